Context: an optimization exercise on an open-source flow, tuned for small area and a short achievable clock period. The choices shown serve that exercise and are no tape-out recipe. Where RTL was checked, it was by simulation tests only, not by an equivalence proof against the original. Order is by start time. A run may have started before the one above it ended, and the first run may already hold edits. The series may have gaps, and a smaller design here may also do less where the tests do not look. The RTL of runs 1 and 2 was laid out without a check of its function. The clock cells of runs 5 to 8 come from the design's own scripts or RTL, not from TritonCTS. The flow treats the clock pin as an ideal source. Dropping or thinning the clock tree relies on that and would not hold on a real chip. Power figures rest on the tool's default switching activity, not on a simulated workload.

## flow/config.mk

```make
export PLATFORM = sky130hd
export DESIGN_NAME = ex_top
export DESIGN_NICKNAME = ex_top
export VERILOG_FILES = /design/flow/design.v
export SDC_FILE = /design/flow/constraint.sdc
export NUM_CORES = 4
export LEC_CHECK = 0
export CAP_MARGIN = 20
export CORE_MARGIN = 2
export CORE_UTILIZATION = 40
export SETUP_SLACK_MARGIN = 0.3
export SLEW_MARGIN = 20
```

## flow/constraint.sdc

```tcl
create_clock -name core_clock -period 7.0 [get_ports {clk}]
set_input_delay 1.4000 -clock core_clock [delete_from_list [all_inputs] [get_ports {clk}]]
set_output_delay 1.4000 -clock core_clock [all_outputs]
set_load 0.01 [all_outputs]
```

## flow/design.v

```verilog
package core_pkg;
	localparam int unsigned gpr_width = 32;
	localparam int unsigned pc_width = 16;
	localparam int unsigned reg_addr_width = 4;
	localparam int unsigned reg_count = 1 << reg_addr_width;
	typedef logic [reg_addr_width-1:0] reg_addr_t;
	localparam reg_addr_t zero_reg = reg_addr_t'(0);
	localparam reg_addr_t link_reg = reg_addr_t'(reg_count - 1);
endpackage
package ex_ctrl_pkg;
	typedef logic [5:0] alu_funct_t;
	localparam alu_funct_t alu_add = 6'd0;
	localparam alu_funct_t alu_sub = 6'd1;
	localparam alu_funct_t alu_and = 6'd2;
	localparam alu_funct_t alu_or = 6'd3;
	localparam alu_funct_t alu_xor = 6'd4;
	localparam alu_funct_t alu_nor = 6'd5;
	localparam alu_funct_t alu_sll = 6'd6;  
	localparam alu_funct_t alu_srl = 6'd7;  
	localparam alu_funct_t alu_slt = 6'd8;  
	localparam alu_funct_t alu_pass_b = 6'd9;  
	typedef logic [1:0] fwd_sel_t;
	localparam fwd_sel_t fwd_none = 2'd0;  
	localparam fwd_sel_t fwd_ex = 2'd1;  
	localparam fwd_sel_t fwd_mem = 2'd2;  
	typedef logic [1:0] reg_dst_t;
	localparam reg_dst_t dst_rd = 2'd0;
	localparam reg_dst_t dst_rt = 2'd1;
	localparam reg_dst_t dst_link = 2'd2;
	localparam logic alu_src_reg = 1'b0;
	localparam logic alu_src_imm = 1'b1;
	localparam int unsigned flag_width = 5;
	localparam int unsigned flag_zero = 0;
	localparam int unsigned flag_neg = 1;
	localparam int unsigned flag_carry = 2;  
	localparam int unsigned flag_ovf = 3;
	localparam int unsigned flag_true = 4;  
endpackage
`timescale 1ns/1ps
module alu (
	input  logic [31:0] op1,
	input  logic [31:0] op2,
	input  logic [3:0]  fn,
	input  logic        sub,    
	output logic [31:0] result,
	output logic [4:0]  flags
);
	logic [31:0] op2x;
	logic [32:0] wide;
	logic        ovf;
	logic        lt;
	logic        is_arith;
	assign op2x = op2 ^ {32{sub}};
	assign wide = {1'b0, op1} + {1'b0, op2x} + {32'b0, sub};
	assign ovf = (op1[31] == op2x[31]) && (wide[31] != op1[31]);
	assign lt = wide[31] ^ ovf;
	always_comb begin
		case (fn)
			4'd0, 4'd1: result = wide[31:0];
			4'd2: result = op1 & op2;
			4'd3: result = op1 | op2;
			4'd4: result = op1 ^ op2;
			4'd5: result = ~(op1 | op2);
			4'd6: result = op1 << op2[4:0];
			4'd7: result = op1 >> op2[4:0];
			4'd8: result = {31'b0, lt};
			4'd9: result = op2;
			default: result = '0;
		endcase
	end
	assign is_arith = (fn == 4'd0) || (fn == 4'd1);
	always_comb begin
		flags[0] = (result == '0);
		flags[1] = result[31];
		flags[2] = is_arith && (wide[32] ^ sub);  
		flags[3] = is_arith && ovf;
		flags[4] = 1'b1;
	end
endmodule
`timescale 1ns/1ps
module flag_reg (
	input  logic       clk,
	input  logic       rst,
	input  logic [4:0] flags_in,
	output logic [4:0] flags
);
	always_ff @(posedge clk or posedge rst) begin
		if (rst) begin
			flags <= '0;
		end else begin
			flags <= flags_in;
		end
	end
endmodule
`timescale 1ns/1ps
module branch_unit (
	input  logic       is_branch,
	input  logic       sel_jflag_branch,
	input  logic       sel_beq_bne,
	input  logic       sel_jt_jf,
	input  logic [3:0] flag_code,
	input  logic [4:0] flags,
	output logic       taken
);
	logic flag_bit;
	always_comb begin
		case (flag_code)
			4'd0: flag_bit = flags[0] ^ sel_jt_jf;
			4'd1: flag_bit = flags[1] ^ sel_jt_jf;
			4'd2: flag_bit = flags[2] ^ sel_jt_jf;
			4'd3: flag_bit = flags[3] ^ sel_jt_jf;
			4'd4: flag_bit = flags[4] ^ sel_jt_jf;
			default: flag_bit = 1'b0;
		endcase
	end
	assign taken = is_branch && (sel_jflag_branch ? flag_bit : (flags[0] ^ sel_beq_bne));
endmodule
`timescale 1ns/1ps
module forward_unit (
	input  logic [3:0]  src,
	input  logic [3:0]  ex_mem_dest,
	input  logic        ex_mem_write,
	input  logic [3:0]  mem_wb_dest,
	input  logic        mem_wb_write,
	input  logic [31:0] ex_mem_data,
	input  logic [31:0] mem_wb_data,
	input  logic [31:0] reg_data,
	output logic [31:0] value
);
	logic hit_ex;
	logic hit_mem;
	assign hit_ex = (src != 4'd0) && ex_mem_write && (ex_mem_dest == src);
	assign hit_mem = (src != 4'd0) && mem_wb_write && (mem_wb_dest == src);
	assign value = hit_ex ? ex_mem_data : (hit_mem ? mem_wb_data : reg_data);
endmodule
`timescale 1ns/1ps
module ex_stage (
	input  logic        clk,
	input  logic        rst,
	input  logic [5:0]  alu_funct,
	input  logic        alu_src,
	input  logic [1:0]  reg_dst,
	input  logic        fl_write_enable,
	input  logic        mem_write_enable,
	input  logic        is_branch,
	input  logic        sel_jflag_branch,
	input  logic        sel_beq_bne,
	input  logic        sel_jt_jf,
	input  logic [1:0]  wb_res_mux,
	input  logic        reg_write_enable,
	input  logic [3:0]  rs,
	input  logic [3:0]  rt,
	input  logic [3:0]  rd,
	input  logic [31:0] data_rs,
	input  logic [31:0] data_rt,
	input  logic [31:0] imm,
	input  logic [15:0] next_pc,
	input  logic [31:0] mem_wb_data,
	input  logic [3:0]  mem_wb_dest,
	input  logic        mem_wb_write,
	output logic        out_mem_write_enable,
	output logic [1:0]  out_wb_res_mux,
	output logic        out_reg_write_enable,
	output logic [31:0] out_imm,
	output logic [15:0] out_next_pc,
	output logic [15:0] out_branch_addr,
	output logic [31:0] out_alu_res,
	output logic [31:0] out_mem_addr,
	output logic [31:0] out_mem_data,
	output logic [3:0]  out_reg_dest,
	output logic        branch_taken
);
	logic        mwe_q;
	logic [1:0]  wbm_q;
	logic        rwe_q;
	logic [31:0] imm_q;
	logic [15:0] npc_q;
	logic [31:0] a_q;
	logic [31:0] b_q;
	logic [3:0]  dest_q;
	logic        taken_q;
	logic        src_q;   
	logic [3:0]  fn_q;    
	logic        sub_q;   
	logic        flw_q;   
	logic [31:0] op2;
	logic [31:0] res;
	logic [4:0]  alu_flags;
	logic [4:0]  flags_q;
	logic [4:0]  flags_now;  
	logic [31:0] a_val;
	logic [31:0] b_val;
	logic [3:0]  dest;
	logic [3:0]  fn;
	logic        taken;
	logic        squash;
	assign squash = taken_q;
	assign op2 = src_q ? imm_q : b_q;
	alu u_alu (
		.op1(a_q),
		.op2(op2),
		.fn(fn_q),
		.sub(sub_q),
		.result(res),
		.flags(alu_flags)
	);
	assign flags_now = flw_q ? alu_flags : flags_q;
	flag_reg u_flags (
		.clk(clk),
		.rst(rst),
		.flags_in(flags_now),
		.flags(flags_q)
	);
	branch_unit u_bru (
		.is_branch(is_branch),
		.sel_jflag_branch(sel_jflag_branch),
		.sel_beq_bne(sel_beq_bne),
		.sel_jt_jf(sel_jt_jf),
		.flag_code(rs),
		.flags(flags_now),
		.taken(taken)
	);
	forward_unit u_fwd_a (
		.src(rs),
		.ex_mem_dest(dest_q),
		.ex_mem_write(rwe_q),
		.mem_wb_dest(mem_wb_dest),
		.mem_wb_write(mem_wb_write),
		.ex_mem_data(res),
		.mem_wb_data(mem_wb_data),
		.reg_data(data_rs),
		.value(a_val)
	);
	forward_unit u_fwd_b (
		.src(rt),
		.ex_mem_dest(dest_q),
		.ex_mem_write(rwe_q),
		.mem_wb_dest(mem_wb_dest),
		.mem_wb_write(mem_wb_write),
		.ex_mem_data(res),
		.mem_wb_data(mem_wb_data),
		.reg_data(data_rt),
		.value(b_val)
	);
	always_comb begin
		case (reg_dst)
			2'd0: dest = rd;
			2'd1: dest = rt;
			2'd2: dest = 4'd15;
			default: dest = 4'd0;
		endcase
	end
	assign fn = (alu_funct[5:4] == 2'b00) ? alu_funct[3:0] : 4'd15;
	always_ff @(posedge clk or posedge rst) begin
		if (rst) begin
			mwe_q <= 1'b0;
			wbm_q <= '0;
			rwe_q <= 1'b0;
			imm_q <= '0;
			npc_q <= '0;
			a_q <= '0;
			b_q <= '0;
			dest_q <= '0;
			taken_q <= 1'b0;
			src_q <= 1'b0;
			fn_q <= '0;
			sub_q <= 1'b0;
			flw_q <= 1'b0;
		end else if (squash) begin
			mwe_q <= 1'b0;
			wbm_q <= '0;
			rwe_q <= 1'b0;
			imm_q <= '0;
			npc_q <= '0;
			a_q <= '0;
			b_q <= '0;
			dest_q <= '0;
			taken_q <= 1'b0;
			src_q <= 1'b0;
			fn_q <= '0;
			sub_q <= 1'b0;
			flw_q <= 1'b0;
		end else begin
			mwe_q <= mem_write_enable;
			wbm_q <= wb_res_mux;
			rwe_q <= reg_write_enable;
			imm_q <= imm;
			npc_q <= next_pc;
			a_q <= a_val;
			b_q <= b_val;
			dest_q <= dest;
			taken_q <= taken;
			src_q <= alu_src;
			fn_q <= fn;
			sub_q <= (alu_funct == 6'd1) || (alu_funct == 6'd8);
			flw_q <= fl_write_enable;
		end
	end
	assign out_mem_write_enable = mwe_q;
	assign out_wb_res_mux = wbm_q;
	assign out_reg_write_enable = rwe_q;
	assign out_imm = imm_q;
	assign out_next_pc = npc_q;
	assign out_branch_addr = npc_q + imm_q[15:0];
	assign out_alu_res = res;
	assign out_mem_addr = a_q;
	assign out_mem_data = b_q;
	assign out_reg_dest = dest_q;
	assign branch_taken = taken_q;
endmodule
`timescale 1ns/1ps
module ex_top #(
	parameter int data_width = core_pkg::gpr_width,
	parameter int pc_width = core_pkg::pc_width
) (
	input  logic                    clk,
	input  logic                    rst,
	input  ex_ctrl_pkg::alu_funct_t alu_funct,
	input  logic                    alu_src,
	input  ex_ctrl_pkg::reg_dst_t   reg_dst,
	input  logic                    fl_write_enable,
	input  logic                    mem_write_enable,
	input  logic                    is_branch,
	input  logic                    sel_jflag_branch,
	input  logic                    sel_beq_bne,
	input  logic                    sel_jt_jf,
	input  logic [1:0]              wb_res_mux,
	input  logic                    reg_write_enable,
	input  core_pkg::reg_addr_t     rs,
	input  core_pkg::reg_addr_t     rt,
	input  core_pkg::reg_addr_t     rd,
	input  logic [data_width-1:0]   data_rs,
	input  logic [data_width-1:0]   data_rt,
	input  logic [data_width-1:0]   imm,
	input  logic [pc_width-1:0]     next_pc,
	input  logic [data_width-1:0]   mem_wb_data,   
	input  core_pkg::reg_addr_t     mem_wb_dest,
	input  logic                    mem_wb_write,
	output logic                    out_mem_write_enable,
	output logic [1:0]              out_wb_res_mux,
	output logic                    out_reg_write_enable,
	output logic [data_width-1:0]   out_imm,
	output logic [pc_width-1:0]     out_next_pc,
	output logic [pc_width-1:0]     out_branch_addr,
	output logic [data_width-1:0]   out_alu_res,
	output logic [data_width-1:0]   out_mem_addr,
	output logic [data_width-1:0]   out_mem_data,
	output core_pkg::reg_addr_t     out_reg_dest,
	output logic                    branch_taken
);
	ex_stage u_ex (
		.clk(clk),
		.rst(rst),
		.alu_funct(alu_funct),
		.alu_src(alu_src),
		.reg_dst(reg_dst),
		.fl_write_enable(fl_write_enable),
		.mem_write_enable(mem_write_enable),
		.is_branch(is_branch),
		.sel_jflag_branch(sel_jflag_branch),
		.sel_beq_bne(sel_beq_bne),
		.sel_jt_jf(sel_jt_jf),
		.wb_res_mux(wb_res_mux),
		.reg_write_enable(reg_write_enable),
		.rs(rs),
		.rt(rt),
		.rd(rd),
		.data_rs(data_rs),
		.data_rt(data_rt),
		.imm(imm),
		.next_pc(next_pc),
		.mem_wb_data(mem_wb_data),
		.mem_wb_dest(mem_wb_dest),
		.mem_wb_write(mem_wb_write),
		.out_mem_write_enable(out_mem_write_enable),
		.out_wb_res_mux(out_wb_res_mux),
		.out_reg_write_enable(out_reg_write_enable),
		.out_imm(out_imm),
		.out_next_pc(out_next_pc),
		.out_branch_addr(out_branch_addr),
		.out_alu_res(out_alu_res),
		.out_mem_addr(out_mem_addr),
		.out_mem_data(out_mem_data),
		.out_reg_dest(out_reg_dest),
		.branch_taken(branch_taken)
	);
endmodule
```

## flow/run.sh

```bash
#!/bin/bash
# synth_recipe.tcl (not shown) runs the flow's synth.tcl, then flattens the netlist and writes it again
# the make line also repeats each setting of config.mk as NAME=value (left out here)
make -C /OpenROAD-flow-scripts/flow DESIGN_CONFIG=/design/flow/config.mk WORK_HOME=/design/flow/orfs CLKGATE_MAP_FILE= SYNTH_SCRIPT=/design/flow/synth_recipe.tcl finish
```

==> results of run 1 <==
==> state kept, by name, indices dropped and copies added, names as in the netlist <==
| register | count |
|---|---|
| u_ex.a_q | 32 |
| u_ex.b_q | 32 |
| u_ex.dest_q | 4 |
| u_ex.flw_q | 1 |
| u_ex.fn_q | 4 |
| u_ex.imm_q | 32 |
| u_ex.mwe_q | 1 |
| u_ex.npc_q | 16 |
| u_ex.rwe_q | 1 |
| u_ex.src_q | 1 |
| u_ex.sub_q | 1 |
| u_ex.taken_q | 1 |
| u_ex.u_flags.flags | 5 |
| u_ex.wbm_q | 2 |
==> what timing repair did <==
item | CTS | global route
setup buffers | 0 | 0
gates resized for setup | 2 | 2
endpoints found under the setup margin | 2 | 4
pin swaps | 0 | 0
==> per-layer routing <==
layer / vias to the layer above / global-route usage (%) / wire length (um)
li1: 7471 / - / -
met1: 8293 / 52.6 / 32000
met2: 1043 / 59.5 / 34100
met3: 204 / 10.7 / 8410
met4: 6 / 18.2 / 3910
met5: - / 0 / 39
==> logic make-up (layout without fill, tap and decap cells) <==
kind of cell             Yosys count  after routing  share of synthesized area [%]
AO/OA/AOI/OAI                    465            465                           20.6
XOR/XNOR                          74             74                           4.26
adder cells (fa/ha/maj)          115            115                           9.55
buffers and inverters            244            586                           6.33
flip-flops                       133            133                           21.9
multiplexers                     226            226                           18.4
AND/OR/NAND/NOR                  612            612                           19.1
==> cell usage in the layout, fill, tap and decap left out, types with 58 or more instances in the layout <==
cell type / synthesis / routed
mux2i_1: 143 / 141
nand2_1: 154 / 154
o21ai_0: 70 / 67
inv_1: 114 / 113
a211oi_1: 62 / 62
dfrtp_1: 133 / 129
ha_1: 113 / 113
nor2_1: 209 / 206
a21oi_1: 118 / 118
nor2b_1: 63 / 62
clkdlybuf4s50_1: 0 / 349
buf_4: 3 / 85
xnor2_1: 58 / 58
==> per-stage QoR <==
step	hold WS, ns	utilization (%)	cells	area, sq um	total power [W]
3_5_place_dp	0.462	52.2	2690	19600	0.00386
5_1_grt	0.500	53.7	2722	20200	0.00504
4_1_cts	0.477	53.7	2722	20200	0.00475
3_3_place_gp	0.436	52.2	2690	19600	0.00386
6_report	0.475	53.7	2722	20200	0.00483
2_1_floorplan	0.418	-	1869	15200	0.00256
==> worst max path at each step <==
stage                from               to  slack (ns)  depth (start not counted)
2_1_floorplan  u_ex.src_q  out_alu_res[31]        1.04                         15
3_3_place_gp   u_ex.src_q  out_alu_res[31]        0.83                         12
3_5_place_dp   u_ex.src_q  out_alu_res[31]        0.64                         12
4_1_cts        u_ex.src_q  out_alu_res[25]        0.43                         13
5_1_grt        u_ex.src_q  out_alu_res[28]        0.31                         15
6_report       u_ex.src_q  out_alu_res[30]        0.33                         10
==> critical path: stages, from the launching register on <==
cell             delay (ns)
dfrtp_4                0.67
mux2i_4                0.39
buf_4                  0.60
mux4_2                 0.44
a21oi_1                0.75
mux2_2                 0.30
o21ai_0                0.12
a221oi_1               0.56
o311a_1                0.36
inv_1                  0.11
clkdlybuf4s50_1        0.49
==> cell type report <==
class | instances | area [sq um]
fillers | 3579 | 17400
multi-input cells | 1492 | 11000
repair buffers | 436 | 4170
flip-flops and latches | 133 | 3340
well taps | 511 | 639
inverters | 118 | 450
clock buffers | 17 | 425
clock inverters | 15 | 136
==> power by group <==
| group | leakage (nW) | internal (W) | total, W | switching [W] |
|---|---|---|---|---|
| clock network | 0.277 | 0.000469 | 0.000873 | 0.000404 |
| logic | 6.97 | 0.00119 | 0.00289 | 0.00170 |
| registers | 1.59 | 0.000855 | 0.00106 | 0.000210 |
| total | 8.83 | 0.00252 | 0.00483 | 0.00232 |
==> impl_metrics.tcl, run 1 <==
set metrics [dict create \
    yosys_most_used_dff "dfrtp_1" \
    die_h_um 199 \
    slew_headroom_pct 33.9 \
    cp_data_required_time_ns 5.60 \
    via_count 17017 \
    path_class "flop to output pin" \
    io_buffers 349 \
    via_per_inst 6.25 \
    yosysSeqAreaShare_pct 21.9 \
    syn-cell-area_sq_um 15200 \
    clkLatencyLatePin_ns 0.44 \
    hold_end "u_ex.u_flags.flags[2]" \
    finClkSkew_ns 0.0143 \
    die_area_sq_um 39600 \
    p_per_area_nw_per_um2 240 \
    hp-start "u_ex.u_flags.flags[2]" \
    finalWeightedCongestion 1.01 \
    finalCriticalPeriod_ns 6.67 \
    first_pass_iters 6 \
    synthCells 1869 \
    core-area_sq_um 37600 \
    syn_avg_cell_area_sq_um 8.15 \
    synth_edf_count 0 \
    crit_path_end_kind "output pin" \
    grt_setup_unrepaired "no" \
    synth_top_cell_area_share_pct 21.9 \
    finalSetupViolations 0 \
    r2r-end "u_ex.taken_q" \
    hpwl_mm 61.7 \
    ys_types 83 \
    synth_commonest_cells "209 x nor2_1, 154 x nand2_1, 143 x mux2i_1" \
    ctsHoldBuffers 0 \
    tns_ns 0 \
    final_nets 2494 \
    min_path_type "flop to flop" \
    initial_utilization_pct 40.5 \
    yosysMostFrequentCell "nor2_1" \
    cts_tree "built" \
    cp.arrival_ns 5.27 \
    rows 71 \
    grt_overflow 0 \
    diodes 0 \
    r2r_setup_slack_ns 0.97 \
    grt_max_degree 105 \
    synthArstFlopShare_pct 100 \
    dieWidth_um 199 \
    setup_ws_ns 0.326 \
    final_max_slew_viol_count 0 \
    h-tree-depth 4 \
    path_clk_slew_ns 0.06 \
    path_max_fanout 48 \
    status "no timing/DRC/antenna violations" \
    wl_per_cell_um 28.8 \
    tightest_slew_ns 0.987 \
    yosys.area.top_type "dfrtp_1" \
    power_leakage_nw 8.83 \
    reg2reg_depth 15 \
    track_usage_pct 39.5 \
    antenna_found_initial 3 \
    finalHoldViolCount 0 \
    drc 0 \
    drtAntennaViolNets 0 \
    dpl_worst_slack_ns 0.643 \
    drtIter0Drc 1903 \
    synth_nets 2165 \
    cp-start-kind "flop" \
    drive_gt1_share_pct 10.8 \
    cts_sinks 133 \
    cap_violations 0 \
    cts_made_buffers 17 \
    ys_ff_latch 133 \
    ys_warn_count 4 \
    io_pins 350 \
    holdPathStages 2 \
    vdd_drop_max_uv 156 \
    drt_wl_total_mm 78.5 \
    post-route-period-util_pct 95.3 \
    grt_pass1_wl_mm 113 \
    ys_top_cells_by_area "dfrtp_1 22%, mux2i_1 9.4%, ha_1 9.3%" \
    clockBufferDepth 2 \
    root_buffer "clkbuf_16" \
    fmaxAchievable_mhz 150 \
    reg2reg_from "u_ex.src_q" \
    grt_pass1_vias 16483 \
    syn_to_final_growth_pct 32.5 \
]
==> inputs of run 2 (changes only) <==
--- a/flow/design.v
+++ b/flow/design.v
@@ -51,23 +51,49 @@
 	logic        lt;
 	logic        is_arith;
+	logic        is_and, is_or, is_xor, is_nor, is_sll, is_srl, is_slt, is_pass;
 	assign op2x = op2 ^ {32{sub}};
 	assign wide = {1'b0, op1} + {1'b0, op2x} + {32'b0, sub};
 	assign ovf = (op1[31] == op2x[31]) && (wide[31] != op1[31]);
 	assign lt = wide[31] ^ ovf;
+	assign is_arith = (fn == 4'd0) || (fn == 4'd1);
+	assign is_and = (fn == 4'd2);
+	assign is_or = (fn == 4'd3);
+	assign is_xor = (fn == 4'd4);
+	assign is_nor = (fn == 4'd5);
+	assign is_sll = (fn == 4'd6);
+	assign is_srl = (fn == 4'd7);
+	assign is_slt = (fn == 4'd8);
+	assign is_pass = (fn == 4'd9);
+	logic [4:0]  s;
+	logic [4:0]  r;
+	logic [31:0] rot;
+	logic [31:0] therm;  
+	logic [31:0] keep;
+	assign s = op2[4:0];
+	assign r = is_sll ? (5'd0 - s) : s;
 	always_comb begin
-		case (fn)
-			4'd0, 4'd1: result = wide[31:0];
-			4'd2: result = op1 & op2;
-			4'd3: result = op1 | op2;
-			4'd4: result = op1 ^ op2;
-			4'd5: result = ~(op1 | op2);
-			4'd6: result = op1 << op2[4:0];
-			4'd7: result = op1 >> op2[4:0];
-			4'd8: result = {31'b0, lt};
-			4'd9: result = op2;
-			default: result = '0;
-		endcase
+		rot = op1;
+		for (int k = 0; k < 5; k++) begin
+			if (r[k]) rot = (rot >> (1 << k)) | (rot << (32 - (1 << k)));
+		end
+	end
+	always_comb begin
+		for (int k = 0; k < 32; k++) begin
+			therm[k] = ({27'b0, s} <= k);
+		end
+		for (int k = 0; k < 32; k++) begin
+			keep[k] = (is_sll && therm[k]) || (is_srl && therm[31 - k]);
+		end
+	end
+	always_comb begin
+		result = ({32{is_arith}} & wide[31:0])
+		       | ({32{is_and}} & (op1 & op2))
+		       | ({32{is_or}} & (op1 | op2))
+		       | ({32{is_xor}} & (op1 ^ op2))
+		       | ({32{is_nor}} & ~(op1 | op2))
+		       | ({32{is_pass}} & op2)
+		       | (keep & rot);
+		result[0] = result[0] | (is_slt && lt);
 	end
-	assign is_arith = (fn == 4'd0) || (fn == 4'd1);
 	always_comb begin
 		flags[0] = (result == '0);
==> flow/flow/run.sh (new file) <==
#!/bin/bash
# Standard layout, with every port buffered by the smallest buffer cell
cp standard.sh standard_sh.txt
cp config.mk config_mk.txt
export BUFFER_PORTS_ARGS="-buffer_cell sky130_fd_sc_hd__buf_1"
bash standard.sh > standard.log 2>&1
==> flow/standard.sh (new file) <==
#!/bin/bash
# synth_recipe.tcl (not shown) runs the flow's synth.tcl, then flattens the netlist and writes it again
# the make line also repeats each setting of config.mk as NAME=value (left out here)
make -C /OpenROAD-flow-scripts/flow DESIGN_CONFIG=/design/flow/config.mk WORK_HOME=/design/flow/orfs CLKGATE_MAP_FILE= SYNTH_SCRIPT=/design/flow/synth_recipe.tcl "${@:-finish}"
removed: flow/run.sh
==> run 2 against run 1 <==
Compared with the run above: critical endpoint is now out_alu_res[31]; fmax up 5.4%; final cell count decreased by 13%; clock skew about the same; design area decreased by 18%; clock power up 12%; highest routed layer is now met4; wire length down 24%; sequential share of layout area up 3.6 points; still clean on timing, DRC and antenna; worst setup slack better by 0.34 ns.
==> impl_metrics.tcl, run 2 <==
set metrics [dict create \
    status "no timing/DRC/antenna violations" \
    finalSetupViolations 0 \
    synthArstFlopShare_pct 100 \
    clockBufferDepth 2 \
    crit_chain "buf_12, mux2i_1, xnor2_1, ha_1, a21o_1, o21ba_2, o221ai_1, a21oi_1, a21oi_1, a221oi_1, mux2i_1, nor2_1, inv_1, buf_1" \
    syn_avg_cell_area_sq_um 8.75 \
    finalPower_w 0.00476 \
    track_usage_pct 32.1 \
    grt_max_degree 84 \
    post_cts_buffers 0 \
    drc 0 \
    h-tree-depth 4 \
    yosys_most_used_dff "dfrtp_1" \
    via_count 14439 \
    finClkSkew_ns 0.0144 \
    grt_overflow 0 \
    ctsHoldBuffers 0 \
    drtIter0Drc 1450 \
    yosysSeqAreaShare_pct 23.7 \
    path_class "flop to output pin" \
    r2r-end "u_ex.taken_q" \
    ff_latch_area_sq_um 3330 \
    p_per_area_nw_per_um2 288 \
    dp.cells 2341 \
    slew_headroom_pct 23.9 \
    synth_nets 1906 \
    ys_top_cells_by_area "dfrtp_1 24%, ha_1 11%, mux2i_1 10%" \
    cp-start-kind "flop" \
    cp.arrival_ns 4.93 \
    die_area_sq_um 36600 \
    ys_ff_latch 133 \
    cts_made_buffers 17 \
    core-area_sq_um 34500 \
    fin_cells 2374 \
    syn_to_final_growth_pct 17.7 \
    reg2reg_depth 16 \
    final_nets 2209 \
    vdd_drop_max_uv 203 \
    min_path_type "flop to flop" \
    finalHoldViolCount 0 \
    clkLatencyLatePin_ns 0.44 \
    drtAntennaViolNets 0 \
    crit_path_end_kind "output pin" \
    grt_setup_unrepaired "no" \
    antenna_found_initial 0 \
    ctsResizeCount 0 \
    yosysMostFrequentCell "mux2i_1" \
    finalWeightedCongestion 0.966 \
    dieWidth_um 191 \
    syn-cell-area_sq_um 14000 \
    setup_ws_ns 0.670 \
    root_buffer "clkbuf_16" \
    diodes 0 \
    io_buffers 349 \
    dpl_worst_slack_ns 1.19 \
    final_max_slew_viol_count 0 \
    layout_commonest_cell "buf_1" \
    tns_ns 0 \
    startpoint "u_ex.src_q" \
    via_per_inst 6.08 \
    synth_edf_count 0 \
    final_util_pct 47.8 \
    fmaxAchievable_mhz 158 \
    reg2reg_from "u_ex.src_q" \
    tightest_slew_ns 1.14 \
    post-route-period-util_pct 90.4 \
    first_pass_iters 5 \
    initial_utilization_pct 40.6 \
    grt_pass1_wl_mm 87.5 \
    top_regs "u_ex.a_q x32, u_ex.b_q x32, u_ex.imm_q x32" \
    cp_slowest_cell "a221oi_1" \
    grt_pass1_vias 13756 \
    yosys.area.top_type "dfrtp_1" \
    multi_input_area_sq_um 9960 \
    r2r_setup_slack_ns 1.33 \
    cp_data_required_time_ns 5.60 \
    cts_tree "built" \
    hpwl_mm 47.5 \
    rows 68 \
    io_pins 350 \
    cts_sinks 133 \
    synthCells 1603 \
    ys_warn_count 4 \
    drt_wl_total_mm 59.8 \
    path_max_fanout 30 \
    final_cell_mix "349 x buf_1, 142 x mux2i_1, 131 x dfrtp_1, 127 x nor2_1, 120 x ha_1" \
    path_clk_slew_ns 0.06 \
    hold_end "u_ex.u_flags.flags[4]" \
    die_h_um 191 \
    path_buf_inv 3 \
    nFillCells 3457 \
    synth_commonest_cells "143 x mux2i_1, 133 x dfrtp_1, 127 x nor2_1" \
    finalCriticalPeriod_ns 6.33 \
    cp_slowest_stage_delay_ns 0.71 \
    hp-start "u_ex.u_flags.flags[4]" \
    cap_violations 0 \
    holdPathStages 1 \
    drive_gt1_share_pct 9.48 \
    wl_per_cell_um 25.2 \
    power_leakage_nw 7.37 \
    path_delay_family "compound AO/OA/AOI/OAI gates" \
    synth_top_cell_area_share_pct 23.7 \
    ys_types 83 \
]
run 2: stage by stage:
stage                     hold slack, ns  area [sq um]
final                              0.465         16500
after CTS                          0.464         16500
after floorplan                    0.424         14000
after global placement             0.444         15900
after detailed placement           0.445         15900
after global routing               0.484         16500
run 2: how the worst max path moves through the flow:
stage | to | slack, ns | cells after the start
final | out_alu_res[31] | 0.67 | 14
after global routing | out_alu_res[31] | 0.43 | 14
after global placement | out_alu_res[31] | 1.28 | 14
after detailed placement | out_alu_res[31] | 1.19 | 14
after floorplan | out_alu_res[2] | 1.41 | 13
after CTS | out_alu_res[31] | 0.71 | 14
run 2: worst reg2reg max path: stages (launching register included):
cell     delay [ns]
dfrtp_2        0.60
buf_12         0.29
mux2i_1        0.69
xnor2_1        0.15
ha_1           0.44
a21o_1         0.27
a21o_1         0.19
a21oi_1        0.24
a31oi_1        0.16
or2_2          0.35
nor4b_1        0.16
or4_4          0.60
or4_1          0.43
or4_4          0.47
o31ai_4        0.22
mux2i_1        0.21
o31ai_1        0.08
run 2: cells by family (layout without fill, tap and decap cells):
group | after synthesis | in the layout | share of synthesized area [%]
buf+inv | 211 | 527 | 5.89
flops | 133 | 133 | 23.7
xor+xnor | 81 | 81 | 5.11
compound gates | 417 | 417 | 20.5
fa+ha+maj | 122 | 122 | 11.0
mux | 218 | 218 | 19.1
simple gates | 421 | 421 | 14.6
run 2: layout make-up:
type | instances | share of cell area [%]
Inverter | 108 | 2.49
Clock inverter | 14 | 1.21
Sequential cell | 133 | 20.2
Multi-Input combinational cell | 1259 | 60.3
Clock buffer | 18 | 2.60
Timing Repair Buffer | 387 | 9.74
Tap cell | 455 | 3.45
run 2: where the power goes:
group          switching, W  internal, W
clock network      0.000379     0.000601
registers          0.000211     0.000873
logic               0.00166      0.00104
total               0.00225      0.00251
run 2: metal layers:
metal / track usage, % / up-vias / share of wire, %
met5: 0 / - / 0
li1: - / 6507 / -
met4: 7.66 / 0 / 1.8
met2: 49.9 / 728 / 46
met3: 5.65 / 70 / 8.4
met1: 46.1 / 7134 / 44
==> inputs of run 3 (changes only) <==
--- a/flow/design.v
+++ b/flow/design.v
@@ -40,65 +40,56 @@
 module alu (
 	input  logic [31:0] op1,
-	input  logic [31:0] op2,
-	input  logic [3:0]  fn,
-	input  logic        sub,    
+	input  logic [31:0] op2x,      
+	input  logic        sub,       
+	input  logic        use_sum,   
+	input  logic        use_slt,   
+	input  logic        use_sh,    
+	input  logic        sh_left,   
+	input  logic [3:0]  lut,       
+	input  logic [4:0]  rot_amt,   
 	output logic [31:0] result,
 	output logic [4:0]  flags
 );
-	logic [31:0] op2x;
-	logic [32:0] wide;
+	logic [31:0] sum;
+	logic        cout;
 	logic        ovf;
 	logic        lt;
-	logic        is_arith;
-	logic        is_and, is_or, is_xor, is_nor, is_sll, is_srl, is_slt, is_pass;
-	assign op2x = op2 ^ {32{sub}};
-	assign wide = {1'b0, op1} + {1'b0, op2x} + {32'b0, sub};
-	assign ovf = (op1[31] == op2x[31]) && (wide[31] != op1[31]);
-	assign lt = wide[31] ^ ovf;
-	assign is_arith = (fn == 4'd0) || (fn == 4'd1);
-	assign is_and = (fn == 4'd2);
-	assign is_or = (fn == 4'd3);
-	assign is_xor = (fn == 4'd4);
-	assign is_nor = (fn == 4'd5);
-	assign is_sll = (fn == 4'd6);
-	assign is_srl = (fn == 4'd7);
-	assign is_slt = (fn == 4'd8);
-	assign is_pass = (fn == 4'd9);
-	logic [4:0]  s;
-	logic [4:0]  r;
+	logic [31:0] logic_res;
+	assign {cout, sum} = {1'b0, op1} + {1'b0, op2x} + {32'b0, sub};
+	assign ovf = (op1[31] == op2x[31]) && (sum[31] != op1[31]);
+	assign lt = sum[31] ^ ovf;
+	always_comb begin
+		for (int i = 0; i < 32; i++) begin
+			logic_res[i] = lut[{op1[i], op2x[i]}];
+		end
+	end
 	logic [31:0] rot;
-	logic [31:0] therm;  
+	logic [31:0] le;     
+	logic        rz;
 	logic [31:0] keep;
-	assign s = op2[4:0];
-	assign r = is_sll ? (5'd0 - s) : s;
 	always_comb begin
 		rot = op1;
 		for (int k = 0; k < 5; k++) begin
-			if (r[k]) rot = (rot >> (1 << k)) | (rot << (32 - (1 << k)));
+			if (rot_amt[k]) rot = (rot >> (1 << k)) | (rot << (32 - (1 << k)));
 		end
 	end
+	assign rz = (rot_amt == 5'd0);
 	always_comb begin
-		for (int k = 0; k < 32; k++) begin
-			therm[k] = ({27'b0, s} <= k);
+		for (int u = 0; u < 32; u++) begin
+			le[u] = ({27'b0, rot_amt} <= u);
 		end
-		for (int k = 0; k < 32; k++) begin
-			keep[k] = (is_sll && therm[k]) || (is_srl && therm[31 - k]);
+		for (int i = 0; i < 32; i++) begin
+			keep[i] = use_sh && (sh_left ? (!le[31 - i] || rz) : le[31 - i]);
 		end
 	end
 	always_comb begin
-		result = ({32{is_arith}} & wide[31:0])
-		       | ({32{is_and}} & (op1 & op2))
-		       | ({32{is_or}} & (op1 | op2))
-		       | ({32{is_xor}} & (op1 ^ op2))
-		       | ({32{is_nor}} & ~(op1 | op2))
-		       | ({32{is_pass}} & op2)
-		       | (keep & rot);
-		result[0] = result[0] | (is_slt && lt);
+		result = ({32{use_sum}} & sum) | logic_res | (keep & rot);
+		result[0] = result[0] | (use_slt && lt);
 	end
 	always_comb begin
 		flags[0] = (result == '0);
 		flags[1] = result[31];
-		flags[2] = is_arith && (wide[32] ^ sub);  
-		flags[3] = is_arith && ovf;
+		flags[2] = use_sum && (cout ^ sub);  
+		flags[3] = use_sum && ovf;
 		flags[4] = 1'b1;
 	end
@@ -206,7 +197,12 @@
 	logic [3:0]  dest_q;
 	logic        taken_q;
-	logic        src_q;   
-	logic [3:0]  fn_q;    
+	logic [31:0] opx_q;   
 	logic        sub_q;   
+	logic        sum_q;   
+	logic        slt_q;
+	logic        sh_q;    
+	logic        left_q;  
+	logic [3:0]  lut_q;   
+	logic [4:0]  rot_q;   
 	logic        flw_q;   
 	logic [31:0] op2;
@@ -218,14 +214,33 @@
 	logic [31:0] b_val;
 	logic [3:0]  dest;
-	logic [3:0]  fn;
+	logic        sub;
+	logic [3:0]  lut;
+	logic [4:0]  shamt;
 	logic        taken;
 	logic        squash;
 	assign squash = taken_q;
-	assign op2 = src_q ? imm_q : b_q;
+	assign op2 = alu_src ? imm : b_val;
+	assign shamt = op2[4:0];
+	assign sub = (alu_funct == 6'd1) || (alu_funct == 6'd8);
+	always_comb begin
+		case (alu_funct)
+			6'd2: lut = 4'b1000;  
+			6'd3: lut = 4'b1110;  
+			6'd4: lut = 4'b0110;  
+			6'd5: lut = 4'b0001;  
+			6'd9: lut = 4'b1010;  
+			default: lut = 4'b0000;
+		endcase
+	end
 	alu u_alu (
 		.op1(a_q),
-		.op2(op2),
-		.fn(fn_q),
+		.op2x(opx_q),
 		.sub(sub_q),
+		.use_sum(sum_q),
+		.use_slt(slt_q),
+		.use_sh(sh_q),
+		.sh_left(left_q),
+		.lut(lut_q),
+		.rot_amt(rot_q),
 		.result(res),
 		.flags(alu_flags)
@@ -277,5 +292,4 @@
 		endcase
 	end
-	assign fn = (alu_funct[5:4] == 2'b00) ? alu_funct[3:0] : 4'd15;
 	always_ff @(posedge clk or posedge rst) begin
 		if (rst) begin
@@ -289,7 +303,12 @@
 			dest_q <= '0;
 			taken_q <= 1'b0;
-			src_q <= 1'b0;
-			fn_q <= '0;
+			opx_q <= '0;
 			sub_q <= 1'b0;
+			sum_q <= 1'b0;
+			slt_q <= 1'b0;
+			sh_q <= 1'b0;
+			left_q <= 1'b0;
+			lut_q <= '0;
+			rot_q <= '0;
 			flw_q <= 1'b0;
 		end else if (squash) begin
@@ -303,7 +322,12 @@
 			dest_q <= '0;
 			taken_q <= 1'b0;
-			src_q <= 1'b0;
-			fn_q <= '0;
+			opx_q <= '0;
 			sub_q <= 1'b0;
+			sum_q <= 1'b0;
+			slt_q <= 1'b0;
+			sh_q <= 1'b0;
+			left_q <= 1'b0;
+			lut_q <= '0;
+			rot_q <= '0;
 			flw_q <= 1'b0;
 		end else begin
@@ -317,7 +341,12 @@
 			dest_q <= dest;
 			taken_q <= taken;
-			src_q <= alu_src;
-			fn_q <= fn;
-			sub_q <= (alu_funct == 6'd1) || (alu_funct == 6'd8);
+			opx_q <= op2 ^ {32{sub}};
+			sub_q <= sub;
+			sum_q <= (alu_funct == 6'd0) || (alu_funct == 6'd1);
+			slt_q <= (alu_funct == 6'd8);
+			sh_q <= (alu_funct == 6'd6) || (alu_funct == 6'd7);
+			left_q <= (alu_funct == 6'd6);
+			lut_q <= lut;
+			rot_q <= (alu_funct == 6'd6) ? (5'd0 - shamt) : shamt;
 			flw_q <= fl_write_enable;
 		end
==> flow/flow/run.sh (replaced) <==
#!/bin/bash
# The standard layout, with every port buffered by the smallest buffer cell
# instead of the delay buffer the resizer picks by default.
export BUFFER_PORTS_ARGS="-buffer_cell sky130_fd_sc_hd__buf_1"
bash standard.sh > standard.log 2>&1
--- a/flow/config.mk
+++ b/flow/config.mk
@@ -9,4 +9,4 @@
 export CORE_MARGIN = 2
 export CORE_UTILIZATION = 40
-export SETUP_SLACK_MARGIN = 0.3
+export SETUP_SLACK_MARGIN = 2.5
 export SLEW_MARGIN = 20
==> run 3 against run 2 <==
Compared with the run above: still clean on timing, DRC and antenna; global-route usage grew 3.4 points; synthesized cell count increased by 6.3%; combinational power increased by 14%; critical endpoint is now out_alu_res[20]; largest power group unchanged.
==> impl_metrics.tcl, run 3 <==
set metrics [dict create \
    path_buf_inv 2 \
    hold_end "u_ex.u_flags.flags[4]" \
    cp_data_required_time_ns 5.60 \
    fmaxAchievable_mhz 207 \
    finClkSkew_ns 0.0139 \
    synth_nets 1935 \
    ys_ff_latch 173 \
    cp_slowest_cell "fa_2" \
    p_per_area_nw_per_um2 281 \
    ctsHoldBuffers 0 \
    hp-start "u_ex.u_flags.flags[4]" \
    r2r-end "u_ex.taken_q" \
    syn_to_final_growth_pct 28.6 \
    grt_pass1_vias 15357 \
    path_max_fanout 4 \
    stdcell_area_sq_um 19500 \
    syn-cell-area_sq_um 15100 \
    synth_commonest_cells "235 x nor2_1, 173 x dfrtp_1, 119 x nand2_1" \
    h-tree-depth 4 \
    power_leakage_nw 7.96 \
    via_per_inst 6.25 \
    clkLatencyLatePin_ns 0.44 \
    dieWidth_um 199 \
    finalCriticalPeriod_ns 4.83 \
    drtAntennaViolNets 0 \
    dp.cells 2457 \
    cts_made_buffers 17 \
    first_pass_iters 6 \
    tightest_slew_ns 0.818 \
    dpl_worst_slack_ns 1.86 \
    cts_tree "built" \
    ys_types 82 \
    r2r_setup_slack_ns 2.40 \
    slew_headroom_pct 45.4 \
    synth_edf_count 0 \
    grt_pass1_wl_mm 102 \
    reg2reg_from "u_ex.rot_q[0]" \
    crit_chain "fa_2, fa_2, a211oi_4, o21ai_4, o21ai_1, buf_4, a211oi_1, or3_1, a311o_2, buf_6" \
    cp-start-kind "flop" \
    yosys_most_used_dff "dfrtp_1" \
    cts_sinks 173 \
    clockBufferDepth 2 \
    place_area_sq_um 16800 \
    cp_slowest_stage_delay_ns 0.43 \
    yosysSeqAreaShare_pct 28.6 \
    status "no timing/DRC/antenna violations" \
    grt_overflow 0 \
    syn_avg_cell_area_sq_um 8.88 \
    drc 0 \
    io_buffers 349 \
    cp.arrival_ns 3.43 \
    core-area_sq_um 37500 \
    via_count 16227 \
    fin_cells 2595 \
    io_pins 350 \
    root_buffer "clkbuf_16" \
    synthCells 1704 \
    drtIter0Drc 1707 \
    finalPower_w 0.00548 \
    grt_max_degree 69 \
    hpwl_mm 52.1 \
    track_usage_pct 35.5 \
    final_max_slew_viol_count 0 \
    ys_top_cells_by_area "dfrtp_1 29%, mux4_2 11%, mux2i_1 6.3%" \
    post-route-period-util_pct 68.9 \
    path_common_cell "fa_2" \
    diodes 0 \
    yosysMostFrequentCell "nor2_1" \
    path_clk_slew_ns 0.07 \
    tns_ns 0 \
    finalSetupViolations 0 \
    synthArstFlopShare_pct 100 \
    path_class "flop to output pin" \
    path_delay_family "compound AO/OA/AOI/OAI gates" \
    min_path_type "flop to flop" \
    wl_per_cell_um 27.5 \
    finalWeightedCongestion 1.06 \
    ys_warn_count 4 \
    setup_ws_ns 2.17 \
    final_cell_mix "323 x buf_1, 230 x nor2_1, 135 x dfrtp_1, 115 x nand2_1, 111 x buf_4" \
    synth_top_cell_area_share_pct 28.6 \
    yosys.area.top_type "dfrtp_1" \
    final_nets 2302 \
    rows 71 \
    vdd_drop_max_uv 174 \
    die_area_sq_um 39400 \
    holdPathStages 2 \
    crit_path_end_kind "output pin" \
    antenna_found_initial 2 \
    drive_gt1_share_pct 24.3 \
    cap_violations 0 \
    finalHoldViolCount 0 \
    drt_wl_total_mm 71.5 \
    layout_commonest_cell "buf_1" \
    initial_utilization_pct 40.4 \
    die_h_um 199 \
    grt_setup_unrepaired "yes" \
    reg2reg_depth 12 \
]
## run 3: changes by cell type in the layout (fill, tap and decap cells not counted), sizes merged, moves of 17 or more
cell,previous run,this run
a21oi,84,102
nand2,102,119
xor2,21,43
a211oi,77,49
inv,112,39
mux4,33,74
mux2i,147,95
buf,387,473
dfrtp,133,173
ha,120,47
nor2,128,235
## run 3: layout make-up
class	count	area [sq um]
Multi-Input combinational cell	1358	11000
Clock inverter	15	170
Timing Repair inverter	1	5.00
Sequential cell	173	4380
Inverter	36	155
Fill cell	3593	18000
Tap cell	511	639
Timing Repair Buffer	484	2690
Clock buffer	17	425
## run 3: worst reg2reg max path, delay by kind of cell (launching register included)
| family | cells | cell delay (ns) |
|---|---|---|
| DFF | 1 | 0.49 |
| muxes | 2 | 1.10 |
| and+or+nand+nor | 3 | 1.34 |
| buffers and inverters | 3 | 0.44 |
| AOI/OAI and AO/OA | 4 | 1.13 |
## run 3: timing repair
action / in CTS / in global routing
endpoints found under the setup margin: 39 / 40
gates resized for setup: 157 / 136
pin swaps: 44 / 54
setup buffers: 55 / 43
hold endpoints to repair: 0 / 0
cloned: 6 / 2
## run 3: worst max-delay path by stage
stage / startpoint / to / slack [ns] / depth (start not counted)
after floorplan: u_ex.a_q[0] / out_alu_res[18] / 2.64 / 8
after global placement: u_ex.a_q[0] / out_alu_res[18] / 1.90 / 9
after detailed placement: u_ex.a_q[0] / out_alu_res[18] / 1.86 / 9
after CTS: u_ex.opx_q[0] / out_alu_res[20] / 2.19 / 10
after global routing: u_ex.a_q[0] / out_alu_res[30] / 2.09 / 12
final: u_ex.a_q[0] / out_alu_res[20] / 2.17 / 10
## run 3: report_power, final
part	internal, W	switching (W)
logic	0.00127	0.00180
clock network	0.000479	0.000484
registers	0.00117	0.000274
## run 3: per-layer routing
metal | vias up | part of all wire, % | global-route usage (%)
met1 | 7908 | 39 | 46.6
met5 | - | 0.035 | 0
met2 | 1057 | 44 | 53.9
met4 | 4 | 5.5 | 16.7
met3 | 247 | 11 | 10.3
li1 | 7011 | - | -
## run 3: per-stage QoR
stage	hold WS [ns]	util [%]
CTS	0.447	49.4
floorplan	0.411	-
global route	0.497	51.9
global placement	0.425	44.7
detailed placement	0.429	44.7
finish	0.444	51.9
## run 3: logic make-up after synthesis
logic type	synth area share [%]
AO/OA/AOI/OAI	18.5
XOR/XNOR	5.09
adder cells (fa/ha/maj)	4.28
buffers and inverters	4.75
flip-flops	28.6
multiplexers	20.7
AND/OR/NAND/NOR	18.1
==> inputs of run 4 (changes only) <==
--- a/flow/design.v
+++ b/flow/design.v
@@ -40,5 +40,5 @@
 module alu (
 	input  logic [31:0] op1,
-	input  logic [31:0] op2x,      
+	input  logic [31:0] hp,        
 	input  logic        sub,       
 	input  logic        use_sum,   
@@ -49,17 +49,38 @@
 	input  logic [4:0]  rot_amt,   
 	output logic [31:0] result,
-	output logic [4:0]  flags
+	output logic        zero,      
+	output logic        carry,     
+	output logic        ovf        
 );
 	logic [31:0] sum;
 	logic        cout;
-	logic        ovf;
+	logic        ovf_raw;
 	logic        lt;
 	logic [31:0] logic_res;
-	assign {cout, sum} = {1'b0, op1} + {1'b0, op2x} + {32'b0, sub};
-	assign ovf = (op1[31] == op2x[31]) && (sum[31] != op1[31]);
-	assign lt = sum[31] ^ ovf;
+	logic [32:0] gk [0:6];
+	logic [32:0] pk [0:6];
+	always_comb begin
+		gk[0] = {op1 & ~hp, sub};
+		pk[0] = {hp, 1'b0};
+		for (int l = 0; l < 6; l++) begin
+			for (int j = 0; j < 33; j++) begin
+				if (j >= (1 << l)) begin
+					gk[l + 1][j] = gk[l][j] | (pk[l][j] & gk[l][j - (1 << l)]);
+					pk[l + 1][j] = pk[l][j] & pk[l][j - (1 << l)];
+				end else begin
+					gk[l + 1][j] = gk[l][j];
+					pk[l + 1][j] = pk[l][j];
+				end
+			end
+		end
+	end
+	assign sum = hp ^ gk[6][31:0];
+	assign cout = gk[6][32];
+	assign ovf_raw = !hp[31] && (sum[31] != op1[31]);
+	assign lt = sum[31] ^ ovf_raw;
 	always_comb begin
 		for (int i = 0; i < 32; i++) begin
-			logic_res[i] = lut[{op1[i], op2x[i]}];
+			logic_res[i] = (lut[3] && op1[i] && hp[i]) || (lut[2] && op1[i] && !hp[i])
+			            || (lut[1] && !op1[i] && hp[i]) || (lut[0] && !op1[i] && !hp[i]);
 		end
 	end
@@ -87,11 +108,17 @@
 		result[0] = result[0] | (use_slt && lt);
 	end
+	logic        zero_add;
+	logic [31:0] need;   
+	logic        zero_sh;
+	assign zero_add = (hp == ({op1[30:0] | hp[30:0], sub}));
 	always_comb begin
-		flags[0] = (result == '0);
-		flags[1] = result[31];
-		flags[2] = use_sum && (cout ^ sub);  
-		flags[3] = use_sum && ovf;
-		flags[4] = 1'b1;
+		for (int j = 0; j < 32; j++) begin
+			need[j] = sh_left ? (!le[j] || rz) : le[j];
+		end
 	end
+	assign zero_sh = !use_sh || ((op1 & need) == '0);
+	assign zero = use_sum ? zero_add : (use_slt ? !lt : ((logic_res == '0) && zero_sh));
+	assign carry = use_sum && (cout ^ sub);
+	assign ovf = use_sum && ovf_raw;
 endmodule
 `timescale 1ns/1ps
@@ -112,13 +139,22 @@
 `timescale 1ns/1ps
 module branch_unit (
-	input  logic       is_branch,
-	input  logic       sel_jflag_branch,
-	input  logic       sel_beq_bne,
-	input  logic       sel_jt_jf,
-	input  logic [3:0] flag_code,
-	input  logic [4:0] flags,
-	output logic       taken
+	input  logic        neg,
+	input  logic        zero,
+	input  logic        carry,
+	input  logic        ovf,
+	input  logic        flag_write,   
+	input  logic [4:0]  flags_old,    
+	input  logic        is_branch,
+	input  logic        sel_jflag_branch,
+	input  logic        sel_beq_bne,
+	input  logic        sel_jt_jf,
+	input  logic [3:0]  flag_code,
+	output logic [4:0]  flags,        
+	output logic        taken
 );
-	logic flag_bit;
+	logic [4:0] alu_flags;
+	logic       flag_bit;
+	assign alu_flags = {1'b1, ovf, carry, neg, zero};
+	assign flags = flag_write ? alu_flags : flags_old;
 	always_comb begin
 		case (flag_code)
@@ -152,4 +188,30 @@
 endmodule
 `timescale 1ns/1ps
+module pc_adder (
+	input  logic [15:0] a,
+	input  logic [15:0] b,
+	output logic [15:0] y
+);
+	logic [15:0] g [0:4];
+	logic [15:0] p [0:4];
+	logic [15:0] h;
+	assign h = a ^ b;
+	always_comb begin
+		g[0] = a & b;
+		p[0] = h;
+		for (int l = 0; l < 4; l++) begin
+			for (int j = 0; j < 16; j++) begin
+				if (j >= (1 << l)) begin
+					g[l + 1][j] = g[l][j] | (p[l][j] & g[l][j - (1 << l)]);
+					p[l + 1][j] = p[l][j] & p[l][j - (1 << l)];
+				end else begin
+					g[l + 1][j] = g[l][j];
+					p[l + 1][j] = p[l][j];
+				end
+			end
+		end
+	end
+	assign y = h ^ {g[4][14:0], 1'b0};
+endmodule
 module ex_stage (
 	input  logic        clk,
@@ -197,5 +259,5 @@
 	logic [3:0]  dest_q;
 	logic        taken_q;
-	logic [31:0] opx_q;   
+	logic [31:0] hp_q;    
 	logic        sub_q;   
 	logic        sum_q;   
@@ -206,34 +268,23 @@
 	logic [4:0]  rot_q;   
 	logic        flw_q;   
-	logic [31:0] op2;
+	logic [4:0]  flags_q;  
 	logic [31:0] res;
-	logic [4:0]  alu_flags;
-	logic [4:0]  flags_q;
-	logic [4:0]  flags_now;  
+	logic        alu_zero;
+	logic        alu_carry;
+	logic        alu_ovf;
+	logic [4:0]  flags_now;
 	logic [31:0] a_val;
 	logic [31:0] b_val;
+	logic [31:0] op2;
 	logic [3:0]  dest;
+	logic        taken;
+	logic        squash;
 	logic        sub;
 	logic [3:0]  lut;
 	logic [4:0]  shamt;
-	logic        taken;
-	logic        squash;
 	assign squash = taken_q;
-	assign op2 = alu_src ? imm : b_val;
-	assign shamt = op2[4:0];
-	assign sub = (alu_funct == 6'd1) || (alu_funct == 6'd8);
-	always_comb begin
-		case (alu_funct)
-			6'd2: lut = 4'b1000;  
-			6'd3: lut = 4'b1110;  
-			6'd4: lut = 4'b0110;  
-			6'd5: lut = 4'b0001;  
-			6'd9: lut = 4'b1010;  
-			default: lut = 4'b0000;
-		endcase
-	end
 	alu u_alu (
 		.op1(a_q),
-		.op2x(opx_q),
+		.hp(hp_q),
 		.sub(sub_q),
 		.use_sum(sum_q),
@@ -244,14 +295,15 @@
 		.rot_amt(rot_q),
 		.result(res),
-		.flags(alu_flags)
-	);
-	assign flags_now = flw_q ? alu_flags : flags_q;
-	flag_reg u_flags (
-		.clk(clk),
-		.rst(rst),
-		.flags_in(flags_now),
-		.flags(flags_q)
+		.zero(alu_zero),
+		.carry(alu_carry),
+		.ovf(alu_ovf)
 	);
 	branch_unit u_bru (
+		.neg(res[31]),
+		.zero(alu_zero),
+		.carry(alu_carry),
+		.ovf(alu_ovf),
+		.flag_write(flw_q),
+		.flags_old(flags_q),
 		.is_branch(is_branch),
 		.sel_jflag_branch(sel_jflag_branch),
@@ -262,4 +314,10 @@
 		.taken(taken)
 	);
+	flag_reg u_flags (
+		.clk(clk),
+		.rst(rst),
+		.flags_in(flags_now),
+		.flags(flags_q)
+	);
 	forward_unit u_fwd_a (
 		.src(rs),
@@ -284,4 +342,9 @@
 		.value(b_val)
 	);
+	pc_adder u_target (
+		.a(npc_q),
+		.b(imm_q[15:0]),
+		.y(out_branch_addr)
+	);
 	always_comb begin
 		case (reg_dst)
@@ -292,4 +355,17 @@
 		endcase
 	end
+	assign op2 = alu_src ? imm : b_val;
+	assign shamt = op2[4:0];
+	assign sub = (alu_funct == 6'd1) || (alu_funct == 6'd8);
+	always_comb begin
+		case (alu_funct)
+			6'd2: lut = 4'b0100;  
+			6'd3: lut = 4'b1110;  
+			6'd4: lut = 4'b1010;  
+			6'd5: lut = 4'b0001;  
+			6'd9: lut = 4'b0110;  
+			default: lut = 4'b0000;
+		endcase
+	end
 	always_ff @(posedge clk or posedge rst) begin
 		if (rst) begin
@@ -303,5 +379,4 @@
 			dest_q <= '0;
 			taken_q <= 1'b0;
-			opx_q <= '0;
 			sub_q <= 1'b0;
 			sum_q <= 1'b0;
@@ -310,8 +385,7 @@
 			left_q <= 1'b0;
 			lut_q <= '0;
-			rot_q <= '0;
 			flw_q <= 1'b0;
 		end else if (squash) begin
-			mwe_q <= 1'b0;
+			mwe_q <= 1'b0;  
 			wbm_q <= '0;
 			rwe_q <= 1'b0;
@@ -322,5 +396,4 @@
 			dest_q <= '0;
 			taken_q <= 1'b0;
-			opx_q <= '0;
 			sub_q <= 1'b0;
 			sum_q <= 1'b0;
@@ -329,5 +402,4 @@
 			left_q <= 1'b0;
 			lut_q <= '0;
-			rot_q <= '0;
 			flw_q <= 1'b0;
 		end else begin
@@ -341,5 +413,4 @@
 			dest_q <= dest;
 			taken_q <= taken;
-			opx_q <= op2 ^ {32{sub}};
 			sub_q <= sub;
 			sum_q <= (alu_funct == 6'd0) || (alu_funct == 6'd1);
@@ -348,8 +419,11 @@
 			left_q <= (alu_funct == 6'd6);
 			lut_q <= lut;
-			rot_q <= (alu_funct == 6'd6) ? (5'd0 - shamt) : shamt;
 			flw_q <= fl_write_enable;
 		end
 	end
+	always_ff @(posedge clk) begin
+		hp_q <= a_val ^ op2 ^ {32{sub}};
+		rot_q <= (alu_funct == 6'd6) ? (5'd0 - shamt) : shamt;
+	end
 	assign out_mem_write_enable = mwe_q;
 	assign out_wb_res_mux = wbm_q;
@@ -357,5 +431,4 @@
 	assign out_imm = imm_q;
 	assign out_next_pc = npc_q;
-	assign out_branch_addr = npc_q + imm_q[15:0];
 	assign out_alu_res = res;
 	assign out_mem_addr = a_q;
--- a/flow/config.mk
+++ b/flow/config.mk
@@ -8,5 +8,7 @@
 export CAP_MARGIN = 20
 export CORE_MARGIN = 2
-export CORE_UTILIZATION = 40
+export CORE_UTILIZATION = 60
 export SETUP_SLACK_MARGIN = 2.5
 export SLEW_MARGIN = 20
+export SYNTH_HIERARCHICAL = 1
+export SYNTH_MINIMUM_KEEP_SIZE = 0
==> run 4 against run 3 <==
Compared with the run above: still clean on timing, DRC and antenna; sequential power rose by 11%; clock skew rose by 0.0047 ns; first-iteration DRC count up 26%; worst hold slack gained 0.026 ns; global-route usage increased by 6.9 points; wire length shrank 15%; non-clock buffer count shrank 76; fmax up 6.8%; register-to-register slack gained 0.48 ns; synthesized cell count increased by 5.6%; critical path depth is 3 lower.
==> impl_metrics.tcl, run 4 <==
set metrics [dict create \
    status "no timing/DRC/antenna violations" \
    via_per_inst 6.78 \
    initial_utilization_pct 60.9 \
    cts_tree "built" \
    dieWidth_um 166 \
    nFillCells 2130 \
    yosysMostFrequentCell "o21ai_0" \
    fmaxAchievable_mhz 221 \
    grt-busiest-layer "met2" \
    cp_slowest_stage_delay_ns 0.67 \
    syn-cell-area_sq_um 15800 \
    slew_headroom_pct 27.9 \
    finalCriticalPeriod_ns 4.52 \
    final_util_pct 69.0 \
    io_buffers 349 \
    path_clk_slew_ns 0.09 \
    synth_edf_count 0 \
    diodes 0 \
    hpwl_mm 45.0 \
    path_max_fanout 13 \
    core-area_sq_um 25900 \
    ys_ff_latch 173 \
    path_delay_family "compound AO/OA/AOI/OAI gates" \
    synth_nets 1997 \
    tns_ns 0 \
    use_met3_pct 9.63 \
    finClkSkew_ns 0.0186 \
    grt_pass1_wl_mm 91.2 \
    synthArstFlopShare_pct 78.6 \
    synth_commonest_cells "169 x o21ai_0, 151 x nand2_1, 136 x dfrtp_1" \
    ys_warn_count 15 \
    vdd_drop_max_uv 217 \
    drtIter0Drc 2146 \
    path_buf_inv 2 \
    ys_types 98 \
    drc 0 \
    min_path_type "flop to flop" \
    grt_max_degree 91 \
    finalWeightedCongestion 1.06 \
    clockBufferDepth 2 \
    wl_per_cell_um 25.5 \
    final_nets 2243 \
    syn_to_final_growth_pct 13.2 \
    drt_wl_total_mm 61.0 \
    yosys.area.top_type "dfrtp_1" \
    crit_chain "inv_1, a21oi_1, nor2_1, a211o_1, a31oi_1, o21ai_1, buf_1" \
    grt_pass1_vias 15586 \
    die_area_sq_um 27600 \
    antenna_found_initial 1 \
    yosysSeqAreaShare_pct 26.3 \
    clkLatencyLatePin_ns 0.45 \
    met1_usage_pct 53.4 \
    use_met2_pct 68.0 \
    power_leakage_nw 6.63 \
    cp_data_required_time_ns 5.60 \
    track_usage_pct 42.4 \
    yosys_most_used_dff "dfrtp_1" \
    grt_overflow 0 \
    synth_top_cell_area_share_pct 21.6 \
    path_class "flop to output pin" \
    final_cell_mix "344 x buf_1, 149 x nand2_1, 143 x o21ai_0, 131 x xnor2_1, 124 x nor2b_1" \
    p_per_area_nw_per_um2 281 \
    cap_violations 0 \
    ctsHoldBuffers 0 \
    syn_avg_cell_area_sq_um 8.77 \
    die_h_um 166 \
    first_pass_iters 7 \
    grt_setup_unrepaired "yes" \
    synthCells 1799 \
    final_max_slew_viol_count 0 \
    tightest_slew_ns 1.08 \
    cp_slowest_cell "dfrtp_1" \
    root_buffer "clkbuf_16" \
    cp-start-kind "flop" \
    ys_top_cells_by_area "dfrtp_1 22%, mux4_2 8.6%, xnor2_1 7.3%" \
    drtAntennaViolNets 0 \
    via_count 16233 \
    finalSetupViolations 0 \
    io_pins 350 \
    drive_gt1_share_pct 17.3 \
    h-tree-depth 4 \
    rows 59 \
    cp.arrival_ns 3.12 \
    finalHoldViolCount 0 \
    post-route-period-util_pct 64.5 \
    layout_commonest_cell "buf_1" \
    cts_made_buffers 17 \
    cts_sinks 173 \
    crit_path_end_kind "output pin" \
]
run 4: cell count changes after synthesis, sizes merged, moves of 37 or more:
cell and delta:
xnor2 +86, nor2b +56, a211oi -39, dfrtp -37, nand3 +57, nor2 -156, o21ai +100, dfxtp +37
a31oi +80, nor3 +55
run 4: final timing paths:
check | slack [ns] | cells after the start | start | endpoint
hold / removal | 0.47 | 1 | u_ex.u_flags.flags[4] | u_ex.u_flags.flags[4]
hold reg to reg | 0.47 | 1 | u_ex.u_flags.flags[4] | u_ex.u_flags.flags[4]
setup reg to reg | 2.88 | 16 | u_ex.rot_q[3] | u_ex.taken_q
min in group asynchronous | 0.89 | 2 | rst | u_ex.u_flags.flags[0]
setup / recovery | 2.48 | 7 | u_ex.left_q | out_alu_res[14]
max in group asynchronous | 5.24 | 3 | rst | u_ex.a_q[13]
run 4: worst register-to-register path, delay by kind of cell (launching register included):
kind,cells,cell delay [ns]
compound gates,8,2.02
xor+xnor,1,0.16
mux,1,0.15
flops,1,0.52
simple gates,5,0.80
buf+inv,1,0.36
run 4: report_power, final:
group / total (W) / internal, W / switching (W) / leakage (nW)
Sequential: 0.00160 / 0.00120 / 0.000404 / 1.94
Clock: 0.000985 / 0.000489 / 0.000496 / 0.293
Combinational: 0.00244 / 0.000999 / 0.00144 / 4.39
Total: 0.00503 / 0.00269 / 0.00234 / 6.63
run 4: kinds of logic after synthesis:
logic type | count (synthesis) | synth area share [%]
XOR/XNOR | 153 | 8.49
multiplexers | 156 | 15.2
flip-flops | 173 | 26.3
AND/OR/NAND/NOR | 636 | 20.7
AO/OA/AOI/OAI | 455 | 20.5
buffers and inverters | 209 | 7.50
adder cells (fa/ha/maj) | 17 | 1.40
run 4: through the flow:
step                std cells  power, W  hold slack, ns  setup slack, ns  area [sq um]
floorplan                1799   0.00314           0.418             3.09         15800
global placement         2326   0.00379           0.433             2.34         16600
detailed placement       2326   0.00382           0.434             2.37         16600
CTS                      2376   0.00488           0.462             2.48         17600
global route             2393   0.00524           0.489             2.44         17900
finish                   2393   0.00503           0.470             2.48         17900
run 4: area by class of cell:
class	instances	area [sq um]	area share [%]
inverter	28	109	0.609
timing repair buffer	408	1860	10.4
sequential	173	4220	23.6
tap	335	419	2.35
clock buffer	17	425	2.38
multi-input combinational	1417	10700	59.7
clock inverter	15	185	1.04
run 4: layer usage:
metal | share of wire, % | wire [um] | up-vias
met5 | 0 | 0 | -
met4 | 6.2 | 3790 | 0
met3 | 12 | 7200 | 254
met2 | 46 | 28100 | 1257
met1 | 36 | 21900 | 7694
li1 | - | - | 7028
run 4: per-module statistics from Yosys (local to each module, per instance), a selection:
module	area, sq um	flip-flops and latches	cells inside	copies in the design
alu	6360	0	869	1
ex_stage	6150	168	467	1
forward_unit	1120	0	169	2
pc_adder	694	0	91	1
branch_unit	209	0	28	1
flag_reg	129	5	6	1
run 4: repair_timing:
action | CTS | global route
pin swaps | 3 | 11
hold endpoints to repair | 0 | 0
setup buffers | 18 | 15
gates cloned | 0 | 1
resized for setup | 71 | 52
setup endpoints to repair | 32 | 29
==> inputs of run 5 (changes only) <==
--- a/flow/design.v
+++ b/flow/design.v
@@ -58,11 +58,14 @@
 	logic        lt;
 	logic [31:0] logic_res;
-	logic [32:0] gk [0:6];
-	logic [32:0] pk [0:6];
+	logic [31:0] other;    
+	logic [31:0] gk [0:5];
+	logic [31:0] pk [0:5];
+	logic [31:0] cy;     
 	always_comb begin
-		gk[0] = {op1 & ~hp, sub};
-		pk[0] = {hp, 1'b0};
-		for (int l = 0; l < 6; l++) begin
-			for (int j = 0; j < 33; j++) begin
+		gk[0] = op1 & ~hp;
+		gk[0][0] = (op1[0] & ~hp[0]) | (hp[0] & sub);
+		pk[0] = hp;
+		for (int l = 0; l < 5; l++) begin
+			for (int j = 0; j < 32; j++) begin
 				if (j >= (1 << l)) begin
 					gk[l + 1][j] = gk[l][j] | (pk[l][j] & gk[l][j - (1 << l)]);
@@ -75,6 +78,7 @@
 		end
 	end
-	assign sum = hp ^ gk[6][31:0];
-	assign cout = gk[6][32];
+	assign cy = {gk[5][30:0], sub};
+	assign sum = hp ^ cy;
+	assign cout = gk[5][31];
 	assign ovf_raw = !hp[31] && (sum[31] != op1[31]);
 	assign lt = sum[31] ^ ovf_raw;
@@ -105,6 +109,9 @@
 	end
 	always_comb begin
-		result = ({32{use_sum}} & sum) | logic_res | (keep & rot);
-		result[0] = result[0] | (use_slt && lt);
+		other = logic_res | (keep & rot);
+		other[0] = other[0] | (use_slt && lt);
+		for (int i = 0; i < 32; i++) begin
+			result[i] = cy[i] ? ((use_sum && !hp[i]) || other[i]) : ((use_sum && hp[i]) || other[i]);
+		end
 	end
 	logic        zero_add;
@@ -170,4 +177,15 @@
 endmodule
 `timescale 1ns/1ps
+module fwd_bit (
+	input  logic sel_ex,
+	input  logic sel_mem,
+	input  logic sel_reg,
+	input  logic ex_data,
+	input  logic mem_data,
+	input  logic reg_data,
+	output logic value
+);
+	assign value = (sel_ex & ex_data) | (sel_mem & mem_data) | (sel_reg & reg_data);
+endmodule
 module forward_unit (
 	input  logic [3:0]  src,
@@ -176,8 +194,12 @@
 	input  logic [3:0]  mem_wb_dest,
 	input  logic        mem_wb_write,
+	input  logic        squash,
 	input  logic [31:0] ex_mem_data,
 	input  logic [31:0] mem_wb_data,
 	input  logic [31:0] reg_data,
-	output logic [31:0] value
+	output logic [31:0] value,
+	output logic        sel_ex,    
+	output logic        sel_mem,
+	output logic        sel_reg
 );
 	logic hit_ex;
@@ -185,5 +207,18 @@
 	assign hit_ex = (src != 4'd0) && ex_mem_write && (ex_mem_dest == src);
 	assign hit_mem = (src != 4'd0) && mem_wb_write && (mem_wb_dest == src);
-	assign value = hit_ex ? ex_mem_data : (hit_mem ? mem_wb_data : reg_data);
+	assign sel_ex = !squash && hit_ex;
+	assign sel_mem = !squash && !hit_ex && hit_mem;
+	assign sel_reg = !squash && !hit_ex && !hit_mem;
+	for (genvar i = 0; i < 32; i++) begin : g_bit
+		fwd_bit u_bit (
+			.sel_ex(sel_ex),
+			.sel_mem(sel_mem),
+			.sel_reg(sel_reg),
+			.ex_data(ex_mem_data[i]),
+			.mem_data(mem_wb_data[i]),
+			.reg_data(reg_data[i]),
+			.value(value[i])
+		);
+	end
 endmodule
 `timescale 1ns/1ps
@@ -282,5 +317,13 @@
 	logic        sub;
 	logic [3:0]  lut;
-	logic [4:0]  shamt;
+	logic        bsel_ex;
+	logic        bsel_mem;
+	logic        bsel_reg;
+	logic        left;
+	logic [4:0]  rot_ex;
+	logic [4:0]  rot_mem;
+	logic [4:0]  rot_reg;
+	logic [4:0]  rot_b;
+	logic [4:0]  rot_d;
 	assign squash = taken_q;
 	alu u_alu (
@@ -326,8 +369,12 @@
 		.mem_wb_dest(mem_wb_dest),
 		.mem_wb_write(mem_wb_write),
+		.squash(squash),
 		.ex_mem_data(res),
 		.mem_wb_data(mem_wb_data),
 		.reg_data(data_rs),
-		.value(a_val)
+		.value(a_val),
+		.sel_ex(),
+		.sel_mem(),
+		.sel_reg()
 	);
 	forward_unit u_fwd_b (
@@ -337,9 +384,29 @@
 		.mem_wb_dest(mem_wb_dest),
 		.mem_wb_write(mem_wb_write),
+		.squash(squash),
 		.ex_mem_data(res),
 		.mem_wb_data(mem_wb_data),
 		.reg_data(data_rt),
-		.value(b_val)
+		.value(b_val),
+		.sel_ex(bsel_ex),
+		.sel_mem(bsel_mem),
+		.sel_reg(bsel_reg)
 	);
+	assign left = (alu_funct == 6'd6);
+	assign rot_ex = left ? (5'd0 - res[4:0]) : res[4:0];
+	assign rot_mem = left ? (5'd0 - mem_wb_data[4:0]) : mem_wb_data[4:0];
+	assign rot_reg = left ? (5'd0 - data_rt[4:0]) : data_rt[4:0];
+	for (genvar i = 0; i < 5; i++) begin : g_rot
+		fwd_bit u_bit (
+			.sel_ex(bsel_ex),
+			.sel_mem(bsel_mem),
+			.sel_reg(bsel_reg),
+			.ex_data(rot_ex[i]),
+			.mem_data(rot_mem[i]),
+			.reg_data(rot_reg[i]),
+			.value(rot_b[i])
+		);
+	end
+	assign rot_d = alu_src ? (left ? (5'd0 - imm[4:0]) : imm[4:0]) : rot_b;
 	pc_adder u_target (
 		.a(npc_q),
@@ -356,5 +423,4 @@
 	end
 	assign op2 = alu_src ? imm : b_val;
-	assign shamt = op2[4:0];
 	assign sub = (alu_funct == 6'd1) || (alu_funct == 6'd8);
 	always_comb begin
@@ -375,6 +441,4 @@
 			imm_q <= '0;
 			npc_q <= '0;
-			a_q <= '0;
-			b_q <= '0;
 			dest_q <= '0;
 			taken_q <= 1'b0;
@@ -392,6 +456,4 @@
 			imm_q <= '0;
 			npc_q <= '0;
-			a_q <= '0;
-			b_q <= '0;
 			dest_q <= '0;
 			taken_q <= 1'b0;
@@ -409,6 +471,4 @@
 			imm_q <= imm;
 			npc_q <= next_pc;
-			a_q <= a_val;
-			b_q <= b_val;
 			dest_q <= dest;
 			taken_q <= taken;
@@ -417,12 +477,21 @@
 			slt_q <= (alu_funct == 6'd8);
 			sh_q <= (alu_funct == 6'd6) || (alu_funct == 6'd7);
-			left_q <= (alu_funct == 6'd6);
+			left_q <= left;
 			lut_q <= lut;
 			flw_q <= fl_write_enable;
 		end
 	end
+	always_ff @(posedge clk or posedge rst) begin
+		if (rst) begin
+			a_q <= '0;
+			b_q <= '0;
+		end else begin
+			a_q <= a_val;
+			b_q <= b_val;
+		end
+	end
 	always_ff @(posedge clk) begin
 		hp_q <= a_val ^ op2 ^ {32{sub}};
-		rot_q <= (alu_funct == 6'd6) ? (5'd0 - shamt) : shamt;
+		rot_q <= rot_d;
 	end
 	assign out_mem_write_enable = mwe_q;
==> flow/flow/run.sh (replaced) <==
#!/bin/bash
# The standard layout with two changes:
#  - every port is buffered by the smallest buffer cell instead of the delay
#    buffer the resizer picks by default;
#  - the clock tree (flow/my_cts.tcl, run in place of TritonCTS) is two levels:
#    four root clock buffers fed by the clock port, sixteen leaf buffers each
#    serving a compact cluster of about eleven registers. Every register sees
#    the same two buffers, and the insertion delay stays low.
export BUFFER_PORTS_ARGS="-buffer_cell sky130_fd_sc_hd__buf_1"
export PRE_CTS_TCL="$PWD/flow/my_cts.tcl"
bash standard.sh > standard.log 2>&1
==> flow/flow/my_cts.tcl (new file) <==
# Two-level clock tree: the clock port drives a few root clock buffers, each
# root drives a few leaf clock buffers, and each leaf drives the clock pins of
# one compact cluster of registers. Every register sees the same two buffers.
rename clock_tree_synthesis orfs_clock_tree_synthesis

proc my_cts_kmeans { pts k iters } {
  # pts: list of {item x y}; returns list of k clusters (lists of pts)
  set n [llength $pts]
  set sorted [lsort -integer -index 1 $pts]
  set cents {}
  for {set i 0} {$i < $k} {incr i} {
    set p [lindex $sorted [expr {int(($i + 0.5) * $n / $k)}]]
    lappend cents [list [lindex $p 1] [lindex $p 2]]
  }
  set cap [expr {int(ceil(double($n) / $k))}]
  for {set it 0} {$it < $iters} {incr it} {
    # capacity-limited assignment: farthest-choice-first greedy
    set cl {}
    for {set i 0} {$i < $k} {incr i} { lappend cl {} }
    set order {}
    foreach p $pts {
      set best 1e30; set second 1e30
      foreach c $cents {
        set d [expr {abs([lindex $p 1] - [lindex $c 0]) + abs([lindex $p 2] - [lindex $c 1])}]
        if {$d < $best} { set second $best; set best $d } elseif {$d < $second} { set second $d }
      }
      lappend order [list $p [expr {$second - $best}]]
    }
    set order [lsort -real -decreasing -index 1 $order]
    foreach o $order {
      set p [lindex $o 0]
      set bi -1; set bd 1e30
      for {set i 0} {$i < $k} {incr i} {
        if {[llength [lindex $cl $i]] >= $cap} continue
        set c [lindex $cents $i]
        set d [expr {abs([lindex $p 1] - [lindex $c 0]) + abs([lindex $p 2] - [lindex $c 1])}]
        if {$d < $bd} { set bd $d; set bi $i }
      }
      lset cl $bi [concat [lindex $cl $bi] [list $p]]
    }
    set cents {}
    foreach c $cl {
      set sx 0.0; set sy 0.0
      foreach p $c { set sx [expr {$sx + [lindex $p 1]}]; set sy [expr {$sy + [lindex $p 2]}] }
      set m [expr {max(1, [llength $c])}]
      lappend cents [list [expr {int($sx / $m)}] [expr {int($sy / $m)}]]
    }
  }
  return [list $cl $cents]
}

proc my_cts_buffer { block master name x y in_net sinks } {
  set inst [odb::dbInst_create $block $master $name]
  $inst setLocation $x $y
  $inst setPlacementStatus PLACED
  set net [odb::dbNet_create $block "${name}_net"]
  $net setSigType CLOCK
  foreach it $sinks {
    $it disconnect
    $it connect $net
  }
  [$inst findITerm X] connect $net
  [$inst findITerm A] connect $in_net
  return $inst
}

proc clock_tree_synthesis { args } {
  set nleaf 16
  set nroot 4
  set leaf_master_name sky130_fd_sc_hd__clkbuf_8
  set root_master_name sky130_fd_sc_hd__clkbuf_16
  set block [ord::get_db_block]
  set db [ord::get_db]
  set leaf_master [$db findMaster $leaf_master_name]
  set root_master [$db findMaster $root_master_name]
  set clk_net [$block findNet clk]
  set sinks {}
  foreach it [$clk_net getITerms] {
    set bb [[$it getInst] getBBox]
    lappend sinks [list $it [expr {([$bb xMin] + [$bb xMax]) / 2}] [expr {([$bb yMin] + [$bb yMax]) / 2}]]
  }
  puts "my_cts: [llength $sinks] clock sinks, $nleaf leaf and $nroot root buffers"
  lassign [my_cts_kmeans $sinks $nleaf 8] leaves lcents
  # Roots over the leaf centroids
  set lpts {}
  for {set i 0} {$i < $nleaf} {incr i} {
    lassign [lindex $lcents $i] x y
    lappend lpts [list $i $x $y]
  }
  # Roots: split the leaves in two by y, then each half in two by x
  set lpts [lsort -integer -index 2 $lpts]
  set h [expr {[llength $lpts] / 2}]
  set roots {}
  foreach half [list [lrange $lpts 0 [expr {$h - 1}]] [lrange $lpts $h end]] {
    set half [lsort -integer -index 1 $half]
    set q [expr {[llength $half] / 2}]
    lappend roots [lrange $half 0 [expr {$q - 1}]] [lrange $half $q end]
  }
  set rcents {}
  foreach r $roots {
    set sx 0; set sy 0
    foreach p $r { set sx [expr {$sx + [lindex $p 1]}]; set sy [expr {$sy + [lindex $p 2]}] }
    lappend rcents [list [expr {$sx / [llength $r]}] [expr {$sy / [llength $r]}]]
  }
  for {set r 0} {$r < $nroot} {incr r} {
    lassign [lindex $rcents $r] rx ry
    set rinst [my_cts_buffer $block $root_master "clkbuf_root_$r" $rx $ry $clk_net {}]
    set rnet [$block findNet "clkbuf_root_${r}_net"]
    foreach lp [lindex $roots $r] {
      set i [lindex $lp 0]
      lassign [lindex $lcents $i] x y
      set its {}
      foreach s [lindex $leaves $i] { lappend its [lindex $s 0] }
      my_cts_buffer $block $leaf_master "clkbuf_leaf_$i" $x $y $rnet $its
      puts "my_cts: leaf $i under root $r at ($x, $y) drives [llength $its] sinks"
    }
  }
  $clk_net setSigType CLOCK
  set_propagated_clock [all_clocks]
}
==> run 5 against run 4 <==
Compared with the run above: still clean; synthesized area down 7.6%; worst setup slack better by 0.016 ns; design area down 7.2%; sequential power up 6%; critical endpoint is now out_alu_res[20]; largest power group unchanged.
==> impl_metrics.tcl, run 5 <==
set metrics [dict create \
    track_usage_pct 39.5 \
    crit_path_end_kind "output pin" \
    synth_commonest_cells "136 x dfrtp_1, 128 x xnor2_1, 109 x nand2_1" \
    wl_per_cell_um 24.3 \
    yosysMostFrequentCell "dfrtp_1" \
    fin_cells 2192 \
    r2r_setup_slack_ns 2.72 \
    slew_headroom_pct 18.5 \
    cp_slowest_cell "dfxtp_4" \
    io_buffers 349 \
    path_clk_slew_ns 0.08 \
    rows 57 \
    io_pins 350 \
    crit_chain "buf_4, mux4_2, mux4_2, nand2_1, nand2_1, a31oi_1, o21ai_0, buf_1" \
    ys_top_cells_by_area "dfrtp_1 23%, mux4_2 11%, xnor2_1 7.7%" \
    diodes 0 \
    tightest_slew_ns 1.22 \
    synth_top_cell_area_share_pct 23.3 \
    grt_max_degree 132 \
    grt_setup_unrepaired "yes" \
    ctsHoldBuffers 0 \
    yosys_most_used_dff "dfrtp_1" \
    first_pass_iters 7 \
    synth_nets 1789 \
    die_area_sq_um 25600 \
    ys_types 101 \
    syn_avg_cell_area_sq_um 9.18 \
    hp-start "u_ex.u_flags.flags[4]" \
    via_per_inst 6.84 \
    path_max_fanout 22 \
    hpwl_mm 38.0 \
    syn-cell-area_sq_um 14600 \
    layout_commonest_cell "buf_1" \
    via_count 14990 \
    finalSetupViolations 0 \
    finalHoldViolCount 0 \
    finClkSkew_ns 0.0323 \
    tns_ns 0 \
    min_path_type "flop to flop" \
    hold_end "u_ex.u_flags.flags[4]" \
    nFillCells 1954 \
    vdd_drop_max_uv 238 \
    final_max_slew_viol_count 0 \
    path_class "flop to output pin" \
    dp.cells 2150 \
    status "no timing/DRC/antenna violations" \
    drc 0 \
    drtAntennaViolNets 0 \
    power_leakage_nw 6.55 \
    cp_data_required_time_ns 5.60 \
    drt_wl_total_mm 53.2 \
    synthArstFlopShare_pct 78.6 \
    post-route-period-util_pct 64.3 \
    p_per_area_nw_per_um2 302 \
    cap_violations 0 \
    r2r-end "u_ex.taken_q" \
    dieWidth_um 160 \
    die_h_um 160 \
    syn_to_final_growth_pct 13.8 \
    core-area_sq_um 24100 \
    cp-start-kind "flop" \
    holdPathStages 1 \
    finalCriticalPeriod_ns 4.50 \
    grt_pass1_wl_mm 80.0 \
    yosys.area.top_type "dfrtp_1" \
    synthCells 1588 \
    reg2reg_depth 14 \
    synth_edf_count 0 \
    drtIter0Drc 2259 \
    antenna_found_initial 0 \
    grt_pass1_vias 14104 \
    finalWeightedCongestion 1.11 \
    final_nets 2071 \
    fmaxAchievable_mhz 222 \
    final_cell_mix "348 x buf_1, 128 x xnor2_1, 124 x dfrtp_1, 107 x nand2_1, 100 x inv_1" \
    yosysSeqAreaShare_pct 28.4 \
    ys_ff_latch 173 \
    reg2reg_from "u_ex.rot_q[1]" \
    grt_overflow 0 \
    cp_slowest_stage_delay_ns 0.59 \
    clkLatencyLatePin_ns 0.30 \
    cp.arrival_ns 3.10 \
    drive_gt1_share_pct 12.6 \
    ys_warn_count 15 \
    initial_utilization_pct 60.5 \
]
-- run 5: cell types whose count changed after synthesis, sizes merged, moves of 17 or more --
cell / change
nor3: -43
a222oi: +69
inv: +76
buf: -17
nand3: -69
a31oi: -61
nand2: -42
clkbuf: -32
nor2b: -57
o21ai: -92
-- run 5: cell families after synthesis --
group,count (synthesis),share of synthesized area (%)
adder cells (fa/ha/maj),20,1.77
multiplexers,170,18.1
AO/OA/AOI/OAI,406,20.6
flip-flops,173,28.4
buffers and inverters,235,6.75
AND/OR/NAND/NOR,437,15.5
XOR/XNOR,147,8.83
-- run 5: metrics by stage --
| stage | worst slack [ns] | power [W] | util (%) | cell area, sq um | hold WS, ns |
|---|---|---|---|---|---|
| floorplan | 2.65 | 0.00341 | - | 14600 | 0.418 |
| global placement | 2.42 | 0.00416 | 66.0 | 15900 | 0.433 |
| detailed placement | 2.43 | 0.00420 | 66.0 | 15900 | 0.432 |
| CTS | 2.43 | 0.00486 | 67.6 | 16300 | 0.454 |
| global route | 2.42 | 0.00526 | 68.8 | 16600 | 0.486 |
| finish | 2.50 | 0.00500 | 68.8 | 16600 | 0.462 |
-- run 5: how the worst max path moves through the flow --
stage               slack (ns)         endpoint  cells after the start          start
finish                    2.50  out_alu_res[20]                      8  u_ex.rot_q[1]
global route              2.42  out_alu_res[29]                      9  u_ex.rot_q[1]
CTS                       2.43  out_alu_res[27]                      7  u_ex.rot_q[0]
detailed placement        2.43  out_alu_res[27]                      7  u_ex.rot_q[0]
global placement          2.42  out_alu_res[27]                      7  u_ex.rot_q[0]
floorplan                 2.65    u_ex.hp_q[10]                      8          rt[0]
-- run 5: worst max-delay path: cells and delay by family, from the launching register on --
family,cells,cell delay (ns)
AO/OA/AOI/OAI,2,0.55
multiplexers,2,0.91
flip-flops,1,0.59
AND/OR/NAND/NOR,2,0.20
buffers and inverters,2,0.53
-- run 5: metal layers --
layer	GRT usage, %	part of all wire, %
met2	65.0	46
met1	51.3	37
met5	0	0
met3	6.91	11
met4	17.8	5.3
-- run 5: area by class of cell --
class	instances	area [sq um]	share of cell area, %
flip-flops and latches	173	4180	25.2
multi-input cells	1180	9600	57.9
plain buffers	20	320	1.93
inverters	104	397	2.39
repair buffers	391	1680	10.2
well taps	324	405	2.44
-- run 5: modules after synthesis, one instance, submodules excluded, excerpt --
module / cells / flops+latches / copies in the design / cell area, sq um
fwd_bit: 2 / 0 / 69 / 13.8
branch_unit: 28 / 0 / 1 / 209
flag_reg: 6 / 5 / 1 / 129
pc_adder: 91 / 0 / 1 / 694
alu: 839 / 0 / 1 / 6260
ex_stage: 442 / 168 / 1 / 6000
forward_unit: 22 / 0 / 2 / 164
-- run 5: timing repair --
action / in CTS / in global routing
endpoints found under the setup margin: 31 / 30
gates resized for setup: 20 / 34
pin swaps: 2 / 6
setup buffers: 2 / 19
-- run 5: where the power goes --
group | total, W | internal, W | switching, W
sequential | 0.00170 | 0.00122 | 0.000481
clock | 0.000636 | 0.000308 | 0.000328
combinational | 0.00267 | 0.00113 | 0.00154
==> inputs of run 6 (changes only) <==
--- a/flow/design.v
+++ b/flow/design.v
@@ -68,7 +68,7 @@
 		for (int l = 0; l < 5; l++) begin
 			for (int j = 0; j < 32; j++) begin
-				if (j >= (1 << l)) begin
-					gk[l + 1][j] = gk[l][j] | (pk[l][j] & gk[l][j - (1 << l)]);
-					pk[l + 1][j] = pk[l][j] & pk[l][j - (1 << l)];
+				if (((j >> l) & 1) == 1) begin
+					gk[l + 1][j] = gk[l][j] | (pk[l][j] & gk[l][((j >> l) << l) - 1]);
+					pk[l + 1][j] = pk[l][j] & pk[l][((j >> l) << l) - 1];
 				end else begin
 					gk[l + 1][j] = gk[l][j];
--- a/flow/config.mk
+++ b/flow/config.mk
@@ -8,6 +8,6 @@
 export CAP_MARGIN = 20
 export CORE_MARGIN = 2
-export CORE_UTILIZATION = 60
-export SETUP_SLACK_MARGIN = 2.5
+export CORE_UTILIZATION = 70
+export SETUP_SLACK_MARGIN = 2.7
 export SLEW_MARGIN = 20
 export SYNTH_HIERARCHICAL = 1
==> run 6 against run 5 <==
Compared with the run above: combinational power grew 15%; global-route usage up 12 points; clock skew is 0.0011 ns higher; die area is 16% lower; synthesized cell count shrank 0.50%; core utilization rose by 16 points; still clean on timing, DRC and antenna; wire length rose by 16%; largest power group unchanged.
==> impl_metrics.tcl, run 6 <==
set metrics [dict create \
    rows 52 \
    slew_headroom_pct 18.7 \
    synth_commonest_cells "136 x dfrtp_1, 127 x nand2_1, 119 x xnor2_1" \
    fmaxAchievable_mhz 215 \
    die_area_sq_um 21500 \
    ys_top_cells_by_area "dfrtp_1 24%, mux4_2 10%, xnor2_1 7.3%" \
    drt_wl_total_mm 61.9 \
    clkLatencyLatePin_ns 0.31 \
    layout_commonest_cell "buf_1" \
    yosys.area.top_type "dfrtp_1" \
    synthArstFlopShare_pct 78.6 \
    first_pass_iters 17 \
    hp-start "u_ex.u_flags.flags[4]" \
    synth_top_cell_area_share_pct 23.9 \
    synth_nets 1781 \
    die_h_um 147 \
    setup_ws_ns 2.35 \
    ys_types 92 \
    tns_ns 0 \
    cp-start-kind "flop" \
    wl_per_cell_um 28.5 \
    grt_overflow 0 \
    drive_gt1_share_pct 17.2 \
    grt_setup_unrepaired "yes" \
    path_class "flop to output pin" \
    reg2reg_from "u_ex.a_q[24]" \
    drtAntennaViolNets 0 \
    r2r-end "u_ex.taken_q" \
    status "no timing/DRC/antenna violations" \
    reg2reg_depth 16 \
    yosys_most_used_dff "dfrtp_1" \
    drtIter0Drc 3514 \
    drc 0 \
    via_per_inst 7.63 \
    dpl_worst_slack_ns 2.32 \
    grt_pass1_wl_mm 87.1 \
    grt_max_degree 69 \
    tightest_slew_ns 1.22 \
    io_buffers 349 \
    path_max_fanout 9 \
    power_leakage_nw 6.88 \
    synth_edf_count 0 \
    post-route-period-util_pct 66.5 \
    holdPathStages 1 \
    grt_pass1_vias 15277 \
    dieWidth_um 147 \
    hpwl_mm 38.6 \
    ctsHoldBuffers 0 \
    ys_ff_latch 173 \
    syn_avg_cell_area_sq_um 9.02 \
    finalWeightedCongestion 1.10 \
    ys_warn_count 15 \
    via_count 16618 \
    io_pins 350 \
    initial_utilization_pct 70.9 \
    syn-cell-area_sq_um 14300 \
    finClkSkew_ns 0.0335 \
    antenna_found_initial 7 \
    crit_path_end_kind "output pin" \
    r2r_setup_slack_ns 2.51 \
    finalCriticalPeriod_ns 4.65 \
    cp.arrival_ns 3.25 \
    core-area_sq_um 20100 \
    finalHoldViolCount 0 \
    startpoint "u_ex.a_q[24]" \
    yosysMostFrequentCell "dfrtp_1" \
    min_path_type "flop to flop" \
    final_max_slew_viol_count 0 \
    path_clk_slew_ns 0.08 \
    final_nets 2106 \
    synthCells 1580 \
    vdd_drop_max_uv 245 \
    yosysSeqAreaShare_pct 29.1 \
    track_usage_pct 52.0 \
    syn_to_final_growth_pct 19.2 \
    hold_end "u_ex.u_flags.flags[4]" \
    cp_data_required_time_ns 5.60 \
    final_util_pct 84.5 \
    final_cell_mix "340 x buf_1, 126 x nand2_1, 119 x xnor2_1, 109 x dfrtp_1, 100 x inv_1" \
    finalSetupViolations 0 \
    p_per_area_nw_per_um2 315 \
    cap_violations 0 \
]
## run 6: cell types whose count changed in the layout (fill, tap and decap cells not counted), moves of 14 or more
cell	previous run	this run
buf_4	37	78
nand2_1	107	126
xor2_1	19	34
dfrtp_1	124	109
mux2_2	21	5
dfrtp_2	12	27
dfxtp_4	2	17
o21ai_1	13	27
## run 6: how the worst max path moves through the flow
stage          slack [ns]              end
2_1_floorplan        2.73    u_ex.hp_q[10]
3_5_place_dp         2.32  out_alu_res[29]
6_report             2.35  out_alu_res[31]
3_3_place_gp         2.35  out_alu_res[11]
4_1_cts              2.64  out_alu_res[26]
5_1_grt              2.05  out_alu_res[31]
## run 6: stage by stage
| step | std cells | total power [W] | hold WS, ns | instance area (sq um) |
|---|---|---|---|---|
| final | 2177 | 0.00535 | 0.489 | 17000 |
| after global routing | 2175 | 0.00550 | 0.510 | 17000 |
| after CTS | 2146 | 0.00488 | 0.490 | 16500 |
| after detailed placement | 2083 | 0.00405 | 0.469 | 15500 |
| after global placement | 2083 | 0.00396 | 0.440 | 15500 |
| after floorplan | 1580 | 0.00330 | 0.418 | 14300 |
## run 6: modules after synthesis (local to each module, per instance), a selection
module	cells inside	flip-flops and latches	cell area (sq um)
pc_adder	91	0	694
branch_unit	28	0	209
alu	831	0	5940
forward_unit	22	0	164
fwd_bit	2	0	13.8
flag_reg	6	5	129
ex_stage	442	168	6000
## run 6: repair_timing
item,CTS,global route
gates cloned,1,2
pin swaps,11,15
resized for setup,99,85
setup buffers,42,25
setup endpoints to repair,36,33
## run 6: routing by layer
layer | wire length, um | track usage [%]
met4 | 6840 | 36.1
met1 | 18600 | 61.7
met3 | 10200 | 16.3
met5 | 21 | 0
met2 | 26300 | 80.7
## run 6: cell families after synthesis
| kind of cell | Yosys count | share of synthesized area (%) |
|---|---|---|
| multiplexers | 155 | 16.7 |
| AND/OR/NAND/NOR | 443 | 15.8 |
| AO/OA/AOI/OAI | 399 | 20.5 |
| adder cells (fa/ha/maj) | 20 | 1.81 |
| flip-flops | 173 | 29.1 |
| buffers and inverters | 237 | 6.63 |
| XOR/XNOR | 153 | 9.40 |
## run 6: power by group
part | internal [W] | switching (W) | leakage (nW)
combinational | 0.00122 | 0.00185 | 4.77
clock | 0.000308 | 0.000343 | 0.164
sequential | 0.00124 | 0.000391 | 1.95
## run 6: layout make-up
type | count | area, sq um
fill | 1092 | 3110
buffer | 20 | 320
inverter | 103 | 399
timing repair buffer | 437 | 2130
sequential | 173 | 4250
antenna | 4 | 10.0
tap | 270 | 338
multi-input combinational | 1170 | 9540
## run 6: critical path: stages (launching register included)
cell and delay, ns:
dfrtp_1 0.47, buf_4 0.27, nand2b_1 0.10, a21o_1 0.18, a21oi_1 0.30, mux2i_1 0.20
o31ai_1 0.74, a41oi_4 0.10, xnor2_1 0.21, o21ai_2 0.22, buf_1 0.19
==> inputs of run 7 (changes only) <==
--- a/flow/design.v
+++ b/flow/design.v
@@ -237,7 +237,7 @@
 		for (int l = 0; l < 4; l++) begin
 			for (int j = 0; j < 16; j++) begin
-				if (j >= (1 << l)) begin
-					g[l + 1][j] = g[l][j] | (p[l][j] & g[l][j - (1 << l)]);
-					p[l + 1][j] = p[l][j] & p[l][j - (1 << l)];
+				if (((j >> l) & 1) == 1) begin
+					g[l + 1][j] = g[l][j] | (p[l][j] & g[l][((j >> l) << l) - 1]);
+					p[l + 1][j] = p[l][j] & p[l][((j >> l) << l) - 1];
 				end else begin
 					g[l + 1][j] = g[l][j];
@@ -303,4 +303,7 @@
 	logic [4:0]  rot_q;   
 	logic        flw_q;   
+	logic        live_q;  
+	logic [31:0] imm_out;
+	logic [15:0] npc_out;
 	logic [4:0]  flags_q;  
 	logic [31:0] res;
@@ -410,6 +413,6 @@
 	assign rot_d = alu_src ? (left ? (5'd0 - imm[4:0]) : imm[4:0]) : rot_b;
 	pc_adder u_target (
-		.a(npc_q),
-		.b(imm_q[15:0]),
+		.a(npc_out),
+		.b(imm_out[15:0]),
 		.y(out_branch_addr)
 	);
@@ -439,13 +442,9 @@
 			wbm_q <= '0;
 			rwe_q <= 1'b0;
-			imm_q <= '0;
-			npc_q <= '0;
 			dest_q <= '0;
 			taken_q <= 1'b0;
-			sub_q <= 1'b0;
 			sum_q <= 1'b0;
 			slt_q <= 1'b0;
 			sh_q <= 1'b0;
-			left_q <= 1'b0;
 			lut_q <= '0;
 			flw_q <= 1'b0;
@@ -454,13 +453,9 @@
 			wbm_q <= '0;
 			rwe_q <= 1'b0;
-			imm_q <= '0;
-			npc_q <= '0;
 			dest_q <= '0;
 			taken_q <= 1'b0;
-			sub_q <= 1'b0;
 			sum_q <= 1'b0;
 			slt_q <= 1'b0;
 			sh_q <= 1'b0;
-			left_q <= 1'b0;
 			lut_q <= '0;
 			flw_q <= 1'b0;
@@ -469,13 +464,9 @@
 			wbm_q <= wb_res_mux;
 			rwe_q <= reg_write_enable;
-			imm_q <= imm;
-			npc_q <= next_pc;
 			dest_q <= dest;
 			taken_q <= taken;
-			sub_q <= sub;
 			sum_q <= (alu_funct == 6'd0) || (alu_funct == 6'd1);
 			slt_q <= (alu_funct == 6'd8);
 			sh_q <= (alu_funct == 6'd6) || (alu_funct == 6'd7);
-			left_q <= left;
 			lut_q <= lut;
 			flw_q <= fl_write_enable;
@@ -484,4 +475,17 @@
 	always_ff @(posedge clk or posedge rst) begin
 		if (rst) begin
+			live_q <= 1'b0;
+		end else begin
+			live_q <= !squash;
+		end
+	end
+	always_ff @(posedge clk) begin
+		imm_q <= imm;
+		npc_q <= next_pc;
+	end
+	assign imm_out = imm_q & {32{live_q}};
+	assign npc_out = npc_q & {16{live_q}};
+	always_ff @(posedge clk or posedge rst) begin
+		if (rst) begin
 			a_q <= '0;
 			b_q <= '0;
@@ -494,10 +498,12 @@
 		hp_q <= a_val ^ op2 ^ {32{sub}};
 		rot_q <= rot_d;
+		sub_q <= sub;
+		left_q <= left;
 	end
 	assign out_mem_write_enable = mwe_q;
 	assign out_wb_res_mux = wbm_q;
 	assign out_reg_write_enable = rwe_q;
-	assign out_imm = imm_q;
-	assign out_next_pc = npc_q;
+	assign out_imm = imm_out;
+	assign out_next_pc = npc_out;
 	assign out_alu_res = res;
 	assign out_mem_addr = a_q;
--- a/flow/config.mk
+++ b/flow/config.mk
@@ -8,7 +8,8 @@
 export CAP_MARGIN = 20
 export CORE_MARGIN = 2
-export CORE_UTILIZATION = 70
-export SETUP_SLACK_MARGIN = 2.7
+export CORE_UTILIZATION = 60
+export SETUP_SLACK_MARGIN = 2.5
 export SLEW_MARGIN = 20
 export SYNTH_HIERARCHICAL = 1
 export SYNTH_MINIMUM_KEEP_SIZE = 0
+export TNS_END_PERCENT = 0
==> run 7 against run 6 <==
Compared with the run above: still clean on timing, DRC and antenna; wire length shrank 15%; fmax grew 2.8%; die area increased by 14%; flip-flop and latch count increased by 1; final cell count shrank 1.9%; power fell by 11%; via count decreased by 12%; design area is 5.8% lower; critical path type unchanged; critical endpoint unchanged.
==> impl_metrics.tcl, run 7 <==
set metrics [dict create \
    status "no timing/DRC/antenna violations" \
    ys_ff_latch 174 \
    grt_pass1_vias 13717 \
    path_max_fanout 10 \
    post-route-period-util_pct 64.7 \
    hpwl_mm 38.2 \
    vdd_drop_max_uv 207 \
    cp.arrival_ns 3.13 \
    yosys_most_used_dff "dfxtp_1" \
    dieWidth_um 157 \
    syn_avg_cell_area_sq_um 8.87 \
    rows 55 \
    syn_to_final_growth_pct 14.7 \
    first_pass_iters 10 \
    finClkSkew_ns 0.0435 \
    dpl_worst_slack_ns 2.22 \
    synthCells 1574 \
    cp_data_required_time_ns 5.60 \
    crit_chain "nor3b_2, a311oi_1, or3b_2, a2111oi_4, nor3_4, a41oi_4, xnor2_1, o21ai_2, buf_1" \
    hp-start "u_ex.u_flags.flags[4]" \
    tightest_slew_ns 1.28 \
    min_path_type "flop to flop" \
    drt_wl_total_mm 52.8 \
    synthArstFlopShare_pct 50.0 \
    r2r_setup_slack_ns 2.84 \
    synth_top_cell_area_share_pct 15.6 \
    holdPathStages 1 \
    synth_commonest_cells "131 x nand2_1, 112 x inv_1, 112 x xnor2_1" \
    synth_nets 1777 \
    ys_warn_count 15 \
    final_nets 2055 \
    ys_types 93 \
    yosys.area.top_type "dfrtp_1" \
    drtIter0Drc 2210 \
    drive_gt1_share_pct 11.7 \
    grt_max_degree 58 \
    setup_ws_ns 2.47 \
    grt_overflow 0 \
    io_pins 350 \
    cap_violations 0 \
    finalWeightedCongestion 1.04 \
    finalHoldViolCount 0 \
    reg2reg_from "u_ex.a_q[18]" \
    path_clk_slew_ns 0.08 \
    yosysMostFrequentCell "nand2_1" \
    reg2reg_depth 15 \
    grt_pass1_wl_mm 78.5 \
    p_per_area_nw_per_um2 297 \
    ys_top_cells_by_area "dfrtp_1 16%, dfxtp_1 12%, mux4_2 10%" \
    cp_slowest_stage_delay_ns 0.56 \
    cp-start-kind "flop" \
    drc 0 \
    fin_cells 2136 \
    finalSetupViolations 0 \
    power_leakage_nw 6.42 \
    ctsHoldBuffers 0 \
    track_usage_pct 41.3 \
    cp_slowest_cell "or3b_2" \
    drtAntennaViolNets 0 \
    via_count 14595 \
    grt_setup_unrepaired "yes" \
    dp.cells 2096 \
    slew_headroom_pct 13.7 \
    layout_commonest_cell "buf_1" \
    finalCriticalPeriod_ns 4.53 \
    core-area_sq_um 22700 \
    yosysSeqAreaShare_pct 28.1 \
    antenna_found_initial 1 \
    die_area_sq_um 24500 \
    clkLatencyLatePin_ns 0.31 \
    io_buffers 349 \
    hold_end "u_ex.u_flags.flags[4]" \
    final_max_slew_viol_count 0 \
    final_cell_mix "347 x buf_1, 130 x nand2_1, 112 x xnor2_1, 111 x inv_1, 87 x o21ai_0" \
    tns_ns 0 \
    path_class "flop to output pin" \
    crit_path_end_kind "output pin" \
    synth_edf_count 0 \
    die_h_um 157 \
    via_per_inst 6.83 \
    syn-cell-area_sq_um 14000 \
    r2r-end "u_ex.taken_q" \
    wl_per_cell_um 24.7 \
    initial_utilization_pct 61.5 \
    fmaxAchievable_mhz 221 \
]
-- run 7: logic make-up after synthesis --
kind of cell               Yosys count  share of synthesized area, %
muxes                              152                          16.7
buffers and inverters              245                          6.97
and+or+nand+nor                    443                          16.2
AOI/OAI and AO/OA                  391                          20.6
xor gates and xnor gates           147                          9.22
adders and majority gates           22                          2.19
DFF                                174                          28.1
-- run 7: report_power, final --
part	internal (W)	switching [W]
Sequential	0.00119	0.000446
Clock	0.000308	0.000326
Combinational	0.00107	0.00141
Total	0.00257	0.00219
-- run 7: area by class of cell --
class / instances / area [sq um]
Tap cell: 285 / 357
Inverter: 113 / 428
Timing Repair Buffer: 388 / 1710
Sequential cell: 174 / 3960
Antenna cell: 1 / 2.50
Multi-Input combinational cell: 1155 / 9230
Fill cell: 1869 / 6700
Buffer: 20 / 320
-- run 7: worst max-delay path: cells and delay by family, from the launching register on --
family,cells,cell delay (ns)
AO/OA/AOI/OAI,4,1.04
XOR/XNOR,1,0.12
buffers and inverters,1,0.19
flip-flops,1,0.52
AND/OR/NAND/NOR,3,0.96
-- run 7: per-stage QoR --
step           total power, W  utilization (%)  hold slack [ns]  area (sq um)
6_report              0.00475             70.5            0.458         16000
5_1_grt               0.00500             70.5            0.483         16000
4_1_cts               0.00459             69.3            0.456         15700
3_5_place_dp          0.00391             67.3            0.432         15300
3_3_place_gp          0.00388             67.3            0.430         15300
2_1_floorplan         0.00320                -            0.418         14000
-- run 7: timing repair --
item / in CTS / in global routing
cloned: 0 / 1
endpoints found under the setup margin: 33 / 34
setup buffers: 7 / 11
pin swaps: 5 / 3
resized for setup: 38 / 39
-- run 7: per-module statistics from Yosys, one instance, submodules excluded, excerpt --
module,area [sq um],flip-flops and latches
pc_adder,644,0
ex_stage,5760,169
alu,5940,0
fwd_bit,13.8,0
branch_unit,209,0
forward_unit,164,0
flag_reg,129,5
-- run 7: how the worst max path moves through the flow --
| stage | startpoint | end |
|---|---|---|
| floorplan | rt[0] | u_ex.hp_q[30] |
| finish | u_ex.a_q[18] | out_alu_res[31] |
| CTS | u_ex.live_q | out_branch_addr[9] |
| detailed placement | u_ex.rot_q[0] | out_alu_res[9] |
| global route | u_ex.hp_q[6] | out_alu_res[30] |
| global placement | u_ex.rot_q[0] | out_alu_res[9] |
-- run 7: layer usage --
metal | GRT usage (%) | share of wire, % | up-vias
met5 | 0 | 0 | -
li1 | - | - | 6353
met2 | 66.2 | 46 | 1152
met1 | 52.3 | 35 | 6862
met4 | 20.1 | 5.8 | 0
met3 | 10.3 | 13 | 228
==> inputs of run 8 (changes only) <==
--- a/flow/design.v
+++ b/flow/design.v
@@ -38,4 +38,33 @@
 endpackage
 `timescale 1ns/1ps
+module adder32 (
+	input  logic [31:0] op1,
+	input  logic [31:0] hp,
+	input  logic        cin,
+	output logic [31:0] cy,     
+	output logic        cout
+);
+	logic [31:0] gk [0:5];
+	logic [31:0] pk [0:5];
+	always_comb begin
+		gk[0] = op1 & ~hp;
+		gk[0][0] = (op1[0] & ~hp[0]) | (hp[0] & cin);
+		pk[0] = hp;
+		for (int l = 0; l < 5; l++) begin
+			for (int j = 0; j < 32; j++) begin
+				if (((j >> l) & 1) == 1) begin
+					gk[l + 1][j] = gk[l][j] | (pk[l][j] & gk[l][((j >> l) << l) - 1]);
+					pk[l + 1][j] = pk[l][j] & pk[l][((j >> l) << l) - 1];
+				end else begin
+					gk[l + 1][j] = gk[l][j];
+					pk[l + 1][j] = pk[l][j];
+				end
+			end
+		end
+	end
+	assign cy = {gk[5][30:0], cin};
+	assign cout = gk[5][31];
+endmodule
+`timescale 1ns/1ps
 module alu (
 	input  logic [31:0] op1,
@@ -59,26 +88,13 @@
 	logic [31:0] logic_res;
 	logic [31:0] other;    
-	logic [31:0] gk [0:5];
-	logic [31:0] pk [0:5];
 	logic [31:0] cy;     
-	always_comb begin
-		gk[0] = op1 & ~hp;
-		gk[0][0] = (op1[0] & ~hp[0]) | (hp[0] & sub);
-		pk[0] = hp;
-		for (int l = 0; l < 5; l++) begin
-			for (int j = 0; j < 32; j++) begin
-				if (((j >> l) & 1) == 1) begin
-					gk[l + 1][j] = gk[l][j] | (pk[l][j] & gk[l][((j >> l) << l) - 1]);
-					pk[l + 1][j] = pk[l][j] & pk[l][((j >> l) << l) - 1];
-				end else begin
-					gk[l + 1][j] = gk[l][j];
-					pk[l + 1][j] = pk[l][j];
-				end
-			end
-		end
-	end
-	assign cy = {gk[5][30:0], sub};
+	adder32 u_add (
+		.op1(op1),
+		.hp(hp),
+		.cin(sub),
+		.cy(cy),
+		.cout(cout)
+	);
 	assign sum = hp ^ cy;
-	assign cout = gk[5][31];
 	assign ovf_raw = !hp[31] && (sum[31] != op1[31]);
 	assign lt = sum[31] ^ ovf_raw;
==> run 8 against run 7 <==
Compared with the run above: still clean; design area hardly changed; die area is 0.41% higher; synthesized cell count is 0.76% lower; power is 0.13% lower; synthesized area is 0.42% higher; sequential share of layout area is 0.070 points lower; sequential power is 3% higher; critical path depth stayed put; combinational power is 3% lower; worst setup slack better by 0.0052 ns; clock power is 3% higher; core utilization is 0.15 points lower.
==> impl_metrics.tcl, run 8 <==
set metrics [dict create \
    status "no timing/DRC/antenna violations" \
    final_max_slew_viol_count 0 \
    fmaxAchievable_mhz 221 \
    layout_commonest_cell "buf_1" \
    synth_top_cell_area_share_pct 15.5 \
    finalWeightedCongestion 1.03 \
    finalSetupViolations 0 \
    core-area_sq_um 22800 \
    finalHoldViolCount 0 \
    crit_path_end_kind "output pin" \
    power_leakage_nw 6.45 \
    synthCells 1562 \
    ys_top_cells_by_area "dfrtp_1 16%, dfxtp_1 12%, mux4_2 10%" \
    cp-start-kind "flop" \
    synth_nets 1765 \
    post-route-period-util_pct 64.6 \
    reg2reg_from "u_ex.a_q[18]" \
    p_per_area_nw_per_um2 296 \
    slew_headroom_pct 24.4 \
    r2r-end "u_ex.rot_q[2]" \
    via_per_inst 6.69 \
    place_area_sq_um 15400 \
    antenna_found_initial 1 \
    min_path_type "flop to flop" \
    grt_overflow 0 \
    io_pins 350 \
    clkLatencyLatePin_ns 0.33 \
    yosys.area.top_type "dfrtp_1" \
    startpoint "u_ex.a_q[18]" \
    cp_data_required_time_ns 5.60 \
    drt_wl_total_mm 50.3 \
    tns_ns 0 \
    io_buffers 349 \
    dieWidth_um 157 \
    die_h_um 157 \
    synth_commonest_cells "141 x nand2_1, 108 x inv_1, 87 x dfrtp_1, 87 x dfxtp_1, 85 x xnor2_1" \
    grt_pass1_wl_mm 75.5 \
    final_nets 2069 \
    grt_pass1_vias 13569 \
    finalPower_w 0.00475 \
    reg2reg_depth 17 \
    path_class "flop to output pin" \
    drc 0 \
    yosysMostFrequentCell "nand2_1" \
    track_usage_pct 39.1 \
    crit_chain "nor3b_1, a311o_1, o221ai_1, a221oi_2, a31oi_2, buf_4, xor2_1, a221o_1, buf_1" \
    cp.arrival_ns 3.12 \
    syn_avg_cell_area_sq_um 8.97 \
    final_cell_mix "347 x buf_1, 140 x nand2_1, 106 x inv_1, 85 x xnor2_1" \
    hpwl_mm 35.7 \
    finalCriticalPeriod_ns 4.52 \
    yosysSeqAreaShare_pct 28.0 \
    ys_warn_count 16 \
    drive_gt1_share_pct 11.3 \
    grt_setup_unrepaired "yes" \
    yosys_most_used_dff "dfxtp_1" \
    ys_types 91 \
    vdd_drop_max_uv 238 \
    rows 55 \
    cap_violations 0 \
    initial_utilization_pct 61.5 \
    cp_slowest_cell "dfrtp_1" \
    via_count 14579 \
    path_clk_slew_ns 0.09 \
    cp_slowest_stage_delay_ns 0.61 \
    cp-endpoint "out_alu_res[31]" \
    syn-cell-area_sq_um 14000 \
    die_area_sq_um 24600 \
    drtAntennaViolNets 0 \
    holdWs_ns 0.452 \
    wl_per_cell_um 23.1 \
    synthArstFlopShare_pct 50.0 \
    ys_ff_latch 174 \
    syn_to_final_growth_pct 14.3 \
    drtIter0Drc 2300 \
    grt_max_degree 75 \
    stdcell_area_sq_um 16000 \
    tightest_slew_ns 1.13 \
    synth_edf_count 0 \
    r2r_setup_slack_ns 3.02 \
    first_pass_iters 8 \
    path_max_fanout 11 \
    finClkSkew_ns 0.0569 \
]
[run 8: cell count changes after synthesis, sizes merged, moves of 7 or more]
| cell | before | now |
|---|---|---|
| xor2 | 35 | 49 |
| mux2i | 82 | 75 |
| a221o | 0 | 7 |
| o22ai | 8 | 20 |
| clkbuf | 81 | 53 |
| xnor2 | 112 | 85 |
| nand2 | 131 | 141 |
| o21a | 18 | 39 |
| nor3 | 43 | 57 |
| o21ai | 102 | 74 |
[run 8: how the worst min path moves through the flow]
stage | start | to | slack, ns | cells after the start
3_5_place_dp | u_ex.u_flags.flags[4] | u_ex.u_flags.flags[4] | 0.43 | 1
6_report | u_ex.u_flags.flags[4] | u_ex.u_flags.flags[4] | 0.45 | 1
3_3_place_gp | u_ex.u_flags.flags[4] | u_ex.u_flags.flags[4] | 0.43 | 1
4_1_cts | u_ex.u_flags.flags[4] | u_ex.u_flags.flags[4] | 0.45 | 1
5_1_grt | u_ex.u_flags.flags[4] | u_ex.u_flags.flags[4] | 0.50 | 1
2_1_floorplan | u_ex.u_flags.flags[4] | u_ex.u_flags.flags[4] | 0.42 | 1
[run 8: through the flow]
stage                     worst slack [ns]  util [%]  std cells
after floorplan                       2.65         -       1562
after global placement                2.50      67.6       2142
after detailed placement              2.42      67.6       2142
after CTS                             2.43      69.2       2163
after global routing                  2.35      70.3       2177
final                                 2.48      70.3       2178
[run 8: modules after synthesis, one instance, submodules excluded, a selection]
module	times used	cells	flip-flops and latches	area, sq um
pc_adder	1	80	0	644
ex_stage	1	447	169	5760
forward_unit	2	22	0	164
adder32	1	135	0	815
alu	1	684	0	5180
fwd_bit	69	2	0	13.8
branch_unit	1	28	0	209
flag_reg	1	6	5	129
[run 8: kinds of logic (layout without fill, tap and decap cells)]
kind of cell               Yosys count  in the layout  share of synthesized area, %
AOI/OAI and AO/OA                  408            408                          21.8
xor gates and xnor gates           134            134                          8.37
adders and majority gates           22             22                          2.18
buffers and inverters              212            514                          6.61
muxes                              148            148                          16.4
DFF                                174            174                          28.0
other                                0              1                             0
and+or+nand+nor                    464            464                          16.7
[run 8: report_power, final]
| group | total [W] | switching, W | internal [W] | leakage, nW |
|---|---|---|---|---|
| clock | 0.000654 | 0.000346 | 0.000308 | 0.164 |
| combinational | 0.00242 | 0.00136 | 0.00106 | 4.50 |
| sequential | 0.00168 | 0.000493 | 0.00118 | 1.79 |
| total | 0.00475 | 0.00220 | 0.00255 | 6.45 |
[run 8: final cells by class]
type	count	area, sq um
Timing Repair Buffer	384	1650
Multi-Input combinational cell	1176	9280
Inverter	110	419
Tap cell	313	392
Buffer	20	320
Fill cell	1929	6760
Antenna cell	1	2.50
Sequential cell	174	3960
[run 8: worst max-delay path, delay by kind of cell, from the launching register on]
| family | cells | cell delay (ns) |
|---|---|---|
| AOI/OAI and AO/OA | 5 | 1.47 |
| buffers and inverters | 2 | 0.33 |
| and+or+nand+nor | 1 | 0.28 |
| DFF | 1 | 0.61 |
| xor gates and xnor gates | 1 | 0.13 |
[run 8: repair_timing]
action,in CTS,in global routing
setup endpoints to repair,30,33
hold endpoints to repair,0,0
hold buffers,0,0
setup buffers,1,12
pin swaps,1,8
gates resized for setup,12,33
cloned,0,1
[run 8: routing by layer]
metal | part of all wire, % | vias up | GRT usage (%)
li1 | - | 6450 | -
met5 | 0.022 | - | 0
met2 | 45 | 1108 | 60.7
met4 | 4.4 | 2 | 15.8
met3 | 13 | 184 | 9.30
met1 | 38 | 6835 | 52.6

-- re-timing with driven ports --
No port has a modelled driver above. Below, the same layouts with a new extraction and two added sets of constraints. Step 1 sets driving cells, clkbuf_16 on the clock port and buf_2 on the other inputs (assumed; they add their load-dependent delay and slew). Step 2 moves the port delays by t, midway between the first and last clock arrival at a register: inputs arrive t later, outputs are due t later. That takes back most of the time a late clock gives input paths. a / b / c = ideal / step 1 / step 2; a / b = the first two.
run	t, ns	setup WS [ns]	slew at the worst register clock pin (ns)
run 1	0.484	0.326 / 0.273 / 0.757	0.07 / 0.07
run 2	0.481	0.670 / 0.620 / 1.102	0.07 / 0.07
run 3	0.487	2.175 / 2.122 / 2.169	0.08 / 0.08
run 4	0.486	2.483 / 2.433 / 2.429	0.09 / 0.09
run 5	0.392	2.498 / 2.393 / 2.723	0.08 / 0.08
run 6	0.407	2.347 / 2.233 / 2.512	0.08 / 0.08
run 7	0.394	2.472 / 2.367 / 2.762	0.08 / 0.08
run 8	0.401	2.477 / 2.372 / 2.622	0.11 / 0.11
After both steps every run listed still meets setup and hold. For run 4, which loses most, drivers alone change the setup slack by -0.050 ns; drivers and shift together by -0.054 ns.
